This design comes from an exercise in tuning for small area on the open sky130 flow, not from production work.
Where RTL was checked, it was by simulation tests only, not by an equivalence proof against the original.
Runs are listed by start time; runs that overlapped did not see each other's results, and the first one shown may already differ from the original design.
Not every run is shown, and edits may drop behaviour that the tests do not exercise.
Only the layout flow was run in run 1; the RTL was not checked for function there.
Power and IR drop assume default switching activity.

`flow/design.v`:
```
module pipe_decode #(
  parameter int  WIDTH = 32,
  parameter int  NREG  = 32,
  parameter int  IMM_W = 16,
  localparam int AW    = $clog2(NREG)
) (
  input  logic             clk,
  input  logic             rst,
  input  logic             in_valid,
  output logic             in_ready,
  input  logic [31:0]      instr,
  input  logic             regDst,
  input  logic             regWrite,
  input  logic             memRead,
  input  logic             memToReg,
  input  logic             wb_en,
  input  logic [AW-1:0]    wb_addr,
  input  logic [WIDTH-1:0] wb_data,
  output logic             out_valid,
  input  logic             out_ready,
  output logic [WIDTH-1:0] out_rs_data,
  output logic [WIDTH-1:0] out_rt_data,
  output logic [WIDTH-1:0] out_imm,
  output logic [AW-1:0]    out_dest,
  output logic             out_regWrite,
  output logic             out_memRead,
  output logic             out_memToReg,
  output logic             stall
);
  logic [WIDTH-1:0] regs [NREG];
  logic [AW-1:0]    rs, rt, rd, dest;
  logic [WIDTH-1:0] rs_data, rt_data, imm;
  logic             hz, accept;
  logic             unused_instr;
  assign rs   = instr[21 +: AW];
  assign rt   = instr[16 +: AW];
  assign rd   = instr[11 +: AW];
  assign dest = regDst ? rd : rt;
  assign imm  = {{(WIDTH-IMM_W){instr[IMM_W-1]}}, instr[IMM_W-1:0]};
  assign unused_instr = ^instr;
  always_ff @(posedge clk or negedge rst) begin
    if (!rst) begin
      for (int i = 0; i < NREG; i++) regs[i] <= '0;
    end else if (wb_en && (wb_addr != '0)) begin
      regs[wb_addr] <= wb_data;
    end
  end
  always_comb begin
    rs_data = regs[rs];
    rt_data = regs[rt];
    if (rs == '0) rs_data = '0;
    if (rt == '0) rt_data = '0;
  end
  assign hz       = in_valid & out_valid & out_memRead & (out_dest != '0) &
                    ((out_dest == rs) | (out_dest == rt));
  assign stall    = hz;
  assign in_ready = (~out_valid | out_ready) & ~hz;
  assign accept   = in_valid & in_ready;
  always_ff @(posedge clk or negedge rst) begin
    if (!rst) begin
      out_valid    <= 1'b0;
      out_rs_data  <= '0;
      out_rt_data  <= '0;
      out_imm      <= '0;
      out_dest     <= '0;
      out_regWrite <= 1'b0;
      out_memRead  <= 1'b0;
      out_memToReg <= 1'b0;
    end else if (accept) begin
      out_valid    <= 1'b1;
      out_rs_data  <= rs_data;
      out_rt_data  <= rt_data;
      out_imm      <= imm;
      out_dest     <= dest;
      out_regWrite <= regWrite;
      out_memRead  <= memRead;
      out_memToReg <= memToReg;
    end else if (out_valid && out_ready) begin
      out_valid    <= 1'b0;
    end
  end
endmodule
```
`flow/run.sh`:
```
#!/bin/bash
# synth_recipe.tcl (not shown) runs the flow's synth.tcl, then flattens the netlist and writes it again
# the make line also repeats each setting of config.mk as NAME=value (left out here)
make -C /OpenROAD-flow-scripts/flow DESIGN_CONFIG=/design/flow/config.mk WORK_HOME=/design/flow/orfs CLKGATE_MAP_FILE= SYNTH_SCRIPT=/design/flow/synth_recipe.tcl finish
```
`flow/constraint.sdc`:
```
create_clock -name core_clock -period 5.0 [get_ports {clk}]
set_input_delay 1.0000 -clock core_clock [delete_from_list [all_inputs] [get_ports {clk}]]
set_output_delay 1.0000 -clock core_clock [all_outputs]
set_load 0.01 [all_outputs]
```
`flow/config.mk`:
```
export PLATFORM = sky130hd
export DESIGN_NAME = pipe_decode
export DESIGN_NICKNAME = pipe_decode
export VERILOG_FILES = /design/flow/design.v
export SDC_FILE = /design/flow/constraint.sdc
export NUM_CORES = 4
export LEC_CHECK = 0
export CAP_MARGIN = 20
export CORE_MARGIN = 2
export CORE_UTILIZATION = 40
export SLEW_MARGIN = 20
```
==> results of run 1 <==
## layer usage
layer,up-vias,part of all wire [%]
li1,18150,-
met1,24790,36
met2,5008,39
met3,1685,16
met4,34,9.2
met5,-,0.084
## cells in the mapped netlist, types with 5 or more instances
master	n	area (µm²)
a22o_1	7	61.31
or4_1	7	52.55
and3b_1	5	43.79
a21oi_1	109	545.5
nand2b_1	14	87.58
a32oi_1	7	61.31
mux2_2	1000	11260
nand4_1	119	744.5
nand3b_1	6	45.04
dfrtp_1	1081	27050
a31oi_1	13	81.33
buf_1	46	172.7
nand2_1	138	518.0
a222oi_1	21	210.2
nand3_1	195	975.9
and3_1	311	1946
nor3_1	19	95.09
nor2_2	21	131.4
a221oi_1	16	140.1
buf_6	8	90.09
mux2_1	14	157.7
or2_2	7	43.79
a2bb2oi_1	6	52.55
and2_1	12	75.07
buf_2	181	905.9
buf_4	26	195.2
xor2_1	10	87.58
inv_1	10	37.54
o21ai_0	17	85.08
a22oi_1	594	4459
nor2_1	60	225.2
o31ai_1	65	488.0
clkbuf_1	239	897.1
nor4_1	64	400.4
nor2b_1	11	68.82
nand4b_1	10	87.58
o211ai_1	8	60.06
o2111ai_1	5	43.79
mux2i_1	19	190.2
a2111oi_0	102	893.4
## registers in the layout, indices dropped and copies added (netlist names)
name / cells
out_imm: 16
out_regWrite: 1
out_memRead: 1
out_memToReg: 1
out_dest: 5
out_rs_data: 32
out_valid: 1
regs: 992
out_rt_data: 32
## metrics by stage
stage	utilization, %	setup WS [ns]	cell area, µm²	hold WS, ns
2_1_floorplan	-	1.949	54410	0.4723
3_3_place_gp	44.04	0.3814	59580	0.4619
6_report	47.15	0.8107	63790	0.2738
5_1_grt	47.11	0.7625	63730	0.3045
4_1_cts	47.11	0.9031	63730	0.2966
3_5_place_dp	44.14	0.3468	59730	0.4691
## worst max-delay path: stages
cell and delay [ns]:
clkdlybuf4s50_1 0.47, buf_4 0.22, or2_1 0.57, buf_4 0.24, nor2_4 0.17, a2111oi_0 0.73, nand3_1 0.15, nor4_1 0.87
buf_4 0.23, o31ai_1 0.06
## area by class of cell
type	count	area [µm²]
Multi-Input combinational cell	3079	25620
Antenna cell	23	57.56
Clock buffer	159	3347
Clock inverter	53	658.1
Fill cell	12210	71510
Timing Repair Buffer	495	4787
Tap cell	1781	2228
Sequential cell	1081	27050
Inverter	11	41.29
## cells by family (layout without fill, tap and decap cells)
family	count (synthesis)	count (layout)	synth area share [%]
AO/OA/AOI/OAI	995	995	13.59
multiplexers	1034	1034	21.38
AND/OR/NAND/NOR	1040	1040	10.91
flip-flops	1081	1081	49.72
other	0	23	0
buffers and inverters	512	718	4.241
XOR/XNOR	10	10	0.1610
## cell usage in the layout, fill, tap and decap left out, types with 16 or more instances in the layout
cell                n
dfrtp_1          1081
mux2_2           1000
a22oi_1           594
and3_1            310
buf_4             262
nand3_1           195
clkdlybuf4s50_1   153
nand2_1           128
nand4_1           119
clkbuf_16         118
a21oi_1           109
a2111oi_0         102
o31ai_1            65
nor4_1             59
nor2_4             55
buf_12             49
clkbuf_8           24
clkinv_2           24
diode_2            23
nor2_1             23
buf_2              22
a222oi_1           21
mux2i_1            19
o21ai_0            17
clkbuf_1           17
a221oi_1           16
## where the power goes
part,switching (µW),internal [µW]
Combinational,2030,1990
Clock,3880,5330
Sequential,1620,10500
## worst paths after layout
path | end | slack (ns) | cells after the start
max in group asynchronous | regs[22][12] | 3.29 | 3
min in group core_clock | out_rs_data[23] | 0.48 | 2
setup reg to reg | out_rs_data[0] | 2.36 | 6
setup / recovery | out_rs_data[0] | 0.81 | 10
hold reg to reg | out_rs_data[23] | 0.48 | 2
hold / removal | regs[4][29] | 0.27 | 1
==> notes.md, run 1 <==
fin crit share=83.79%; postcts setup bufs=0; layout net count=4862; synthesis-stage register bit count=1081; Fin. Hold Viols=0; Final Max Tran Viols=0; Mapped Nets=4750; Post-synth top flop=dfrtp_1; post-synthesis async set-or-reset flop share=100.0%; clock latency (worst-skew pair)=0.75 ns; GR Util met1=49.95%; Clock Root Buffer=clkbuf_16; CTS Hold Buffers Added=0; non-filler cells in the finished layout=6682; CTS Buf Count=116; Max VDD drop=0.2995 mV; met3 Use GR=17.07%; Max Clock Skew=0.03628 ns; die width=372.8 µm; number of flops mapped to enable cells by yosys=0; die height=372.8 µm; clk sinks=1081; CP startpoint kind=primary input; DRT iter0 DRCs=9977; synth warn=2; Post-DRT Antenna Nets=0; vias in the first global route=46820; DPL Wire Length=173400 µm; Vias per Instance=7.434; row cnt=135; first-pass GRT wire length=386700 µm; Core Area=135300 µm²; CP required=5.59 ns; beginning of the critical path=instr[24]; Clock Path Buffers=3; Tot Pwr=25330 µW; cts repair resizes=0; H-tree depth=3; share of layout cells above drive strength 1=34.32%; Cell Area, Synth=54410 µm²; P&R area growth vs syn=17.24%; Netlist cell types=77; Crit Path Class=primary input to register; drt pass-1 iters=10; Post-Syn Instances=4672; busiest grt layer=met2; register area share after synthesis=49.72%; DRT Wirelength=283000 µm; Setup TNS=0 ns; largest net degree at the start of global routing=113; mean area per synthesized cell=11.65 µm²; worst-path maximum fanout=13; fmax=238.7 MHz; headroom to the max-slew limit=9.962%; Routed WL per cell=42.36 µm; TritonCTS clock tree=built; RSZ-0062 raised after global routing=false; gpl congestion=1.018; Tmin final=4.189 ns; initial core utilization=40.21%; DRC errors left=0; Worst EP arrival=4.78 ns; vias after detailed routing=49670; total global routing overflow=0; max-cap viol count=0; PortBufs=178; Ports=185; Reg-to-Reg Start=regs[22][0]; Pwr Density=397.1 nW/µm²; placed cell count=6444; endpoints failing setup=0; met2 GRT Util=54.38%; worst slew pin tran=1.348 ns; Total GRT Usage=39.59%; Worst-path clk slew=0.06 ns; run status=finished clean; Leakage=0.02830 µW; Tightest Hold Check Type=primary input to async pin; die area=139000 µm²; initial antenna violation count=37; crit path capture type=register
==> run 2: changes to the inputs <==
==> flow/design.v (replaced) <==
module pipe_decode #(
  parameter int  WIDTH = 32,
  parameter int  NREG  = 32,
  parameter int  IMM_W = 16,
  localparam int AW    = $clog2(NREG)
) (
  input  logic             clk,
  input  logic             rst,
  input  logic             in_valid,
  output logic             in_ready,
  input  logic [31:0]      instr,
  input  logic             regDst,
  input  logic             regWrite,
  input  logic             memRead,
  input  logic             memToReg,
  input  logic             wb_en,
  input  logic [AW-1:0]    wb_addr,
  input  logic [WIDTH-1:0] wb_data,
  output logic             out_valid,
  input  logic             out_ready,
  output logic [WIDTH-1:0] out_rs_data,
  output logic [WIDTH-1:0] out_rt_data,
  output logic [WIDTH-1:0] out_imm,
  output logic [AW-1:0]    out_dest,
  output logic             out_regWrite,
  output logic             out_memRead,
  output logic             out_memToReg,
  output logic             stall
);
  logic [WIDTH-1:0] regs [NREG];
  logic [NREG-1:0]  rvalid;
  logic [NREG-1:0]  we, rs_sel, rt_sel;
  logic [AW-1:0]    rs, rt, rd, dest;
  logic [WIDTH-1:0] rs_data, rt_data;
  logic [IMM_W-1:0] imm_q;
  logic             hz, load;
  assign rs   = instr[21 +: AW];
  assign rt   = instr[16 +: AW];
  assign rd   = instr[11 +: AW];
  assign dest = regDst ? rd : rt;
  always_comb begin
    for (int i = 0; i < NREG; i++)
      we[i] = wb_en && (wb_addr == AW'(i)) && (i != 0);
  end
  always_ff @(posedge clk or negedge rst) begin
    if (!rst) rvalid <= '0;
    else      rvalid <= rvalid | we;
  end
  always_ff @(posedge clk) begin
    for (int i = 1; i < NREG; i++)
      if (we[i]) regs[i] <= wb_data;
  end
  always_comb begin
    rs_sel[0] = 1'b0;
    rt_sel[0] = 1'b0;
    for (int i = 1; i < NREG; i++) begin
      rs_sel[i] = (rs == AW'(i)) && rvalid[i];
      rt_sel[i] = (rt == AW'(i)) && rvalid[i];
    end
  end
  localparam int NT = (NREG - 1) / 3;
  logic [WIDTH-1:0] rs_part [NT+1];
  logic [WIDTH-1:0] rt_part [NT+1];
  for (genvar g = 0; g < NT; g++) begin : g_rd
    for (genvar b = 0; b < WIDTH; b++) begin : g_bit
      pd_aoi222 u_rs (.a0(rs_sel[3*g+1]), .b0(regs[3*g+1][b]),
                      .a1(rs_sel[3*g+2]), .b1(regs[3*g+2][b]),
                      .a2(rs_sel[3*g+3]), .b2(regs[3*g+3][b]),
                      .y(rs_part[g][b]));
      pd_aoi222 u_rt (.a0(rt_sel[3*g+1]), .b0(regs[3*g+1][b]),
                      .a1(rt_sel[3*g+2]), .b1(regs[3*g+2][b]),
                      .a2(rt_sel[3*g+3]), .b2(regs[3*g+3][b]),
                      .y(rt_part[g][b]));
    end
  end
  assign rs_part[NT] = ~(regs[NREG-1] & {WIDTH{rs_sel[NREG-1]}});
  assign rt_part[NT] = ~(regs[NREG-1] & {WIDTH{rt_sel[NREG-1]}});
  always_comb begin
    rs_data = '0;
    rt_data = '0;
    for (int g = 0; g <= NT; g++) begin
      rs_data = rs_data | ~rs_part[g];
      rt_data = rt_data | ~rt_part[g];
    end
  end
  assign hz       = in_valid & out_valid & out_memRead & (out_dest != '0) &
                    ((out_dest == rs) | (out_dest == rt));
  assign stall    = hz;
  assign in_ready = (~out_valid | out_ready) & ~hz;
  assign load     = (~out_valid | out_ready) & ~hz;
  always_ff @(posedge clk or negedge rst) begin
    if (!rst)                        out_valid <= 1'b0;
    else if (in_valid && in_ready)   out_valid <= 1'b1;
    else if (out_valid && out_ready) out_valid <= 1'b0;
  end
  always_ff @(posedge clk) begin
    if (load) begin
      out_rs_data  <= rs_data;
      out_rt_data  <= rt_data;
      imm_q        <= instr[IMM_W-1:0];
      out_dest     <= dest;
      out_regWrite <= regWrite;
      out_memRead  <= memRead;
      out_memToReg <= memToReg;
    end
  end
  assign out_imm = {{(WIDTH-IMM_W){imm_q[IMM_W-1]}}, imm_q};
endmodule
module pd_aoi222 (
  input  logic a0, b0, a1, b1, a2, b2,
  output logic y
);
  assign y = ~((a0 & b0) | (a1 & b1) | (a2 & b2));
endmodule
--- a/flow/config.mk
+++ b/flow/config.mk
@@ -9,3 +9,4 @@
 export CORE_MARGIN = 2
 export CORE_UTILIZATION = 40
 export SLEW_MARGIN = 20
+export SYNTH_HIERARCHICAL = 1
==> run 2 against run 1 <==
Net effect: still clean; sequential cell count rose by 31; clock skew rose by 0.0075 ns; area after synthesis fell by 21%; clock-buffer cell count fell by 18; register-to-register slack got worse by 0.47 ns; die area fell by 21%; design area fell by 20%; cell count fell by 39%; non-clock buffer count fell by 207; global-route usage fell by 11 points; critical path type is now primary input to output port; largest power group unchanged.
==> notes.md, run 2 <==
Crit path top cell by count=clkdlybuf4s50_1; Pwr Density=397.7 nW/µm² (+0.17%); Post-synth top cells=edfxtp_1, a222oi_1, nand4_1; headroom to the max-slew limit=14.82% (+4.9 points); endpoints failing setup=0 (unchanged); mean area per synthesized cell=19.16 µm² (+65%); DRC errors left=0 (unchanged); die width=331.4 µm (-11%); Post-synth top flop=edfxtp_1; largest net degree at the start of global routing=47 (-58%); Setup TNS=0 ns (unchanged); layout net count=2687 (-45%); synth warn=13 (+11); CP peak stage delay=0.62 ns (-0.25 ns); crit-path cells=clkdlybuf4s50_1, buf_4, xnor2_1, nand3_1, o22ai_1, and3_1, clkdlybuf4s50_1; clock latency (worst-skew pair)=0.70 ns (-0.05 ns); post-synthesis async set-or-reset flop share=2.878% (-97 points); CTS Hold Buffers Added=0 (unchanged); die area=109900 µm² (-21%); PortBufs=178 (unchanged); worst-path maximum fanout=5 (-8); Routed WL per cell=40.39 µm (-4.7%); crit path capture type=output port; Max VDD drop=0.3416 mV (+14%); share of layout cells above drive strength 1=14.29% (-20 points); CP top delay family=buffers and inverters; CP startpoint kind=primary input; Total GRT Usage=29.07% (-11 points); Mapped Nets=2316 (-51%); RSZ-0062 raised after global routing=false; Clock Path Buffers=3 (unchanged); CP required=4.00 ns (-1.59 ns); Clock Root Buffer=clkbuf_16; row cnt=120 (-11%); H-tree depth=3 (unchanged); Max Clock Skew=0.04376 ns (+0.007479 ns); Post-DRT Antenna Nets=0 (unchanged); number of flops mapped to enable cells by yosys=1080 (+1080); worst slew pin tran=1.278 ns (-0.07004 ns); synthesis-stage register bit count=1112 (+2.9%); first-pass GRT wire length=226300 µm (-41%); initial antenna violation count=8 (-78%); Tmin final=4.114 ns (-0.07486 ns); largest cells by area after synthesis=edfxtp_1, a222oi_1, nand4_1; Leakage=0.01658 µW (-41%); most frequent cells in the layout=edfxtp_1, a222oi_1, clkdlybuf4s50_1; Cell Area, Synth=42890 µm² (-21%); P&R area growth vs syn=19.55%; Synth top area share=75.62% (+26 points); vias in the first global route=30510 (-35%); DP Area=47610 µm² (-20%); Core Area=106800 µm² (-21%); WP buf/inv=3 (-1); Netlist cell types=30 (-61%); DRT iter0 DRCs=8713 (-13%); DRT Wirelength=165800 µm (-41%); fin area=51270 µm² (-20%); Worst EP arrival=3.11 ns (-1.67 ns); die height=331.4 µm (-11%); Vias per Instance=7.566 (+1.8%); TritonCTS clock tree=built; drt pass-1 iters=13 (+3); most frequent cell after synthesis=edfxtp_1; vias after detailed routing=31070 (-37%); max FFs per register=992 (unchanged); Top Registers=regs x992, out_rs_data x32, out_rt_data x32; dominant cell type by area after synthesis=edfxtp_1; Worst-path clk slew=0.06 ns (about the same); Biggest register=regs; total global routing overflow=0 (unchanged); postcts setup bufs=0 (unchanged); Ports=185 (unchanged); initial core utilization=40.17% (about the same); fin crit share=82.29% (-1.5 points); Fin. Hold Viols=0 (unchanged); Post-Syn Instances=2238 (-52%); cts repair resizes=0 (unchanged); max-cap viol count=0 (unchanged); Crit Path Class=primary input to output port; CTS Buf Count=112 (-3.4%); gpl congestion=0.8759 (-14%); Critical Path Slowest Stage Cell=clkdlybuf4s50_1; DPL Wire Length=94270 µm (-46%); commonest non-fill, non-tap cell in the layout=edfxtp_1; clk sinks=1112 (+2.9%); fmax=243.0 MHz (+1.8%); run status=finished clean; Tightest Hold Check Type=register to register; Final Max Tran Viols=0 (unchanged); register area share after synthesis=77.49% (+28 points)
## run 2: changes by cell type after synthesis, moves of 102 or more
cell	before	now
nand3_1	195	6
a222oi_1	21	640
clkbuf_1	239	3
a22oi_1	594	0
mux2_2	1000	5
a2111oi_0	102	0
a21oi_1	109	1
buf_2	181	1
and3_1	311	58
dfrtp_1	1081	32
edfxtp_1	0	1080
## run 2: final timing paths
| path | slack [ns] | cells past startpoint | from | to |
|---|---|---|---|---|
| max | 0.89 | 7 | instr[20] | stall |
| min | 0.48 | 1 | rvalid[24] | rvalid[24] |
| max reg2reg | 1.89 | 6 | out_dest[3] | out_rt_data[22] |
| min reg2reg | 0.48 | 1 | rvalid[24] | rvalid[24] |
| max in group asynchronous | 3.94 | 2 | rst | rvalid[8] |
| min in group asynchronous | 0.74 | 2 | rst | rvalid[26] |
## run 2: per-stage QoR
| step | instances | hold slack (ns) | setup slack [ns] | util, % | total power, µW |
|---|---|---|---|---|---|
| floorplan | 2238 | 0.4450 | 0.8824 | - | 11330 |
| global placement | 3898 | 0.4595 | 0.6247 | 44.60 | 12120 |
| detailed placement | 3898 | 0.4623 | 0.5757 | 44.60 | 12150 |
| CTS | 4104 | 0.4757 | 0.8923 | 48.05 | 20430 |
| global route | 4104 | 0.4996 | 0.7754 | 48.03 | 20850 |
| finish | 4106 | 0.4836 | 0.8856 | 48.03 | 20390 |
## run 2: per-module statistics from Yosys, one instance, submodules excluded
module | copies in the design | cells inside
pipe_decode | 1 | 1598
pd_aoi222 | 640 | 1
## run 2: report_power, final
group	switching, µW	total (µW)	leakage [µW]	internal (µW)
clock	3560	8400	0.00179	4840
sequential	146	10700	0.0102	10500
combinational	801	1300	0.00456	502
total	4510	20400	0.0166	15900
## run 2: cell type report
type	instances	area [µm²]
sequential	1112	33230
antenna	2	5.005
multi-input combinational	1095	9661
tap	1403	1755
timing repair buffer	288	2930
fill	8742	55480
clock buffer	141	3017
clock inverter	65	673.1
## run 2: layer usage
metal | vias to the layer above | global-route usage, % | part of all wire, %
met5 | - | 0 | 0.014
met4 | 4 | 14.69 | 5.8
met3 | 586 | 9.448 | 17
met2 | 3217 | 42.63 | 42
met1 | 15460 | 38.83 | 35
li1 | 11800 | - | -
## run 2: logic make-up (layout without fill, tap and decap cells)
kind of cell | count (synthesis) | in the layout | share of synthesized area (%)
AOI/OAI and AO/OA | 707 | 707 | 16.66
and+or+nand+nor | 373 | 373 | 4.860
xor gates and xnor gates | 10 | 10 | 0.2042
buffers and inverters | 31 | 494 | 0.6593
DFF | 1112 | 1112 | 77.49
other | 0 | 2 | 0
muxes | 5 | 5 | 0.1313
## run 2: worst register-to-register path, stage by stage (launching register included)
cell	delay, ns
edfxtp_1	0.48
or4_1	0.50
nor2_1	0.15
nor2_1	0.10
a31oi_4	0.20
buf_4	0.52
buf_4	0.62
==> run 3: changes to the inputs <==
==> flow/flow/run.sh (new file) <==
#!/bin/bash
# Layout flow: the standard flow (standard.sh: standard synthesis,
# floorplan, power grid, tap cells, placement, CTS, routing), with two
# changes to how cells are chosen:
#  * the port buffers are sky130_fd_sc_hd__buf_1 (the standard flow picks a
#    larger delay buffer), still one buffer on every input and output;
#  * clock tree synthesis uses small clock buffers and inserts no dummy
#    loads.
# The full make output goes to flow_make.log in this folder; ORFS's own
# per-step logs stay under orfs/logs.
set -euo pipefail
bash standard.sh \
  "BUFFER_PORTS_ARGS=-buffer_cell sky130_fd_sc_hd__buf_1" \
  "CTS_ARGS=-sink_clustering_enable -repair_clock_nets -dont_use_dummy_load -buf_list {sky130_fd_sc_hd__clkbuf_2 sky130_fd_sc_hd__clkbuf_4 sky130_fd_sc_hd__clkbuf_8}" \
  finish > flow_make.log 2>&1
==> flow/standard.sh (new file) <==
#!/bin/bash
# synth_recipe.tcl (not shown) runs the flow's synth.tcl, then flattens the netlist and writes it again
# the make line also repeats each setting of config.mk as NAME=value (left out here)
make -C /OpenROAD-flow-scripts/flow DESIGN_CONFIG=/design/flow/config.mk WORK_HOME=/design/flow/orfs CLKGATE_MAP_FILE= SYNTH_SCRIPT=/design/flow/synth_recipe.tcl "${@:-finish}"
--- a/flow/config.mk
+++ b/flow/config.mk
@@ -5,8 +5,10 @@
 export SDC_FILE = /design/flow/constraint.sdc
 export NUM_CORES = 4
 export LEC_CHECK = 0
-export CAP_MARGIN = 20
+export CAP_MARGIN = 5
 export CORE_MARGIN = 2
 export CORE_UTILIZATION = 40
-export SLEW_MARGIN = 20
+export GPL_TIMING_DRIVEN = 0
+export PLACE_DENSITY = 0.5
+export SLEW_MARGIN = 5
 export SYNTH_HIERARCHICAL = 1
removed: flow/run.sh
==> run 3 against run 2 <==
Net effect: still clean on timing, DRC and antenna; clock-buffer cell count rose by 44; area after synthesis is the same; clock power shrank 23%; cell count about the same; sequential power hardly changed; register-to-register slack improved by 0.25 ns; critical endpoint is now in_ready; highest routed layer unchanged.
==> notes.md, run 3 <==
DRT iter0 DRCs=7596 (-13%); Post-DRT Antenna Nets=0 (unchanged); max-cap viol count=0 (unchanged); RSZ-0062 raised after global routing=false; DRT Wirelength=174100 µm (+5.0%); Tot Pwr=18390 µW (-9.8%); register area share after synthesis=77.49% (unchanged); Post-Syn Instances=2238 (unchanged); Final Max Tran Viols=0 (unchanged); run status=finished clean; vias after detailed routing=31210 (+0.44%); R2R Setup Slk=2.14 ns (+0.25 ns); total global routing overflow=0 (unchanged); Top Registers=regs x992, out_rs_data x32, out_rt_data x32; largest cells by area after synthesis=edfxtp_1, a222oi_1, nand4_1; worst slew pin tran=1.357 ns (+0.07881 ns); synthesis-stage register bit count=1112 (unchanged); sw power=4228 µW (-6.2%); Clock Root Buffer=clkbuf_8; DP Area=47800 µm² (+0.40%); first-pass GRT wire length=234500 µm (+3.6%); TritonCTS clock tree=built; Core Area=106800 µm² (unchanged); Mapped Nets=2316 (unchanged); drt pass-1 iters=14 (+1); share of layout cells above drive strength 1=17.02% (+2.7 points); Leakage=0.01604 µW (-3.3%); initial antenna violation count=11 (+3); clk sinks=1112 (unchanged); fmax=234.1 MHz (-3.7%); DPL Wire Length=109200 µm (+16%); cts repair resizes=0 (unchanged); Final WS setup=0.7290 ns (-0.1566 ns); CTS Hold Buffers Added=0 (unchanged); WP buf/inv=2 (-1); most frequent cell after synthesis=edfxtp_1; layout net count=2782 (+3.5%); gpl congestion=0.7990 (-8.8%); PortBufs=174 (-2.2%); commonest non-fill, non-tap cell in the layout=edfxtp_1; CP startpoint kind=register; row cnt=120 (unchanged); mean area per synthesized cell=19.16 µm² (unchanged); Routed WL per cell=42.37 µm (+4.9%); most frequent cells in the layout=edfxtp_1, a222oi_1, clkbuf_8; Cell Area, Synth=42890 µm² (unchanged); Synth top area share=75.62% (unchanged); Max Clock Skew=0.07171 ns (+0.02795 ns); internal power=14160 µW (-11%); die width=331.4 µm (unchanged); Tightest Hold Check Type=primary input to async pin; Biggest register=regs; die area=109900 µm² (unchanged); Total GRT Usage=30.69% (+1.6 points); worst-path maximum fanout=24 (+19); Reg power frac=58.2% (+5.8 points); clock latency (worst-skew pair)=0.87 ns (+0.17 ns); Ports=185 (unchanged); H-tree depth=4 (+1); crit-path cells=or4_1, nor2_1, nor2_1, a31oi_4, buf_12, buf_1; postcts setup bufs=0 (unchanged); CP peak stage delay=0.72 ns (+0.10 ns); CTS Buf Count=185 (+65%); post-synthesis async set-or-reset flop share=2.878% (unchanged); Setup TNS=0 ns (unchanged); max FFs per register=992 (unchanged); Worst-path clk slew=0.06 ns (about the same); Pwr Density=365.0 nW/µm² (-8.2%); Max VDD drop=0.2164 mV (-37%); Post-synth top cells=edfxtp_1, a222oi_1, nand4_1; Vias per Instance=7.593 (+0.35%); Tmin final=4.271 ns (+0.1566 ns); DRC errors left=0 (unchanged); Worst EP arrival=3.27 ns (+0.16 ns); number of flops mapped to enable cells by yosys=1080 (unchanged); Clock Power Share=35.4% (-5.8 points); fin crit share=85.42% (+3.1 points); headroom to the max-slew limit=9.563% (-5.3 points); CP required=4.00 ns (about the same); crit path capture type=output port; CP top delay family=simple AND/OR/NAND/NOR gates; switching part of the total power=22.99% (+0.89 points); endpoints failing setup=0 (unchanged); die height=331.4 µm (unchanged); dominant cell type by area after synthesis=edfxtp_1; synth warn=13 (unchanged); Post-synth top flop=edfxtp_1; FILL cells=8945 (+2.3%); largest net degree at the start of global routing=33 (-30%); P&R area growth vs syn=17.50%; initial core utilization=40.17% (unchanged); vias in the first global route=30650 (+0.48%); dpl ws=0.9960 ns (+0.4204 ns); Netlist cell types=30 (unchanged); Crit Path Class=register to output port; combinational power share=6.5% (about the same); Crit path top cell by count=nor2_1; fin area=50390 µm² (-1.7%); Clock Path Buffers=3 (unchanged); Fin. Hold Viols=0 (unchanged); Critical Path Slowest Stage Cell=a31oi_4
==> run 3: cell counts after synthesis <==
No cell type changed its count.
==> run 3: logic make-up after synthesis <==
group,count (synthesis),share of synthesized area [%]
mux,5,0.1313
xor+xnor,10,0.2042
buf+inv,31,0.6593
compound gates,707,16.66
simple gates,373,4.860
flops,1112,77.49
==> run 3: through the flow <==
step | cells | utilization [%] | hold WS, ns
2_1_floorplan | 2238 | - | 0.4450
3_3_place_gp | 3815 | 42.44 | 0.4590
3_5_place_dp | 3918 | 44.78 | 0.4628
4_1_cts | 4103 | 47.16 | 0.2080
5_1_grt | 4108 | 47.20 | 0.2680
6_report | 4110 | 47.20 | 0.2637
==> run 3: layout make-up <==
class	instances	area (µm²)	share of cell area, %
Buffer	31	282.8	0.5612
Clock buffer	185	2546	5.053
Tap cell	1403	1755	3.484
Timing Repair Buffer	279	2870	5.696
Antenna cell	5	12.51	0.02483
Sequential cell	1112	33230	65.95
Multi-Input combinational cell	1095	9692	19.23
==> run 3: layer usage <==
metal	track usage [%]	up-vias	share of wire [%]
met3	11.14	492	15
met4	13.13	6	4.0
met2	43.81	2913	42
met5	0.9119	-	0.042
li1	-	11850	-
met1	42.13	15950	38
==> run 3: modules after synthesis, one instance, submodules excluded <==
| module | cells | times used | flops+latches | cell area [µm²] |
|---|---|---|---|---|
| pipe_decode | 1598 | 1 | 1112 | 36480 |
| pd_aoi222 | 1 | 640 | 0 | 10.01 |
==> run 3: power by group through the flow <==
stage / combinational [µW] / clock (µW) / sequential [µW]
global route: 1230 / 6970 / 10700
finish: 1190 / 6500 / 10700
global placement: 1070 / 0 / 10900
CTS: 1160 / 6590 / 10700
detailed placement: 1150 / 0 / 10900
floorplan: 438 / 0 / 10900
==> run 3: path summary, 6_finish.rpt <==
check | depth (start not counted) | start | endpoint
max in group asynchronous | 1 | rst | rvalid[20]
worst min-delay path | 1 | rst | out_valid
min in group core_clock | 1 | instr[7] | imm_q[7]
worst min register to register | 1 | rvalid[7] | rvalid[7]
worst max register to register | 6 | out_dest[1] | out_rt_data[28]
worst max-delay path | 6 | out_dest[1] | in_ready
==> run 4: changes to the inputs <==
--- a/flow/design.v
+++ b/flow/design.v
@@ -46,9 +46,19 @@
     if (!rst) rvalid <= '0;
     else      rvalid <= rvalid | we;
   end
-  always_ff @(posedge clk) begin
-    for (int i = 1; i < NREG; i++)
-      if (we[i]) regs[i] <= wb_data;
+  logic ph;
+  always_ff @(posedge clk or negedge rst) begin
+    if (!rst) ph <= 1'b0;
+    else      ph <= ~ph;
+  end
+  logic [WIDTH-1:0] xw;
+  assign xw = wb_data ^ {WIDTH{ph}};
+  for (genvar i = 1; i < NREG; i++) begin : g_reg
+    logic [WIDTH-1:0] d;
+    for (genvar b = 0; b < WIDTH; b++) begin : g_bit
+      pd_oai22 u_h (.a0(~we[i]), .b0(xw[b]), .a1(we[i]), .b1(regs[i][b]), .y(d[b]));
+    end
+    always_ff @(posedge clk) regs[i] <= d;
   end
   always_comb begin
     rs_sel[0] = 1'b0;
@@ -82,6 +92,8 @@
       rs_data = rs_data | ~rs_part[g];
       rt_data = rt_data | ~rt_part[g];
     end
+    rs_data = rs_data ^ {WIDTH{ph & (|rs_sel)}};
+    rt_data = rt_data ^ {WIDTH{ph & (|rt_sel)}};
   end
   assign hz       = in_valid & out_valid & out_memRead & (out_dest != '0) &
                     ((out_dest == rs) | (out_dest == rt));
@@ -93,17 +105,16 @@
     else if (in_valid && in_ready)   out_valid <= 1'b1;
     else if (out_valid && out_ready) out_valid <= 1'b0;
   end
+  localparam int PW = 2 * WIDTH + IMM_W + AW + 3;
+  logic [PW-1:0] pl_q, pl_new, pl_d;
+  assign pl_new = {rs_data, rt_data, instr[IMM_W-1:0], dest, regWrite, memRead, memToReg};
+  for (genvar b = 0; b < PW; b++) begin : g_pl
+    pd_ao22 u_pl (.a0(load), .b0(pl_new[b]), .a1(~load), .b1(pl_q[b]), .y(pl_d[b]));
+  end
   always_ff @(posedge clk) begin
-    if (load) begin
-      out_rs_data  <= rs_data;
-      out_rt_data  <= rt_data;
-      imm_q        <= instr[IMM_W-1:0];
-      out_dest     <= dest;
-      out_regWrite <= regWrite;
-      out_memRead  <= memRead;
-      out_memToReg <= memToReg;
-    end
+    pl_q <= pl_d;
   end
+  assign {out_rs_data, out_rt_data, imm_q, out_dest, out_regWrite, out_memRead, out_memToReg} = pl_q;
   assign out_imm = {{(WIDTH-IMM_W){imm_q[IMM_W-1]}}, imm_q};
 endmodule
 module pd_aoi222 (
@@ -112,3 +123,15 @@
 );
   assign y = ~((a0 & b0) | (a1 & b1) | (a2 & b2));
 endmodule
+module pd_oai22 (
+  input  logic a0, b0, a1, b1,
+  output logic y
+);
+  assign y = ~((a0 | b0) & (a1 | b1));
+endmodule
+module pd_ao22 (
+  input  logic a0, b0, a1, b1,
+  output logic y
+);
+  assign y = (a0 & b0) | (a1 & b1);
+endmodule
==> flow/flow/run.sh (replaced) <==
#!/bin/bash
# Layout flow: the standard flow (standard.sh), run in two calls.
#  1. The standard synthesis, unchanged.
#  2. Floorplan to final layout, with these changes to how cells are chosen:
#     * the port buffers are sky130_fd_sc_hd__buf_1 (the standard flow picks
#       a larger delay buffer), still one buffer on every input and output;
#     * the resizer may not use the largest buffers (buf_6 and up) or the
#       larger XOR gates, so it repairs slew on the register file's wide
#       select and data nets with small buffers;
#     * clock tree synthesis uses small clock buffers, larger sink clusters
#       and no dummy loads.
# Each call's full make output goes to its own log in this folder; ORFS's
# per-step logs stay under orfs/logs.
set -euo pipefail

bash standard.sh synth > flow_synth.log 2>&1

PLATFORM_DONT_USE="sky130_fd_sc_hd__probe_p_8 sky130_fd_sc_hd__probec_p_8
 sky130_fd_sc_hd__lpflow_bleeder_1
 sky130_fd_sc_hd__lpflow_clkbufkapwr_1 sky130_fd_sc_hd__lpflow_clkbufkapwr_16
 sky130_fd_sc_hd__lpflow_clkbufkapwr_2 sky130_fd_sc_hd__lpflow_clkbufkapwr_4
 sky130_fd_sc_hd__lpflow_clkbufkapwr_8
 sky130_fd_sc_hd__lpflow_clkinvkapwr_1 sky130_fd_sc_hd__lpflow_clkinvkapwr_16
 sky130_fd_sc_hd__lpflow_clkinvkapwr_2 sky130_fd_sc_hd__lpflow_clkinvkapwr_4
 sky130_fd_sc_hd__lpflow_clkinvkapwr_8
 sky130_fd_sc_hd__lpflow_decapkapwr_12 sky130_fd_sc_hd__lpflow_decapkapwr_3
 sky130_fd_sc_hd__lpflow_decapkapwr_4 sky130_fd_sc_hd__lpflow_decapkapwr_6
 sky130_fd_sc_hd__lpflow_decapkapwr_8
 sky130_fd_sc_hd__lpflow_inputiso0n_1 sky130_fd_sc_hd__lpflow_inputiso0p_1
 sky130_fd_sc_hd__lpflow_inputiso1n_1 sky130_fd_sc_hd__lpflow_inputiso1p_1
 sky130_fd_sc_hd__lpflow_inputisolatch_1
 sky130_fd_sc_hd__lpflow_isobufsrc_1 sky130_fd_sc_hd__lpflow_isobufsrc_16
 sky130_fd_sc_hd__lpflow_isobufsrc_2 sky130_fd_sc_hd__lpflow_isobufsrc_4
 sky130_fd_sc_hd__lpflow_isobufsrc_8 sky130_fd_sc_hd__lpflow_isobufsrckapwr_16
 sky130_fd_sc_hd__lpflow_lsbuf_lh_hl_isowell_tap_1
 sky130_fd_sc_hd__lpflow_lsbuf_lh_hl_isowell_tap_2
 sky130_fd_sc_hd__lpflow_lsbuf_lh_hl_isowell_tap_4
 sky130_fd_sc_hd__lpflow_lsbuf_lh_isowell_4
 sky130_fd_sc_hd__lpflow_lsbuf_lh_isowell_tap_1
 sky130_fd_sc_hd__lpflow_lsbuf_lh_isowell_tap_2
 sky130_fd_sc_hd__lpflow_lsbuf_lh_isowell_tap_4"
BIG_BUFS="sky130_fd_sc_hd__buf_6 sky130_fd_sc_hd__buf_8 sky130_fd_sc_hd__buf_12
 sky130_fd_sc_hd__buf_16 sky130_fd_sc_hd__bufbuf_8 sky130_fd_sc_hd__bufbuf_16
 sky130_fd_sc_hd__xor2_2 sky130_fd_sc_hd__xor2_4 sky130_fd_sc_hd__xnor2_2
 sky130_fd_sc_hd__xnor2_4"
DONT_USE=$(echo $PLATFORM_DONT_USE $BIG_BUFS)

bash standard.sh \
  "DONT_USE_CELLS=$DONT_USE" \
  "BUFFER_PORTS_ARGS=-buffer_cell sky130_fd_sc_hd__buf_1" \
  "CTS_ARGS=-sink_clustering_enable -repair_clock_nets -dont_use_dummy_load -sink_clustering_size 12 -sink_clustering_max_diameter 60 -buf_list {sky130_fd_sc_hd__clkbuf_4 sky130_fd_sc_hd__clkbuf_8}" \
  finish > flow_make.log 2>&1
--- a/flow/config.mk
+++ b/flow/config.mk
@@ -5,10 +5,10 @@
 export SDC_FILE = /design/flow/constraint.sdc
 export NUM_CORES = 4
 export LEC_CHECK = 0
-export CAP_MARGIN = 5
+export CAP_MARGIN = 20
 export CORE_MARGIN = 2
 export CORE_UTILIZATION = 40
 export GPL_TIMING_DRIVEN = 0
 export PLACE_DENSITY = 0.5
-export SLEW_MARGIN = 5
+export SLEW_MARGIN = 20
 export SYNTH_HIERARCHICAL = 1
==> run 4 against run 3 <==
Net effect: critical endpoint unchanged; still clean; power increased by 15%; global-route usage rose by 7.9 points; clock power fell by 24%; critical path type is now primary input to output port.
==> notes.md, run 4 <==
Top Registers=regs x992, pl_q x88, rvalid x31; Simple-Gate Fraction of Synth Area=5.554% (+0.69 points); WHS=0.08670 ns (-0.1770 ns); max-cap viol count=0 (unchanged); layout net count=4084 (+47%); most frequent cells in the layout=dfxtp_1, o22ai_1, a222oi_1; Routed WL per cell=39.40 µm (-7.0%); Clock Path Buffers=3 (unchanged); Post-synth top flop=dfxtp_1; Reg-to-Reg Start=rvalid[28]; Max VDD drop=0.2523 mV (+17%); non-filler cells in the finished layout=5309 (+29%); fmax=212.0 MHz (-9.5%); fin area=45690 µm² (-9.3%); clock latency (worst-skew pair)=0.81 ns (-0.06 ns); post-synthesis async set-or-reset flop share=2.965% (+0.087 points); share of layout cells above drive strength 1=12.21% (-4.8 points); DPL Wire Length=132000 µm (+21%); Clock Root Buffer=clkbuf_8; crit path capture type=output port; largest cells by area after synthesis=dfxtp_1, a222oi_1, o22ai_1; Adder-Cell Fraction of Synth Area=0% (unchanged); fin crit share=94.34% (+8.9 points); die height=321.2 µm (-3.1%); largest net degree at the start of global routing=43 (+30%); H-tree depth=3 (-1); Netlist cell types=51 (+70%); die area=103100 µm² (-6.1%); TritonCTS clock tree=built; Post-DRT Antenna Nets=0 (unchanged); Final Max Tran Viols=0 (unchanged); CP startpoint kind=primary input; WP buf/inv=5 (+3); most frequent cell after synthesis=dfxtp_1; Tot Pwr=21200 µW (+15%); Max Clock Skew=0.04436 ns (-0.02736 ns); RSZ-0062 raised after global routing=false; die width=321.2 µm (-3.1%); crit-path cells=buf_1, buf_1, xor2_1, nor3_1, nand3_1, a21oi_4, or2_4, buf_4, inv_6, buf_1; Tightest Hold Check Type=primary input to async pin; dominant cell type by area after synthesis=dfxtp_1; commonest non-fill, non-tap cell in the layout=dfxtp_1; synth warn=13 (unchanged); xor/xnor cell area share of the yosys netlist=2.308% (+2.1 points); Post-synth top cells=dfxtp_1, o22ai_1, a222oi_1; DRT iter0 DRCs=9819 (+29%); Core Area=99860 µm² (-6.5%); Pwr Density=464.0 nW/µm² (+27%); Worst EP arrival=3.72 ns (+0.45 ns); Crit Path Class=primary input to output port; endpoints failing setup=0 (unchanged); worst slew pin tran=1.205 ns (-0.1520 ns); R2R Setup Slk=0.80 ns (-1.34 ns); DRC errors left=0 (unchanged); Critical Path Slowest Stage Cell=buf_1; register area share after synthesis=55.79% (-22 points); Mapped Nets=3590 (+55%); CP peak stage delay=0.46 ns (-0.26 ns); run status=finished clean; Vias per Instance=7.962 (+4.9%); mux cell area share after synthesis=0.3856% (+0.25 points); max FFs per register=992 (unchanged); CP top delay family=buffers and inverters; DP Area=44140 µm² (-7.7%); Tmin final=4.717 ns (+0.4459 ns); CTS Hold Buffers Added=0 (unchanged); row cnt=116 (-3.3%); mean area per synthesized cell=11.46 µm² (-40%); R2R depth=8 (+2); Synth top area share=53.74% (-22 points); number of flops mapped to enable cells by yosys=0 (-100%); CP Depth=10 (+4); CP required=4.00 ns (about the same); clk sinks=1113 (+0.090%); Worst-path clk slew=0.08 ns (+0.02 ns); headroom to the max-slew limit=17.62% (+8.1 points); placed cell count=5190 (+32%); worst reg2reg endpoint=pl_q[34]; synthesis-stage register bit count=1113 (+0.090%); PortBufs=178 (+2.3%); vias in the first global route=41100 (+34%); dpl ws=-0.6544 ns (-1.650 ns); worst-path maximum fanout=66 (+180%); total global routing overflow=0 (unchanged); gpl congestion=1.050 (+31%); Post-Syn Instances=3512 (+57%); largest family of logic cells by synthesized area=compound AO/OA/AOI/OAI gates; Cell Area, Synth=40230 µm² (-6.2%); first-pass GRT wire length=292200 µm (+25%); Leakage=0.01664 µW (+3.8%); Final WS setup=0.2831 ns (-0.4459 ns); Crit path top cell by count=buf_1; drt pass-1 iters=14 (unchanged); Total GRT Usage=38.56% (+7.9 points); Biggest register=regs; initial core utilization=40.29% (+0.12 points); P&R area growth vs syn=13.56%; Fin. Hold Viols=0 (unchanged); Ports=185 (unchanged); vias after detailed routing=42270 (+35%); initial antenna violation count=6 (-5); CTS Buf Count=107 (-42%); Compound-Gate Fraction of Synth Area=34.98% (+18 points); DRT Wirelength=209200 µm (+20%)
==> run 4: power by group <==
part	internal [µW]	leakage, µW	switching (µW)
Combinational	1510	0.00624	1970
Sequential	11100	0.00963	1670
Clock	1890	0.000769	3080
==> run 4: cell families after synthesis <==
group                  after synthesis
flip-flops                        1113
multiplexers                        13
AO/OA/AOI/OAI                     1801
buffers and inverters               80
XOR/XNOR                           106
AND/OR/NAND/NOR                    399
==> run 4: timing repair <==
| action | 4_1_cts | 5_1_grt |
|---|---|---|
| endpoints found under the setup margin | 1 | 1 |
| endpoints found under the hold margin | 0 | 0 |
| setup buffers | 1 | 0 |
| cloned | 4 | 0 |
| pin swaps | 2 | 0 |
| gates resized for setup | 3 | 3 |
==> run 4: worst max path at each step <==
stage	start	end	slack, ns
6_report	instr[25]	in_ready	0.28
5_1_grt	instr[24]	in_ready	0.15
4_1_cts	instr[24]	in_ready	0.03
3_5_place_dp	instr[24]	in_ready	-0.65
3_3_place_gp	instr[24]	in_ready	-2.83
2_1_floorplan	instr[19]	in_ready	0.01
==> run 4: layer usage <==
| metal | wire length [µm] | GRT usage [%] | up-vias |
|---|---|---|---|
| li1 | - | - | 16930 |
| met1 | 75870 | 49.30 | 20450 |
| met2 | 87620 | 56.37 | 4051 |
| met3 | 30730 | 11.07 | 834 |
| met4 | 14890 | 25.76 | 6 |
| met5 | 68 | 0.3310 | - |
==> run 4: cell type report <==
| class | instances | area, µm² |
|---|---|---|
| multi-input combinational | 2321 | 17670 |
| fill | 9255 | 54170 |
| timing repair buffer | 383 | 2053 |
| sequential | 1113 | 22450 |
| clock buffer | 107 | 1473 |
| tap | 1298 | 1624 |
| antenna | 7 | 17.52 |
| buffer | 46 | 270.3 |
| inverter | 34 | 132.6 |
==> run 4: metrics by stage <==
stage,util (%),setup TNS [ns]
floorplan,-,0
global placement,42.59,-291.00
detailed placement,44.20,-2.835
CTS,45.73,0
global route,45.74,0
finish,45.76,0
==> run 4: modules after synthesis (local to each module, per instance) <==
| module | copies in the design | cells | flops+latches | area [µm²] |
|---|---|---|---|---|
| pipe_decode | 1 | 1792 | 1113 | 26850 |
| pd_oai22 | 992 | 1 | 0 | 6.256 |
| pd_aoi222 | 640 | 1 | 0 | 10.01 |
| pd_ao22 | 88 | 1 | 0 | 8.758 |
==> run 5: changes to the inputs <==
==> flow/config.mk (replaced) <==
export PLATFORM = sky130hd
export DESIGN_NAME = pipe_decode
export DESIGN_NICKNAME = pipe_decode
export VERILOG_FILES = /design/flow/design.v
export SDC_FILE = /design/flow/constraint.sdc
export NUM_CORES = 4
export LEC_CHECK = 0
export CAP_MARGIN = 10
export CORE_MARGIN = 2
export CORE_UTILIZATION = 50
export GPL_TIMING_DRIVEN = 0
export PLACE_DENSITY = 0.6
export SLEW_MARGIN = 10
export SYNTH_HIERARCHICAL = 1
==> run 5 against run 4 <==
Net effect: synthesized cell count did not move; power decreased by 0.56%; critical path depth rose by 1; clock skew grew 0.013 ns; sequential cell count did not move; maximum frequency is 2.8% lower; design area shrank 1.1%; sequential power hardly changed; largest cell class unchanged; largest power group unchanged; highest routed layer unchanged.
==> notes.md, run 5 <==
Crit path top cell by count=buf_1; Leakage=0.01644 µW (-1.2%); dominant cell type by area after synthesis=dfxtp_1; crit path capture type=register; vias in the first global route=41070 (-0.085%); Tightest Hold Check Type=primary input to async pin; TritonCTS clock tree=built; Total GRT Usage=46.44% (+7.9 points); fmax=206.1 MHz (-2.8%); initial antenna violation count=8 (+2); Reg-to-Reg Start=rvalid[25]; Cell Area, Synth=40230 µm² (unchanged); share of layout cells above drive strength 1=11.75% (-0.46 points); most frequent cell after synthesis=dfxtp_1; H-tree depth=3 (unchanged); Setup TNS=0 ns (unchanged); R2R Setup Slk=0.83 ns (+0.03 ns); CP startpoint kind=primary input; clock latency (worst-skew pair)=0.78 ns (-0.03 ns); total global routing overflow=0 (unchanged); beginning of the critical path=instr[21]; Synth top area share=53.74% (unchanged); Biggest register=regs; dpl ws=-0.6221 ns (+0.03229 ns); most frequent cells in the layout=dfxtp_1, o22ai_1, a222oi_1; synthesis-stage register bit count=1113 (unchanged); Final Max Tran Viols=0 (unchanged); Ports=185 (unchanged); Max VDD drop=0.2712 mV (+7.5%); Routed WL per cell=39.99 µm (+1.5%); headroom to the max-slew limit=9.545% (-8.1 points); commonest non-fill, non-tap cell in the layout=dfxtp_1; R2R depth=8 (unchanged); Final WS setup=0.1480 ns (-0.1351 ns); register area share after synthesis=55.79% (unchanged); Pwr Density=466.4 nW/µm² (+0.52%); DRC errors left=0 (unchanged); CP peak stage delay=0.72 ns (+0.26 ns); Vias per Instance=8.509 (+6.9%); endpoints failing setup=0 (unchanged); Post-Syn Instances=3512 (unchanged); largest cells by area after synthesis=dfxtp_1, a222oi_1, o22ai_1; Netlist cell types=51 (unchanged); placed cell count=4931 (-5.0%); P&R area growth vs syn=12.35%; initial core utilization=50.19% (+9.9 points); max-cap viol count=0 (unchanged); fin area=45200 µm² (-1.1%); Clock Root Buffer=clkbuf_8; worst-path maximum fanout=19 (-71%); die area=82750 µm² (-20%); gpl congestion=0.9421 (-10%); Crit Path Class=primary input to register; DPL Wire Length=123000 µm (-6.8%); Post-synth top cells=dfxtp_1, o22ai_1, a222oi_1; Core Area=80160 µm² (-20%); Post-synth top flop=dfxtp_1; Post-DRT Antenna Nets=0 (unchanged); Worst-path clk slew=0.09 ns (about the same); RSZ-0062 raised after global routing=false; clk sinks=1113 (unchanged); vias after detailed routing=42960 (+1.6%); drt pass-1 iters=14 (unchanged); DRT Wirelength=201900 µm (-3.5%); Top Registers=regs x992, pl_q x88, rvalid x31; synth warn=13 (unchanged); Max Clock Skew=0.05725 ns (+0.01289 ns); non-filler cells in the finished layout=5049 (-4.9%); DP Area=43660 µm² (-1.1%); CTS Buf Count=106 (-0.93%); CP required=5.66 ns (+1.66 ns); Tmin final=4.852 ns (+0.1351 ns); number of flops mapped to enable cells by yosys=0 (unchanged); CTS Hold Buffers Added=0 (unchanged); crit-path cells=buf_1, buf_1, nor2b_1, and3_2, buf_4, or4_1, nor4_1, a31oi_2, buf_2, xnor2_1, a22o_1; fin crit share=97.04% (+2.7 points); DRT iter0 DRCs=10320 (+5.1%); Critical Path Slowest Stage Cell=nor2b_1; post-synthesis async set-or-reset flop share=2.965% (unchanged); Mapped Nets=3590 (unchanged); die height=287.7 µm (-10%); max FFs per register=992 (unchanged); PortBufs=178 (unchanged); CP endpoint=pl_q[78]; row cnt=104 (-10%); first-pass GRT wire length=282600 µm (-3.3%); Clock Path Buffers=3 (unchanged); worst reg2reg endpoint=pl_q[46]; Fin. Hold Viols=0 (unchanged); mean area per synthesized cell=11.46 µm² (unchanged); Worst EP arrival=5.51 ns (+1.79 ns); layout net count=4062 (-0.54%); largest net degree at the start of global routing=49 (+14%); worst slew pin tran=1.353 ns (+0.1489 ns); WHS=0.1609 ns (+0.07417 ns); run status=finished clean; die width=287.7 µm (-10%)
==> run 5: timing repair <==
| item | in CTS | in global routing |
|---|---|---|
| setup endpoints to repair | 1 | 3 |
| pin swaps | 1 | 1 |
| cloned | 4 | 0 |
| setup buffers | 0 | 1 |
| hold endpoints to repair | 0 | 0 |
| gates resized for setup | 6 | 3 |
==> run 5: area by class of cell <==
cell class,count,area [µm²]
multi-input cells,2321,17620
fillers,6908,34950
well taps,1060,1326
clock buffers,106,1459
plain buffers,46,274.0
diodes,7,17.52
inverters,34,130.1
repair buffers,362,1933
flip-flops and latches,1113,22450
==> run 5: power by group <==
group	switching [µW]	internal, µW
Combinational	1920	1500
Clock	3030	1880
Sequential	1680	11100
==> run 5: layer usage <==
metal	track usage, %	share of wire, %
met1	57.47	34
met3	17.92	17
met4	34.91	9.0
met5	0.2907	0.013
met2	65.10	40
==> run 5: how the worst min path moves through the flow <==
stage,endpoint,cells after the start
after floorplan,regs[31][0],1
after global placement,regs[31][9],1
after detailed placement,pl_q[48],1
after CTS,rvalid[24],1
after global routing,rvalid[26],1
final,rvalid[24],1
==> run 5: logic make-up (layout without fill, tap and decap cells) <==
logic type             count (synthesis)  in the layout  share of synthesized area [%]
other                                  0              7                              0
AO/OA/AOI/OAI                       1801           1801                          34.98
multiplexers                          13             13                         0.3856
buffers and inverters                 80            548                         0.9827
XOR/XNOR                             106            106                          2.307
flip-flops                          1113           1113                          55.79
AND/OR/NAND/NOR                      399            401                          5.554
==> run 5: critical path: cells and delay by family <==
kind / cells / cell delay [ns]
AOI/OAI and AO/OA: 2 / 0.93
xor gates and xnor gates: 1 / 0.36
buffers and inverters: 4 / 1.58
and+or+nand+nor: 4 / 1.63
==> run 5: modules after synthesis (local to each module, per instance) <==
module       cells inside  flip-flops and latches
pipe_decode          1792                    1113
pd_aoi222               1                       0
pd_ao22                 1                       0
pd_oai22                1                       0
==> run 5: per-stage QoR <==
step           power (µW)  utilization, %
2_1_floorplan       14580               -
3_3_place_gp        15690           52.68
3_5_place_dp        16070           54.46
4_1_cts             20820           56.35
5_1_grt             21810           56.38
6_report            21080           56.39
==> run 6: changes to the inputs <==
--- a/flow/flow/run.sh
+++ b/flow/flow/run.sh
@@ -7,7 +7,7 @@
 #     * the resizer may not use the largest buffers (buf_6 and up) or the
 #       larger XOR gates, so it repairs slew on the register file's wide
 #       select and data nets with small buffers;
-#     * clock tree synthesis uses small clock buffers, larger sink clusters
+#     * clock tree synthesis uses small clock buffers (clkbuf_4 at the leaves)
 #       and no dummy loads.
 # Each call's full make output goes to its own log in this folder; ORFS's
 # per-step logs stay under orfs/logs.
@@ -48,5 +48,5 @@
 bash standard.sh \
   "DONT_USE_CELLS=$DONT_USE" \
   "BUFFER_PORTS_ARGS=-buffer_cell sky130_fd_sc_hd__buf_1" \
-  "CTS_ARGS=-sink_clustering_enable -repair_clock_nets -dont_use_dummy_load -sink_clustering_size 12 -sink_clustering_max_diameter 60 -buf_list {sky130_fd_sc_hd__clkbuf_4 sky130_fd_sc_hd__clkbuf_8}" \
+  "CTS_ARGS=-sink_clustering_enable -repair_clock_nets -dont_use_dummy_load -sink_clustering_size 8 -sink_clustering_max_diameter 50 -sink_clustering_buffer sky130_fd_sc_hd__clkbuf_4 -buf_list {sky130_fd_sc_hd__clkbuf_4 sky130_fd_sc_hd__clkbuf_8}" \
   finish > flow_make.log 2>&1
==> run 6 against run 5 <==
Net effect: critical path type unchanged; maximum frequency is 1.3% higher; hold slack worse by 0.087 ns; via count is 0.62% higher; sequential cell count stayed put; critical path depth stayed put; register-to-register slack hardly changed; area after synthesis stayed put; synthesized cell count stayed put; first-iteration DRC count is 4.1% higher; still clean; sequential power hardly changed.
==> notes.md, run 6 <==
run status=finished clean; DRT Wirelength=201900 µm (about the same); fin crit share=95.78% (-1.3 points); fmax=208.8 MHz (+1.3%); CP required=5.71 ns (+0.05 ns); Mapped Nets=3590 (unchanged); DPL Wire Length=123000 µm (unchanged); Post-Syn Instances=3512 (unchanged); DRC errors left=0 (unchanged); most frequent cells in the layout=dfxtp_1, o22ai_1, a222oi_1; beginning of the critical path=instr[21]; die area=82750 µm² (unchanged); worst-path maximum fanout=19 (unchanged); Top Registers=regs x992, pl_q x88, rvalid x31; largest family of logic cells by synthesized area=compound AO/OA/AOI/OAI gates; max FFs per register=992 (unchanged); post-synthesis async set-or-reset flop share=2.965% (unchanged); largest cells by area after synthesis=dfxtp_1, a222oi_1, o22ai_1; CTS Hold Buffers Added=0 (unchanged); dpl ws=-0.6221 ns (unchanged); largest net degree at the start of global routing=49 (unchanged); vias in the first global route=41490 (+1.0%); clock latency (worst-skew pair)=0.85 ns (+0.07 ns); fin area=45050 µm² (-0.33%); Simple-Gate Fraction of Synth Area=5.554% (unchanged); total global routing overflow=0 (unchanged); Worst EP arrival=5.50 ns (about the same); CTS Buf Count=159 (+50%); layout net count=4114 (+1.3%); worst slew pin tran=1.310 ns (-0.04338 ns); R2R depth=8 (unchanged); Ports=185 (unchanged); most frequent cell after synthesis=dfxtp_1; Vias per Instance=8.469 (-0.47%); number of flops mapped to enable cells by yosys=0 (unchanged); mux cell area share after synthesis=0.3856% (unchanged); drt pass-1 iters=14 (unchanged); Cell Area, Synth=40230 µm² (unchanged); RSZ-0062 raised after global routing=false; synth warn=13 (unchanged); max-cap viol count=0 (unchanged); Tmin final=4.789 ns (-0.06278 ns); Post-synth top cells=dfxtp_1, o22ai_1, a222oi_1; initial antenna violation count=11 (+3); Biggest register=regs; row cnt=104 (unchanged); Core Area=80160 µm² (unchanged); H-tree depth=4 (+1); Final WS setup=0.2108 ns (+0.06278 ns); mean area per synthesized cell=11.46 µm² (unchanged); Netlist cell types=51 (unchanged); share of layout cells above drive strength 1=12.94% (+1.2 points); die height=287.7 µm (unchanged); Routed WL per cell=39.56 µm (-1.1%); Crit Path Class=primary input to register; TritonCTS clock tree=built; Clock Path Buffers=3 (unchanged); initial core utilization=50.19% (unchanged); Final Max Tran Viols=0 (unchanged); synthesis-stage register bit count=1113 (unchanged); Leakage=0.01645 µW (+0.11%); CP startpoint kind=primary input; gpl congestion=0.9421 (unchanged); register area share after synthesis=55.79% (unchanged); P&R area growth vs syn=11.98%; PortBufs=178 (unchanged); worst reg2reg endpoint=pl_q[46]; headroom to the max-slew limit=12.66% (+3.1 points); endpoints failing setup=0 (unchanged); R2R Setup Slk=0.83 ns (about the same); Pwr Density=463.3 nW/µm² (-0.67%); final cell utilization of the core=56.20% (-0.19 points); DRT iter0 DRCs=10750 (+4.1%); vias after detailed routing=43230 (+0.62%); Max Clock Skew=0.08604 ns (+0.02879 ns); Tightest Hold Check Type=primary input to async pin; Adder-Cell Fraction of Synth Area=0% (unchanged); Tot Pwr=20870 µW (-1.0%); Clock Root Buffer=clkbuf_8; Reg-to-Reg Start=rvalid[25]; DP Area=43660 µm² (unchanged); crit path capture type=register; die width=287.7 µm (unchanged); xor/xnor cell area share of the yosys netlist=2.308% (unchanged); clk sinks=1113 (unchanged); Fin. Hold Viols=0 (unchanged); Max VDD drop=0.2801 mV (+3.3%); Synth top area share=53.74% (unchanged); first-pass GRT wire length=283600 µm (+0.35%); Post-synth top flop=dfxtp_1; Post-DRT Antenna Nets=0 (unchanged); Total GRT Usage=46.72% (+0.28 points); Compound-Gate Fraction of Synth Area=34.98% (unchanged); Worst-path clk slew=0.09 ns (about the same); commonest non-fill, non-tap cell in the layout=dfxtp_1; dominant cell type by area after synthesis=dfxtp_1
==> run 6: changes by cell type in the layout (fill, tap and decap cells not counted) <==
| cell | delta |
|---|---|
| buf_1 | -1 |
| diode_2 | +3 |
| buf_2 | +1 |
| inv_4 | -1 |
| nor2b_2 | +1 |
| clkdlybuf4s15_2 | -1 |
| inv_6 | +1 |
| buf_4 | -1 |
| nor2b_1 | -1 |
| clkbuf_4 | +142 |
| clkbuf_8 | -88 |
==> run 6: power breakdown <==
part	internal, µW	switching [µW]
registers	11100	1680
clock network	1620	3090
logic	1500	1910
total	14200	6680
==> run 6: worst max-delay path by stage <==
stage / endpoint / slack [ns]
after floorplan: in_ready / 0.01
after global placement: in_ready / -2.75
after detailed placement: in_ready / -0.62
after CTS: in_ready / 0.003
after global routing: in_ready / 0.13
final: pl_q[78] / 0.21
==> run 6: repair_timing <==
item	4_1_cts	5_1_grt
pin swaps	2	0
cloned	3	0
setup buffers	1	0
endpoints found under the setup margin	1	2
resized for setup	6	7
==> run 6: layout make-up <==
class	instances	area [µm²]
multi-input cells	2321	17620
well taps	1060	1326
clock buffers	159	1300
plain buffers	46	274.0
repair buffers	361	1929
flip-flops and latches	1113	22450
inverters	34	132.6
diodes	10	25.02
fillers	6945	35100
==> run 6: through the flow <==
stage,cells,hold slack [ns],TNS [ns]
global placement,4750,0.4460,-271.47
CTS,5094,0.05092,0
finish,5104,0.07432,0
detailed placement,4931,0.4515,-12.08
global route,5097,0.08174,0
floorplan,3512,0.4381,0
==> run 6: logic make-up after synthesis <==
logic type,count (synthesis)
and+or+nand+nor,399
xor gates and xnor gates,106
DFF,1113
buffers and inverters,80
muxes,13
AOI/OAI and AO/OA,1801
==> run 6: worst max-delay path: stages <==
cell and delay (ns):
buf_1 0.15, buf_1 0.51, nor2b_1 0.68, and3_2 0.62, buf_4 0.42, or4_1 0.19, nor4_1 0.07, a31oi_2 0.66
buf_2 0.52, xnor2_1 0.36, a22o_1 0.29
==> run 6: per-layer routing <==
metal | share of wire (%) | global-route usage [%]
met5 | 0.020 | 0
met4 | 9.1 | 35.34
met2 | 40 | 65.44
met1 | 34 | 58.01
met3 | 17 | 17.67
==> run 6: modules after synthesis (local to each module, per instance) <==
module       times used  flip-flops and latches  area [µm²]
pipe_decode           1                    1113       26850
pd_aoi222           640                       0       10.01
pd_ao22              88                       0       8.758
pd_oai22            992                       0       6.256
==> run 7: changes to the inputs <==
--- a/flow/flow/run.sh
+++ b/flow/flow/run.sh
@@ -4,10 +4,10 @@
 #  2. Floorplan to final layout, with these changes to how cells are chosen:
 #     * the port buffers are sky130_fd_sc_hd__buf_1 (the standard flow picks
 #       a larger delay buffer), still one buffer on every input and output;
-#     * the resizer may not use the largest buffers (buf_6 and up) or the
+#     * the resizer may not use buffers larger than buf_2 or the
 #       larger XOR gates, so it repairs slew on the register file's wide
 #       select and data nets with small buffers;
-#     * clock tree synthesis uses small clock buffers (clkbuf_4 at the leaves)
+#     * clock tree synthesis uses small clock buffers, larger sink clusters
 #       and no dummy loads.
 # Each call's full make output goes to its own log in this folder; ORFS's
 # per-step logs stay under orfs/logs.
@@ -39,7 +39,7 @@
  sky130_fd_sc_hd__lpflow_lsbuf_lh_isowell_tap_1
  sky130_fd_sc_hd__lpflow_lsbuf_lh_isowell_tap_2
  sky130_fd_sc_hd__lpflow_lsbuf_lh_isowell_tap_4"
-BIG_BUFS="sky130_fd_sc_hd__buf_6 sky130_fd_sc_hd__buf_8 sky130_fd_sc_hd__buf_12
+BIG_BUFS="sky130_fd_sc_hd__buf_4 sky130_fd_sc_hd__buf_6 sky130_fd_sc_hd__buf_8 sky130_fd_sc_hd__buf_12
  sky130_fd_sc_hd__buf_16 sky130_fd_sc_hd__bufbuf_8 sky130_fd_sc_hd__bufbuf_16
  sky130_fd_sc_hd__xor2_2 sky130_fd_sc_hd__xor2_4 sky130_fd_sc_hd__xnor2_2
  sky130_fd_sc_hd__xnor2_4"
@@ -48,5 +48,5 @@
 bash standard.sh \
   "DONT_USE_CELLS=$DONT_USE" \
   "BUFFER_PORTS_ARGS=-buffer_cell sky130_fd_sc_hd__buf_1" \
-  "CTS_ARGS=-sink_clustering_enable -repair_clock_nets -dont_use_dummy_load -sink_clustering_size 8 -sink_clustering_max_diameter 50 -sink_clustering_buffer sky130_fd_sc_hd__clkbuf_4 -buf_list {sky130_fd_sc_hd__clkbuf_4 sky130_fd_sc_hd__clkbuf_8}" \
+  "CTS_ARGS=-sink_clustering_enable -repair_clock_nets -dont_use_dummy_load -sink_clustering_size 12 -sink_clustering_max_diameter 60 -buf_list {sky130_fd_sc_hd__clkbuf_4 sky130_fd_sc_hd__clkbuf_8}" \
   finish > flow_make.log 2>&1
==> run 7 against run 6 <==
Net effect: now fails the layout checks on negative setup slack; global-route usage fell by 0.89 points; first-iteration DRC count fell by 2.9%; register-to-register slack got worse by 0.13 ns; core utilization fell by 0.24 points; non-clock buffer count rose by 4; combinational power barely moved.
==> notes.md, run 7 <==
run status=complete, but fails checks; Layout Check Fails=negative setup slack; Ports=185 (unchanged); Post-Syn Instances=3512 (unchanged); H-tree depth=3 (-1); Tot Pwr=21030 µW (+0.75%); row cnt=104 (unchanged); CP top delay family=buffers and inverters; Pwr Density=468.7 nW/µm² (+1.2%); Reg-to-Reg Start=rvalid[25]; mean area per synthesized cell=11.46 µm² (unchanged); CTS Buf Count=105 (-34%); crit-path cells=buf_1, clkbuf_1, xor2_1, nor3_1, nand3_1, a21oi_4, or2_4, clkbuf_4, inv_4, buf_1; number of flops mapped to enable cells by yosys=0 (unchanged); Crit Path Class=primary input to output port; worst-path maximum fanout=12 (-7); Crit path top cell by count=buf_1; Routed WL per cell=39.83 µm (+0.68%); Max VDD drop=0.2610 mV (-6.8%); Fin. Hold Viols=0 (unchanged); CP peak stage delay=0.53 ns (-0.15 ns); most frequent cells in the layout=dfxtp_1, o22ai_1, a222oi_1; DPL Wire Length=123000 µm (about the same); Post-synth top flop=dfxtp_1; Biggest register=regs; sw power=6604 µW (-1.2%); initial antenna violation count=6 (-5); P&R area growth vs syn=11.50%; max FFs per register=992 (unchanged); layout net count=4064 (-1.2%); synth warn=13 (unchanged); Post-synth top cells=dfxtp_1, o22ai_1, a222oi_1; DRT iter0 DRCs=10430 (-2.9%); DRT Wirelength=201100 µm (-0.42%); DRC errors left=0 (unchanged); busiest grt layer=met2; register area share after synthesis=55.79% (unchanged); worst slew pin tran=1.278 ns (-0.03190 ns); Reg power frac=60.7% (-0.4 points); Final Max Tran Viols=0 (unchanged); Synth top area share=53.74% (unchanged); first-pass GRT wire length=279000 µm (-1.6%); beginning of the critical path=instr[24]; CP startpoint kind=primary input; Tmin final=5.005 ns (+0.2163 ns); Tightest Hold Check Type=primary input to async pin; drt pass-1 iters=13 (-1); CP required=4.00 ns (-1.71 ns); Worst-path clk slew=0.08 ns (about the same); Total GRT Usage=45.83% (-0.89 points); internal power=14420 µW (+1.6%); total global routing overflow=0 (unchanged); Cell Area, Synth=40230 µm² (unchanged); Clock Path Buffers=3 (unchanged); clock latency (worst-skew pair)=0.78 ns (-0.07 ns); Top Registers=regs x992, pl_q x88, rvalid x31; most frequent cell after synthesis=dfxtp_1; post-synthesis async set-or-reset flop share=2.965% (unchanged); TritonCTS clock tree=built; R2R depth=8 (unchanged); synthesis-stage register bit count=1113 (unchanged); combinational power share=16.2% (-0.2 points); fmax=199.8 MHz (-4.3%); FILL cells=6968 (+0.33%); crit path capture type=output port; met2 GRT Util=64.34% (-1.1 points); initial core utilization=50.19% (unchanged); Core Area=80160 µm² (unchanged); Post-DRT Antenna Nets=0 (unchanged); Final WS setup=-0.005498 ns (-0.2163 ns); worst reg2reg endpoint=pl_q[46]; met3 Use GR=17.73% (+0.063 points); R2R Setup Slk=0.70 ns (-0.13 ns); endpoints failing setup=1 (+1); share of layout cells above drive strength 1=11.65% (-1.3 points); PortBufs=178 (unchanged); GR Util met1=56.72% (-1.3 points); Clock Power Share=23.2% (+0.6 points); Leakage=0.01636 µW (-0.56%); dominant cell type by area after synthesis=dfxtp_1; vias after detailed routing=42770 (-1.1%); die height=287.7 µm (unchanged); final cell utilization of the core=55.97% (-0.24 points); die width=287.7 µm (unchanged); Max Clock Skew=0.05544 ns (-0.03060 ns); WP buf/inv=5 (+1); headroom to the max-slew limit=14.62% (+2.0 points); largest cells by area after synthesis=dfxtp_1, a222oi_1, o22ai_1; max-cap viol count=0 (unchanged); Critical Path Slowest Stage Cell=or2_4; Netlist cell types=51 (unchanged); die area=82750 µm² (unchanged); largest net degree at the start of global routing=49 (unchanged); commonest non-fill, non-tap cell in the layout=dfxtp_1; postcts setup bufs=0 (-1); Vias per Instance=8.472 (about the same); Clock Root Buffer=clkbuf_8; Worst EP arrival=4.01 ns (-1.49 ns); vias in the first global route=40830 (-1.6%); switching part of the total power=31.41% (-0.60 points); fin crit share=100.1% (+4.3 points); gpl congestion=0.9421 (unchanged); clk sinks=1113 (unchanged); Mapped Nets=3590 (unchanged)
==> run 7: final cells by class <==
| class | count | area (µm²) | area share (%) |
|---|---|---|---|
| sequential | 1113 | 22450 | 50.04 |
| multi-input combinational | 2321 | 17620 | 39.27 |
| timing repair buffer | 365 | 1618 | 3.606 |
| clock buffer | 105 | 1445 | 3.221 |
| tap | 1060 | 1326 | 2.956 |
| buffer | 46 | 267.8 | 0.5969 |
| inverter | 34 | 130.1 | 0.2901 |
| antenna | 4 | 10.01 | 0.02231 |
==> run 7: how the worst max path moves through the flow <==
stage	to	slack, ns	cells after the start
floorplan	in_ready	0.01	7
global placement	in_ready	-2.75	9
detailed placement	pl_q[78]	-0.77	11
CTS	in_ready	0.03	10
global route	in_ready	-0.03	10
finish	in_ready	-0.005	10
==> run 7: cell families after synthesis <==
group	count (synthesis)	synth area share, %
AO/OA/AOI/OAI	1801	34.98
buffers and inverters	80	0.9827
flip-flops	1113	55.79
multiplexers	13	0.3856
XOR/XNOR	106	2.307
AND/OR/NAND/NOR	399	5.554
==> run 7: power groups by stage <==
stage | Combinational (µW) | Clock, µW | Sequential (µW)
finish | 3400 | 4870 | 12800
global route | 3580 | 5180 | 13000
CTS | 3240 | 4850 | 12700
detailed placement | 3240 | 0 | 12800
global placement | 3060 | 0 | 12600
floorplan | 2050 | 0 | 12500
==> run 7: worst register-to-register path, cell delays in order, from the launching register on <==
cell and delay (ns):
dfrtp_1 0.41, and3_2 0.36, buf_2 0.41, or4_1 0.60, or4b_4 0.55, o41ai_4 0.79
buf_6 0.30, xor2_1 0.58, a22o_1 0.25
==> run 7: repair_timing <==
action                                  in CTS  in global routing
gates cloned                                 2                  2
hold buffers                                 0                  0
pin swaps                                    0                  1
endpoints found under the hold margin        0                  0
endpoints found under the setup margin       2                  1
gates resized for setup                      1                  3
==> run 7: stage by stage <==
step	hold WS, ns	TNS (ns)	cell area [µm²]	std cells	worst slack [ns]
after floorplan	0.4381	0	40230	3512	0.01263
after global placement	0.4460	-271.47	42230	4750	-2.746
after detailed placement	0.4507	-43.35	43360	4936	-0.7727
after CTS	0.1474	0	44820	5042	0.03053
after global routing	0.1636	-0.02570	44850	5045	-0.02570
final	0.1669	-0.005498	44860	5048	-0.005498
==> run 7: metal layers <==
| metal | up-vias | wire length [µm] |
|---|---|---|
| met3 | 1062 | 33860 |
| li1 | 16880 | - |
| met2 | 4320 | 80930 |
| met1 | 20490 | 68670 |
| met4 | 14 | 17480 |
| met5 | - | 119 |
==> run 7: Yosys stat by module, one instance, submodules excluded <==
module       cells  times used  area [µm²]
pipe_decode   1792           1       26850
pd_aoi222        1         640       10.01
pd_ao22          1          88       8.758
pd_oai22         1         992       6.256
==> run 8: changes to the inputs <==
--- a/flow/flow/run.sh
+++ b/flow/flow/run.sh
@@ -4,10 +4,10 @@
 #  2. Floorplan to final layout, with these changes to how cells are chosen:
 #     * the port buffers are sky130_fd_sc_hd__buf_1 (the standard flow picks
 #       a larger delay buffer), still one buffer on every input and output;
-#     * the resizer may not use buffers larger than buf_2 or the
+#     * the resizer may not use the largest buffers (buf_6 and up) or the
 #       larger XOR gates, so it repairs slew on the register file's wide
 #       select and data nets with small buffers;
-#     * clock tree synthesis uses small clock buffers, larger sink clusters
+#     * clock tree synthesis uses small clock buffers (clkbuf_4 at the leaves)
 #       and no dummy loads.
 # Each call's full make output goes to its own log in this folder; ORFS's
 # per-step logs stay under orfs/logs.
@@ -39,7 +39,7 @@
  sky130_fd_sc_hd__lpflow_lsbuf_lh_isowell_tap_1
  sky130_fd_sc_hd__lpflow_lsbuf_lh_isowell_tap_2
  sky130_fd_sc_hd__lpflow_lsbuf_lh_isowell_tap_4"
-BIG_BUFS="sky130_fd_sc_hd__buf_4 sky130_fd_sc_hd__buf_6 sky130_fd_sc_hd__buf_8 sky130_fd_sc_hd__buf_12
+BIG_BUFS="sky130_fd_sc_hd__buf_6 sky130_fd_sc_hd__buf_8 sky130_fd_sc_hd__buf_12
  sky130_fd_sc_hd__buf_16 sky130_fd_sc_hd__bufbuf_8 sky130_fd_sc_hd__bufbuf_16
  sky130_fd_sc_hd__xor2_2 sky130_fd_sc_hd__xor2_4 sky130_fd_sc_hd__xnor2_2
  sky130_fd_sc_hd__xnor2_4"
@@ -48,5 +48,5 @@
 bash standard.sh \
   "DONT_USE_CELLS=$DONT_USE" \
   "BUFFER_PORTS_ARGS=-buffer_cell sky130_fd_sc_hd__buf_1" \
-  "CTS_ARGS=-sink_clustering_enable -repair_clock_nets -dont_use_dummy_load -sink_clustering_size 12 -sink_clustering_max_diameter 60 -buf_list {sky130_fd_sc_hd__clkbuf_4 sky130_fd_sc_hd__clkbuf_8}" \
+  "CTS_ARGS=-sink_clustering_enable -repair_clock_nets -dont_use_dummy_load -sink_clustering_size 8 -sink_clustering_max_diameter 50 -sink_clustering_buffer sky130_fd_sc_hd__clkbuf_4 -buf_list {sky130_fd_sc_hd__clkbuf_4 sky130_fd_sc_hd__clkbuf_8}" \
   finish > flow_make.log 2>&1
--- a/flow/config.mk
+++ b/flow/config.mk
@@ -7,8 +7,8 @@
 export LEC_CHECK = 0
 export CAP_MARGIN = 10
 export CORE_MARGIN = 2
-export CORE_UTILIZATION = 50
+export CORE_UTILIZATION = 60
 export GPL_TIMING_DRIVEN = 0
-export PLACE_DENSITY = 0.6
+export PLACE_DENSITY = 0.68
 export SLEW_MARGIN = 10
 export SYNTH_HIERARCHICAL = 1
==> run 8 against run 7 <==
Net effect: the layout still fails its checks (negative setup slack); sequential share of layout area is 0.35 points higher; die area is 16% lower; power is 1.0% lower; critical endpoint is now pl_q[78]; area after synthesis stayed put.
==> notes.md, run 8 <==
run status=complete, but fails checks; Layout Check Fails=negative setup slack; share of layout cells above drive strength 1=12.20% (+0.55 points); die area=69140 µm² (-16%); H-tree depth=4 (+1); WP buf/inv=3 (-2); DP Area=43250 µm² (-0.25%); crit-path cells=buf_1, buf_1, nor2b_1, and3_2, or4_1, nor4_1, a31oi_1, buf_2, xnor2_1, a22o_1; Final WS setup=-0.03831 ns (-0.03281 ns); Final Max Tran Viols=0 (unchanged); largest cells by area after synthesis=dfxtp_1, a222oi_1, o22ai_1; DPL Wire Length=110900 µm (-9.9%); final cell utilization of the core=67.40% (+11 points); Max Clock Skew=0.05819 ns (+0.002755 ns); clock latency (worst-skew pair)=0.83 ns (+0.05 ns); initial core utilization=60.87% (+11 points); Biggest register=regs; die width=263.0 µm (-8.6%); synthesis-stage register bit count=1113 (unchanged); CTS Buf Count=158 (+50%); switching part of the total power=31.91% (+0.50 points); Clock Root Buffer=clkbuf_8; max FFs per register=992 (unchanged); layout net count=4089 (+0.62%); Vias per Instance=8.956 (+5.7%); Top Registers=regs x992, pl_q x88, rvalid x31; DRC errors left=0 (unchanged); first-pass GRT wire length=265700 µm (-4.7%); Setup TNS=-0.05871 ns (-0.05322 ns); Core Area=66100 µm² (-18%); gpl congestion=1.094 (+16%); initial antenna violation count=6 (unchanged); worst reg2reg endpoint=pl_q[30]; commonest non-fill, non-tap cell in the layout=dfxtp_1; worst-path maximum fanout=33 (+21); most frequent cell after synthesis=dfxtp_1; Max VDD drop=0.2846 mV (+9.0%); Tightest Hold Check Type=primary input to async pin; CP startpoint kind=primary input; Post-DRT Antenna Nets=0 (unchanged); fin crit share=100.8% (+0.66 points); drt pass-1 iters=15 (+2); CP required=5.68 ns (+1.68 ns); Worst-path clk slew=0.10 ns (+0.02 ns); synth warn=13 (unchanged); GR Util met1=62.02% (+5.3 points); Mapped Nets=3590 (unchanged); most frequent cells in the layout=dfxtp_1, o22ai_1, a222oi_1; number of flops mapped to enable cells by yosys=0 (unchanged); cts repair resizes=0 (-1); total global routing overflow=0 (unchanged); Post-synth top flop=dfxtp_1; WHS=0.2954 ns (+0.1285 ns); die height=263.0 µm (-8.6%); Tmin final=5.038 ns (+0.03281 ns); postcts setup bufs=0 (unchanged); P&R area growth vs syn=10.72%; Pwr Density=467.2 nW/µm² (-0.32%); CTS Hold Buffers Added=0 (unchanged); CP peak stage delay=1.09 ns (+0.56 ns); combinational power share=16.3% (about the same); max-cap viol count=0 (unchanged); largest net degree at the start of global routing=68 (+39%); fin area=44550 µm² (-0.70%); Clock Path Buffers=3 (unchanged); Fin. Hold Viols=0 (unchanged); Clock Power Share=22.3% (-0.9 points); Reg-to-Reg Start=rvalid[26]; TritonCTS clock tree=built; vias after detailed routing=43670 (+2.1%); worst slew pin tran=1.383 ns (+0.1049 ns); endpoints failing setup=4 (+3); Ports=185 (unchanged); internal power=14170 µW (-1.7%); Worst EP arrival=5.72 ns (+1.71 ns); mean area per synthesized cell=11.46 µm² (unchanged); DRT Wirelength=185600 µm (-7.7%); Routed WL per cell=38.07 µm (-4.4%); vias in the first global route=41700 (+2.1%); clk sinks=1113 (unchanged); Crit Path Class=primary input to register; Reg power frac=61.4% (+0.7 points); Critical Path Slowest Stage Cell=a31oi_1; Post-Syn Instances=3512 (unchanged); sw power=6642 µW (+0.56%); dominant cell type by area after synthesis=dfxtp_1; CP top delay family=simple AND/OR/NAND/NOR gates; DRT iter0 DRCs=11050 (+5.9%); Crit path top cell by count=buf_1; register area share after synthesis=55.79% (unchanged); R2R Setup Slk=1.01 ns (+0.31 ns); Synth top area share=53.74% (unchanged); crit path capture type=register; Cell Area, Synth=40230 µm² (unchanged); R2R depth=8 (unchanged); Leakage=0.01630 µW (-0.39%); RSZ-0062 raised after global routing=false; Netlist cell types=51 (unchanged); headroom to the max-slew limit=7.368% (-7.2 points); met3 Use GR=19.05% (+1.3 points); post-synthesis async set-or-reset flop share=2.965% (unchanged); busiest grt layer=met2; PortBufs=178 (unchanged); fmax=198.5 MHz (-0.65%); row cnt=94 (-9.6%); met2 GRT Util=71.83% (+7.5 points); Total GRT Usage=50.71% (+4.9 points); Post-synth top cells=dfxtp_1, o22ai_1, a222oi_1
==> run 8: area by class of cell <==
cell class / count / area (µm²)
multi-input cells: 2319 / 17580
repair buffers: 339 / 1738
inverters: 34 / 130.1
plain buffers: 46 / 267.8
flip-flops and latches: 1113 / 22450
clock buffers: 158 / 1292
well taps: 864 / 1081
diodes: 3 / 7.507
fillers: 5087 / 21550
==> run 8: per-module statistics from Yosys, one instance, submodules excluded <==
module | area [µm²] | flip-flops and latches | cells | times used
pd_ao22 | 8.758 | 0 | 1 | 88
pd_aoi222 | 10.01 | 0 | 1 | 640
pd_oai22 | 6.256 | 0 | 1 | 992
pipe_decode | 26850 | 1113 | 1792 | 1
==> run 8: logic make-up after synthesis <==
kind of cell    after synthesis  synth area share (%)
mux                          13                0.3856
simple gates                399                 5.554
buf+inv                      80                0.9827
flops                      1113                 55.79
compound gates             1801                 34.98
xor+xnor                    106                 2.307
==> run 8: worst max path at each step <==
stage | from | endpoint | slack [ns] | depth (start not counted)
2_1_floorplan | instr[19] | in_ready | 0.01 | 7
3_3_place_gp | instr[19] | in_ready | -2.48 | 9
3_5_place_dp | instr[21] | pl_q[62] | -0.38 | 10
4_1_cts | instr[19] | in_ready | 0.29 | 10
5_1_grt | instr[24] | in_ready | 0.04 | 10
6_report | instr[21] | pl_q[78] | -0.04 | 10
==> run 8: power by group through the flow <==
stage	registers (µW)	clock network (µW)	logic, µW
6_report	12800	4640	3400
5_1_grt	13000	4940	3530
4_1_cts	12700	4590	3220
3_5_place_dp	12800	0	3220
3_3_place_gp	12600	0	3040
2_1_floorplan	12500	0	2050
==> run 8: layer usage <==
metal	wire, µm	vias to the layer above	share of wire, %
met3	33580	1326	18
met2	73730	5002	40
met5	23	-	0.012
li1	-	16980	-
met1	59730	20360	32
met4	18560	4	10
==> run 8: metrics by stage <==
stage | setup WS (ns) | std cells | total power, µW
final | -0.03831 | 4876 | 20810
after detailed placement | -0.3801 | 4715 | 16050
after CTS | 0.2859 | 4873 | 20470
after floorplan | 0.01263 | 3512 | 14580
after global routing | 0.03578 | 4875 | 21450
after global placement | -2.475 | 4554 | 15660

[what the ideal ports hide]
How much do the figures lean on ideal ports? The routed layouts below were timed once more, with nothing changed but the port constraints. Step 1: set_driving_cell puts a clkbuf_16 on clk and a buf_2 on each other input, an assumption about the parent block. Step 2 also shifts input and output timing later by t, the mid clock arrival at the registers, as if the neighbouring blocks saw the same clock. a / b / c = ideal / step 1 / step 2; a / b = the first two.
run | shift t [ns] | setup WS [ns] | worst setup path at the end | worst register clock-pin slew, ns
run 1 | 0.814 | 0.811 / 0.840 / 0.046 | input to register | 0.07 / 0.07
run 2 | 0.753 | 0.886 / 0.847 / 0.341 | input to register | 0.07 / 0.07
run 3 | 0.893 | 0.729 / 0.657 / 0.944 | input to register | 0.07 / 0.07
run 4 | 0.851 | 0.283 / 0.252 / -0.522 | input to register | 0.09 / 0.09
run 5 | 0.822 | 0.148 / 0.163 / -0.651 | input to register | 0.09 / 0.09
run 6 | 0.884 | 0.211 / 0.198 / -0.657 | input to register | 0.11 / 0.11
run 7 | 0.803 | -0.005 / -0.058 / -0.761 | input to register | 0.09 / 0.09
run 8 | 0.873 | -0.038 / -0.009 / -0.883 | input to register | 0.10 / 0.10
Met with ideal ports but missed after step 2: setup timing in run 4, run 5 and run 6. For run 6, which loses most, drivers alone change the setup slack by -0.013 ns; drivers and shift together by -0.868 ns.
